This design comes from an exercise in tuning for small area on the open sky130 flow, not from production work.
RTL that was checked went through simulation tests only; none was proved equivalent to the original.
The runs stand in the order in which they began. Some may have run side by side, so a run need not build on the results above it, and the first need not be the original design.
Not every run is shown, and edits may drop behaviour that the tests do not exercise.
For runs 3 to 5, only the layout was checked, not whether the RTL still works.
Power is estimated from default activity; no workload was simulated.

==> design/flow/config.mk <==
export PLATFORM = sky130hd
export DESIGN_NAME = rv_exec_top
export DESIGN_NICKNAME = rv_exec_top
export VERILOG_FILES = /design/flow/design.v
export SDC_FILE = /design/flow/constraint.sdc
export NUM_CORES = 4
export LEC_CHECK = 0
export CAP_MARGIN = 20
export CORE_MARGIN = 2
export CORE_UTILIZATION = 40
export SETUP_SLACK_MARGIN = 0.4
export SLEW_MARGIN = 20
==> design/flow/constraint.sdc <==
create_clock -name core_clock -period 6.5 [get_ports {i_clk}]
set_input_delay 1.3000 -clock core_clock [delete_from_list [all_inputs] [get_ports {i_clk}]]
set_output_delay 1.3000 -clock core_clock [all_outputs]
set_load 0.01 [all_outputs]
==> design/flow/design.v <==
`timescale 1ns/100ps
package rv_pkg;
   localparam int XLEN = 32;
   localparam int NREGS = 32;
   typedef logic [XLEN-1:0] word_t;
   typedef logic [$clog2(NREGS)-1:0] reg_addr_t;
   typedef logic [31:0] inst_t;
   localparam logic [4:0] OPC_LUI = 5'b01101;
   localparam logic [4:0] OPC_OP = 5'b01100;
   localparam logic [4:0] OPC_OPIMM = 5'b00100;
   localparam logic [2:0] F3_ADD = 3'b000;
   localparam logic [2:0] F3_SLL = 3'b001;
   localparam logic [2:0] F3_SR = 3'b101;
   localparam logic [6:0] F7_BASE = 7'h00;
   localparam logic [6:0] F7_ALT = 7'h20;
   typedef enum logic [3:0] {
      ALU_ADD = 4'b0000,
      ALU_SUB = 4'b1000,
      ALU_SLL = 4'b0001,
      ALU_SLT = 4'b0010,
      ALU_SLTU = 4'b0011,
      ALU_XOR = 4'b0100,
      ALU_SRL = 4'b0101,
      ALU_SRA = 4'b1101,
      ALU_OR = 4'b0110,
      ALU_AND = 4'b0111
   } alu_op_t;
   typedef struct packed {
      logic [3:0] op;  
      logic use_imm;  
      word_t imm;
   } alu_req_t;
   typedef struct packed {
      logic valid;
      logic illegal;
      reg_addr_t rd;
   } wb_tag_t;
   typedef struct packed {
      logic valid;
      logic illegal;
      reg_addr_t rd;
      word_t data;
   } wb_t;
   localparam int OPERAND_LATENCY = 1;
   localparam int WB_LATENCY = 3;
endpackage
`timescale 1ns/100ps
module rv_decoder (
   input  rv_pkg::inst_t     i_inst,
   output rv_pkg::reg_addr_t o_rs1,
   output rv_pkg::reg_addr_t o_rs2,
   output rv_pkg::reg_addr_t o_rd,
   output rv_pkg::alu_req_t  o_alu_req,
   output logic              o_illegal
);
   logic [4:0] opcode;
   logic [2:0] funct3;
   logic [6:0] funct7;
   rv_pkg::word_t imm_i;
   rv_pkg::word_t imm_u;
   assign opcode = i_inst[6:2];
   assign funct3 = i_inst[14:12];
   assign funct7 = i_inst[31:25];
   assign imm_i = {{20{i_inst[31]}}, i_inst[31:20]};
   assign imm_u = {i_inst[31:12], 12'b0};
   always_comb begin
      o_rs1 = i_inst[19:15];
      o_rs2 = i_inst[24:20];
      o_rd = i_inst[11:7];
      o_alu_req.op = rv_pkg::ALU_ADD;
      o_alu_req.use_imm = 1'b0;
      o_alu_req.imm = imm_i;
      o_illegal = 1'b0;
      if (i_inst[1:0] != 2'b11) begin  
         o_illegal = 1'b1;
      end else begin
         case (opcode)
            rv_pkg::OPC_LUI: begin
               o_rs1 = '0;
               o_alu_req.use_imm = 1'b1;
               o_alu_req.imm = imm_u;
            end
            rv_pkg::OPC_OP: begin
               o_alu_req.op = {funct7[5], funct3};
               if (funct7 == rv_pkg::F7_ALT) begin
                  o_illegal = (funct3 != rv_pkg::F3_ADD) && (funct3 != rv_pkg::F3_SR);
               end else begin
                  o_illegal = (funct7 != rv_pkg::F7_BASE);
               end
            end
            rv_pkg::OPC_OPIMM: begin
               o_alu_req.op = {(funct3 == rv_pkg::F3_SR) & funct7[5], funct3};
               o_alu_req.use_imm = 1'b1;
               if (funct3 == rv_pkg::F3_SLL) begin
                  o_illegal = (funct7 != rv_pkg::F7_BASE);
               end else if (funct3 == rv_pkg::F3_SR) begin
                  o_illegal = (funct7 != rv_pkg::F7_BASE) && (funct7 != rv_pkg::F7_ALT);
               end
            end
            default: begin
               o_illegal = 1'b1;
            end
         endcase
      end
   end
endmodule
`timescale 1ns/100ps
module rv_regfile (
   input  logic              i_clk,
   input  rv_pkg::reg_addr_t i_rs1,
   input  rv_pkg::reg_addr_t i_rs2,
   input  rv_pkg::wb_t       i_wb,
   output rv_pkg::word_t     o_op1,
   output rv_pkg::word_t     o_op2
);
   rv_pkg::word_t mem [rv_pkg::NREGS];
   logic wr_en;
   logic wr_en_q;
   rv_pkg::reg_addr_t wr_rd_q;
   rv_pkg::word_t wr_data_q;
   rv_pkg::word_t op1_q;
   rv_pkg::word_t op2_q;
   assign wr_en = i_wb.valid && !i_wb.illegal && (i_wb.rd != '0);
   function automatic rv_pkg::word_t read_port(rv_pkg::reg_addr_t rs);
      rv_pkg::word_t val;
      if (rs == '0) begin
         val = '0;
      end else if (wr_en && (i_wb.rd == rs)) begin
         val = i_wb.data;
      end else if (wr_en_q && (wr_rd_q == rs)) begin
         val = wr_data_q;
      end else begin
         val = mem[rs];
      end
      read_port = val;
   endfunction
   always_ff @(posedge i_clk) begin
      wr_en_q <= wr_en;
      wr_rd_q <= i_wb.rd;
      wr_data_q <= i_wb.data;
      if (wr_en_q) begin
         mem[wr_rd_q] <= wr_data_q;
      end
      op1_q <= read_port(i_rs1);
      op2_q <= read_port(i_rs2);
   end
   assign o_op1 = op1_q;
   assign o_op2 = op2_q;
endmodule
`timescale 1ns/100ps
module rv_alu (
   input  logic             i_clk,
   input  rv_pkg::word_t    i_op1,
   input  rv_pkg::word_t    i_op2,
   input  rv_pkg::alu_req_t i_req,
   output rv_pkg::word_t    o_result
);
   rv_pkg::word_t op1_p;
   rv_pkg::word_t op2_p;
   logic [3:0] op_p;
   logic [3:0] op_pp;
   rv_pkg::word_t add_pp;
   rv_pkg::word_t sub_pp;
   rv_pkg::word_t xor_pp;
   rv_pkg::word_t or_pp;
   rv_pkg::word_t and_pp;
   rv_pkg::word_t sll_pp;
   rv_pkg::word_t srl_pp;
   rv_pkg::word_t sra_pp;
   logic sh16_pp;       
   logic slt_hi_pp;
   logic sltu_hi_pp;
   logic hi_eq_pp;
   logic lt_lo_pp;      
   always_ff @(posedge i_clk) begin
      op1_p <= i_op1;
      op2_p <= i_req.use_imm ? i_req.imm : i_op2;
      op_p <= i_req.op;
   end
   always_ff @(posedge i_clk) begin
      op_pp <= op_p;
      add_pp <= op1_p + op2_p;
      sub_pp <= op1_p - op2_p;
      xor_pp <= op1_p ^ op2_p;
      or_pp <= op1_p | op2_p;
      and_pp <= op1_p & op2_p;
      sll_pp <= op1_p << op2_p[3:0];
      srl_pp <= op1_p >> op2_p[3:0];
      sra_pp <= $signed(op1_p) >>> op2_p[3:0];
      sh16_pp <= op2_p[4];
      slt_hi_pp <= $signed(op1_p[31:16]) < $signed(op2_p[31:16]);
      sltu_hi_pp <= op1_p[31:16] < op2_p[31:16];
      hi_eq_pp <= op1_p[31:16] == op2_p[31:16];
      lt_lo_pp <= op1_p[15:0] < op2_p[15:0];
   end
   always_comb begin
      case (op_pp)
         rv_pkg::ALU_ADD: o_result = add_pp;
         rv_pkg::ALU_SUB: o_result = sub_pp;
         rv_pkg::ALU_SLL: o_result = sh16_pp ? {sll_pp[15:0], 16'b0} : sll_pp;
         rv_pkg::ALU_SRL: o_result = sh16_pp ? {16'b0, srl_pp[31:16]} : srl_pp;
         rv_pkg::ALU_SRA: begin
            o_result = sh16_pp ? {{16{sra_pp[31]}}, sra_pp[31:16]} : sra_pp;
         end
         rv_pkg::ALU_SLT: o_result = {31'b0, hi_eq_pp ? lt_lo_pp : slt_hi_pp};
         rv_pkg::ALU_SLTU: o_result = {31'b0, hi_eq_pp ? lt_lo_pp : sltu_hi_pp};
         rv_pkg::ALU_XOR: o_result = xor_pp;
         rv_pkg::ALU_OR: o_result = or_pp;
         rv_pkg::ALU_AND: o_result = and_pp;
         default: o_result = add_pp;
      endcase
   end
endmodule
`timescale 1ns/100ps
module stage_delay #(
   parameter int DEPTH = 1,
   parameter int WIDTH = 1
) (
   input  logic i_clk,
   input  logic i_rst,
   input  logic [WIDTH-1:0] i_d,
   output logic [WIDTH-1:0] o_q
);
   logic [WIDTH-1:0] pipe [DEPTH];
   always_ff @(posedge i_clk) begin
      if (i_rst) begin
         for (int i = 0; i < DEPTH; i++) begin
            pipe[i] <= '0;
         end
      end else begin
         pipe[0] <= i_d;
         for (int i = 1; i < DEPTH; i++) begin
            pipe[i] <= pipe[i-1];
         end
      end
   end
   assign o_q = pipe[DEPTH-1];
endmodule
`timescale 1ns/100ps
module rv_exec_top (
   input  logic          i_clk,
   input  logic          i_rst,
   input  logic          i_valid,
   input  rv_pkg::inst_t i_inst,
   output logic          o_wb_valid,
   output logic          o_wb_illegal,
   output logic [4:0]    o_wb_rd,
   output logic [31:0]   o_wb_data
);
   rv_pkg::wb_t o_wb;
   rv_pkg::reg_addr_t rs1;
   rv_pkg::reg_addr_t rs2;
   rv_pkg::reg_addr_t rd;
   logic illegal;
   rv_pkg::alu_req_t alu_req;
   rv_pkg::alu_req_t alu_req_d;
   rv_pkg::wb_tag_t tag;
   rv_pkg::wb_tag_t tag_d;
   rv_pkg::word_t op1;
   rv_pkg::word_t op2;
   rv_pkg::word_t result;
   rv_decoder i_rv_decoder (
      .i_inst    (i_inst),
      .o_rs1     (rs1),
      .o_rs2     (rs2),
      .o_rd      (rd),
      .o_alu_req (alu_req),
      .o_illegal (illegal)
   );
   assign tag = {i_valid, i_valid && illegal, rd};
   stage_delay #(.DEPTH(rv_pkg::OPERAND_LATENCY), .WIDTH(37)) i_req_delay (
      .i_clk (i_clk),
      .i_rst (i_rst),
      .i_d   (alu_req),
      .o_q   (alu_req_d)
   );
   stage_delay #(.DEPTH(rv_pkg::WB_LATENCY), .WIDTH(7)) i_tag_delay (
      .i_clk (i_clk),
      .i_rst (i_rst),
      .i_d   (tag),
      .o_q   (tag_d)
   );
   rv_regfile i_rv_regfile (
      .i_clk (i_clk),
      .i_rs1 (rs1),
      .i_rs2 (rs2),
      .i_wb  (o_wb),
      .o_op1 (op1),
      .o_op2 (op2)
   );
   rv_alu i_rv_alu (
      .i_clk    (i_clk),
      .i_op1    (op1),
      .i_op2    (op2),
      .i_req    (alu_req_d),
      .o_result (result)
   );
   assign o_wb = {tag_d.valid, tag_d.illegal, tag_d.rd, result};
   assign o_wb_valid = o_wb.valid;
   assign o_wb_illegal = o_wb.illegal;
   assign o_wb_rd = o_wb.rd;
   assign o_wb_data = o_wb.data;
endmodule
==> design/flow/run.sh <==
#!/bin/bash
# synth_recipe.tcl (not shown) runs the flow's synth.tcl, then flattens the netlist and writes it again
# the make line also repeats each setting of config.mk as NAME=value (left out here)
make -C /OpenROAD-flow-scripts/flow DESIGN_CONFIG=/design/flow/config.mk WORK_HOME=/design/flow/orfs CLKGATE_MAP_FILE= SYNTH_SCRIPT=/design/flow/synth_recipe.tcl finish
==> flow_metrics.env, run 1 <==
export IMPL_final_hold_viol_count=0
export IMPL_netlist_area_mm2=0.0678
export IMPL_grt_pass1_wl_mm=344
export IMPL_cap_viol_max_count=0
export IMPL_tightest_slew_ns=1.20
export IMPL_grt_pass1_vias=46300
export IMPL_slowest_stage="a22oi_1"
export IMPL_async_flop_share_pct=0
export IMPL_dieArea_mm2=0.173
export IMPL_wire_per_inst_um=33.9
export IMPL_netlist_top_cells_area="edfxtp_1 45%, dfxtp_1 14%, mux4_2 14%, mux2i_1 2.6%, ha_1 1.8%"
export IMPL_synth_edf_count=1024
export IMPL_ant_nets=0
export IMPL_holdPathEnd="i_rv_alu.op1_p[20]$_DFF_P_"
export IMPL_cts_buffers=161
export IMPL_syn_area_per_cell_um2=14.0
export IMPL_synth_top_cell_area_share_pct=45.3
export IMPL_clock_path_buffers=3
export IMPL_clock_sinks=1498
export IMPL_grt_overflow_total=0
export IMPL_timing_fmax_ghz=0.167
export IMPL_start_kind="flop"
export IMPL_placedInstanceArea_mm2=0.0715
export IMPL_port_buffers=73
export IMPL_min_period_ns=5.98
export IMPL_whs_path_depth=0
export IMPL_r2r_setup_slack_ns=2.46
export IMPL_synth_cells=4855
export IMPL_route_detailed_drc=0
export IMPL_grt_max_degree=103
export IMPL_drt_first_pass_iters=9
export IMPL_final_net_count=5008
export IMPL_die_h_um=416
export IMPL_report_final_slew_viol_count=0
export IMPL_fill_cells=15000
export IMPL_path_cells="and4b_1 > a22oi_1 > a22oi_1 > o22ai_1 > inv_1 > clkdlybuf4s50_1"
export IMPL_num_rows=151
export IMPL_relSlewSlack_pct=19.8
export IMPL_end_kind="output pin"
export IMPL_fin_crit_sh_pct=91.9
export IMPL_dieWidth_um=416
export IMPL_cp_data_arrival_time_ns=4.68
export IMPL_outcome="finished clean"
export IMPL_p_leak_nw=26.2
export IMPL_worst_setup_path_type="reg2out"
export IMPL_drive_above_1_share_pct=19.8
export IMPL_post_dp_hpwl_mm=156
export IMPL_routed_wl_mm=245
export IMPL_ys_ff_latch=1498
export IMPL_synth_most_common_cell="edfxtp_1"
export IMPL_r2r_end="i_rv_alu.sub_pp[24]$_DFF_P_"
export IMPL_track_usage_pct=27.8
export IMPL_initial_core_util_pct=40.2
export IMPL_post_cts_buffers=0
export IMPL_place_congestion=0.940
export IMPL_reg2reg_depth=11
export IMPL_num_antenna_cells=0
export IMPL_drt_iter0_markers=6886
export IMPL_synth_flop_cell="edfxtp_1"
export IMPL_tns_ns=0
export IMPL_antenna_found_initial=12
export IMPL_design_area_mm2=0.0770
export IMPL_worstHoldStart="i_rv_regfile.op1_q[20]$_SDFF_PN0_"
export IMPL_synth_top_area_cell="edfxtp_1"
export IMPL_root_buffer="clkbuf_16"
export IMPL_tritoncts="built"
export IMPL_irDropWorstVdd_v=0.000307
export IMPL_htree_levels=4
export IMPL_core_area_mm2=0.169
export IMPL_hp_class="reg2reg"
export IMPL_holdWs_ns=0.314
export IMPL_skew_ns=0.0493
export IMPL_yosys_top_cells_count="1024 x edfxtp_1, 474 x dfxtp_1, 408 x mux4_2, 282 x nor2_1, 249 x nand2_1"
export IMPL_clkLatencyLatePin_ns=0.84
export IMPL_crit_top_cell="a22oi_1"
export IMPL_via_per_inst=6.53
export IMPL_critPathMaxStageDelay_ns=0.73
export IMPL_synth_distinct_cells=85
export IMPL_setup_viol=0
export IMPL_area_growth_pct=13.5
export IMPL_rsz0062_at_grt="no"
export IMPL_ys_seq_area_share_pct=59.3
export IMPL_powerDensity_mw_per_mm2=347
export IMPL_vias=47200
export IMPL_synth_warnings=7
export IMPL_ios=74
export IMPL_path_clk_slew_ns=0.06
export IMPL_crit_path_max_fanout=25
export IMPL_rr_startpoint="i_rv_alu.op2_p[2]$_DFF_P_"
export IMPL_critPathRequiredTime_ns=5.20
-- per-layer routing --
layer  share of wire (%)  GRT usage, %  wire [um]
met5               0.039             0         96
met4                 6.0          14.5      14800
met3                  12          7.59      28800
met2                  46          44.3     114000
met1                  36          34.6      87600
-- cells in the final DEF, fill, tap and decap left out, types with 64 or more instances in the layout --
cell             count
nand3_1             77
a21oi_1            228
a22oi_1             98
buf_4              155
nor2_1             241
mux2i_1            178
ha_1                99
nand2_1            247
edfxtp_1          1024
clkbuf_16          164
o221ai_1            68
inv_1              162
o22ai_1            119
clkdlybuf4s50_1     64
dfxtp_1            452
mux4_2             408
o21ai_0            156
-- power by group --
| part | switching, mW | total, mW | internal [mW] | leakage [nW] |
|---|---|---|---|---|
| registers | 1.17 | 13.0 | 11.9 | 13.2 |
| clock network | 3.99 | 9.37 | 5.38 | 2.66 |
| logic | 2.78 | 4.28 | 1.50 | 10.3 |
| total | 7.94 | 26.7 | 18.8 | 26.2 |
-- through the flow --
| stage | instances | setup WS, ns | utilization (%) | power, mW |
|---|---|---|---|---|
| after floorplan | 4855 | 2.92 | - | 15.0 |
| after global placement | 6923 | 1.07 | 42.3 | 17.3 |
| after detailed placement | 6925 | 1.05 | 42.3 | 17.3 |
| after CTS | 7225 | 0.461 | 45.5 | 26.6 |
| after global routing | 7227 | 0.515 | 45.6 | 27.4 |
| final | 7227 | 0.524 | 45.6 | 26.7 |
-- cell type report --
type / count / area [um^2] / area share, %
Sequential cell: 1498 / 40300 / 52.3
Multi-Input combinational cell: 2806 / 25800 / 33.5
Clock buffer: 234 / 4660 / 6.05
Tap cell: 2218 / 2780 / 3.60
Timing Repair Buffer: 237 / 2120 / 2.76
Clock inverter: 66 / 736 / 0.955
Inverter: 168 / 632 / 0.821
-- worst max-delay path, delay by kind of cell, from the launching register on --
| kind | cells | cell delay [ns] |
|---|---|---|
| buffers and inverters | 2 | 1.03 |
| AOI/OAI and AO/OA | 3 | 1.71 |
| DFF | 1 | 0.63 |
| and+or+nand+nor | 1 | 0.48 |
-- worst max-delay path by stage --
stage / start / end / depth (start not counted)
after floorplan: i_rv_alu.op2_p[2]$_DFF_P_ / i_rv_alu.sub_pp[30]$_DFF_P_ / 14
after global placement: i_inst[18] / i_rv_regfile.op1_q[3]$_SDFF_PN0_ / 11
after detailed placement: i_inst[18] / i_rv_regfile.op1_q[3]$_SDFF_PN0_ / 11
after CTS: i_rv_alu.op_pp[1]$_DFF_P_ / o_wb_data[23] / 6
after global routing: i_rv_alu.op_pp[2]$_DFF_P_ / o_wb_data[6] / 8
final: i_rv_alu.op_pp[1]$_DFF_P_ / o_wb_data[4] / 6
-- cell families after synthesis --
logic type	synth area share, %
AO/OA/AOI/OAI	11.9
XOR/XNOR	0.943
adder cells (fa/ha/maj)	1.89
buffers and inverters	3.28
flip-flops	59.3
multiplexers	16.9
AND/OR/NAND/NOR	5.80
-- repair_timing --
| action | CTS | global route |
|---|---|---|
| resized for setup | 2 | 4 |
| hold buffers | 0 | 0 |
| setup endpoints to repair | 2 | 4 |
-- flip-flops by register name, summed over array words and instances, names as in the netlist, 21 cells and up --
name	cells
i_rv_alu.srl_pp	32
i_rv_regfile.mem	1024
i_rv_regfile.wr_data_q	32
i_rv_alu.and_pp	32
i_rv_alu.op2_p	32
i_rv_alu.sll_pp	32
i_rv_alu.sub_pp	31
i_req_delay.pipe	37
i_rv_regfile.op1_q	32
i_rv_regfile.op2_q	32
i_rv_alu.xor_pp	31
i_rv_alu.or_pp	32
i_tag_delay.pipe	21
i_rv_alu.op1_p	32
i_rv_alu.add_pp	32
==> inputs of run 2 (changes only) <==
==> design/flow/design.v (replaced) <==
`timescale 1ns/100ps
package rv_pkg;
   localparam logic [6:0] OPC_LUI = 7'b0110111;
   localparam logic [6:0] OPC_OP = 7'b0110011;
   localparam logic [6:0] OPC_OPIMM = 7'b0010011;
endpackage
`timescale 1ns/100ps
module rv_decoder (
   input  logic [31:0] i_inst,
   output logic        o_lui,
   output logic        o_op,
   output logic        o_illegal
);
   logic [2:0] f3;
   logic [6:0] f7;
   logic opimm;
   assign f3 = i_inst[14:12];
   assign f7 = i_inst[31:25];
   assign o_lui = (i_inst[6:0] == rv_pkg::OPC_LUI);
   assign o_op = (i_inst[6:0] == rv_pkg::OPC_OP);
   assign opimm = (i_inst[6:0] == rv_pkg::OPC_OPIMM);
   always_comb begin
      if (o_lui) begin
         o_illegal = 1'b0;
      end else if (o_op) begin
         o_illegal = !((f7 == 7'h00) || ((f7 == 7'h20) && ((f3 == 3'd0) || (f3 == 3'd5))));
      end else if (opimm) begin
         o_illegal = ((f3 == 3'd1) && (f7 != 7'h00)) ||
                     ((f3 == 3'd5) && (f7 != 7'h00) && (f7 != 7'h20));
      end else begin
         o_illegal = 1'b1;
      end
   end
endmodule
module rv_sel_dec (
   input  logic        i_en,
   input  logic [4:0]  i_a,
   output logic [31:1] o_sel
);
   always_comb begin
      for (int r = 1; r < 32; r++) begin
         o_sel[r] = i_en && (i_a == 5'(r));
      end
   end
endmodule
`timescale 1ns/100ps
module rv_aoi222 (
   input  logic a1, a2, b1, b2, c1, c2,
   output logic y
);
   assign y = ~((a1 & a2) | (b1 & b2) | (c1 & c2));
endmodule
module rv_nand2 (
   input  logic a, b,
   output logic y
);
   assign y = ~(a & b);
endmodule
module rv_nand3 (
   input  logic a, b, c,
   output logic y
);
   assign y = ~(a & b & c);
endmodule
module rv_nand4 (
   input  logic a, b, c, d,
   output logic y
);
   assign y = ~(a & b & c & d);
endmodule
module rv_or3 (
   input  logic a, b, c,
   output logic y
);
   assign y = a | b | c;
endmodule
module rv_rd_bit (
   input  logic [31:1] i_sel,
   input  logic [31:1] i_d,
   output logic        o_q
);
   logic [9:0] t;    
   logic       t31;
   logic [2:0] u;
   for (genvar k = 0; k < 10; k++) begin : g_aoi
      rv_aoi222 i_aoi (
         .a1 (i_sel[3*k+1]), .a2 (i_d[3*k+1]),
         .b1 (i_sel[3*k+2]), .b2 (i_d[3*k+2]),
         .c1 (i_sel[3*k+3]), .c2 (i_d[3*k+3]),
         .y  (t[k])
      );
   end
   rv_nand2 i_n31 (.a(i_sel[31]), .b(i_d[31]), .y(t31));
   rv_nand4 i_u0 (.a(t[0]), .b(t[1]), .c(t[2]), .d(t[3]), .y(u[0]));
   rv_nand4 i_u1 (.a(t[4]), .b(t[5]), .c(t[6]), .d(t[7]), .y(u[1]));
   rv_nand3 i_u2 (.a(t[8]), .b(t[9]), .c(t31), .y(u[2]));
   rv_or3 i_q (.a(u[0]), .b(u[1]), .c(u[2]), .y(o_q));
endmodule
module rv_regfile (
   input  logic [31:1]  i_sel,
   input  logic [991:0] i_mem,
   output logic [31:0]  o_q
);
   for (genvar b = 0; b < 32; b++) begin : g_bit
      logic [31:1] d;
      for (genvar r = 1; r < 32; r++) begin : g_r
         assign d[r] = i_mem[32*(r-1) + b];
      end
      rv_rd_bit i_bit (.i_sel(i_sel), .i_d(d), .o_q(o_q[b]));
   end
endmodule
`timescale 1ns/100ps
module rv_alu (
   input  logic [31:0] i_a,
   input  logic [31:0] i_b,
   input  logic        i_inv,     
   input  logic        i_kp,      
   input  logic        i_kc,      
   input  logic        i_kg,      
   input  logic        i_shift,   
   input  logic        i_left,    
   input  logic        i_sra,     
   input  logic        i_slt,
   input  logic        i_sltu,
   output logic [31:0] o_result
);
   logic [31:0] bx;
   logic [31:0] p;
   logic [31:0] g;
   logic [32:0] c;
   logic        lt;
   logic [4:0]  s;
   logic [4:0]  t;
   logic [31:0] rot [0:5];
   logic [31:0] keep;    
   logic [31:0] mkeep;
   logic [31:0] fill;
   assign bx = i_b ^ {32{i_inv}};
   assign p = i_a ^ bx;
   assign g = i_a & bx;
   logic [31:0] gg [0:5];
   logic [31:0] pp [0:5];
   always_comb begin
      gg[0] = g;
      pp[0] = p;
      gg[0][0] = g[0] | (p[0] & i_inv);
      for (int l = 1; l <= 5; l++) begin
         gg[l] = gg[l-1];
         pp[l] = pp[l-1];
         for (int i = 0; i < 32; i++) begin
            if (((i + 1) % (1 << l)) == 0) begin
               gg[l][i] = gg[l-1][i] | (pp[l-1][i] & gg[l-1][i - (1 << (l-1))]);
               pp[l][i] = pp[l-1][i] & pp[l-1][i - (1 << (l-1))];
            end
         end
      end
   end
   logic [31:0] gd [0:4];
   always_comb begin
      gd[4] = gg[5];
      for (int l = 4; l >= 1; l--) begin
         if (l < 4) gd[l] = gd[l+1];
         for (int i = 0; i < 32; i++) begin
            if ((((i + 1) % (1 << l)) == (1 << (l-1))) && (i >= (1 << l))) begin
               gd[l][i] = gd[l][i] | (pp[l-1][i] & gd[l][i - (1 << (l-1))]);
            end
         end
      end
   end
   always_comb begin
      c[0] = i_inv;
      for (int i = 0; i < 32; i++) begin
         c[i+1] = gd[1][i];
      end
   end
   assign lt = i_sltu ? ~c[32] : ((i_a[31] ^ i_b[31]) ? i_a[31] : (p[31] ^ c[31]));
   assign s = i_b[4:0];
   assign t = i_left ? (~s + 5'd1) : s;
   always_comb begin
      rot[0] = i_a;
      for (int l = 0; l < 5; l++) begin
         for (int i = 0; i < 32; i++) begin
            rot[l+1][i] = t[l] ? rot[l][(i + (1 << l)) % 32] : rot[l][i];
         end
      end
   end
   always_comb begin
      for (int i = 0; i < 32; i++) begin
         keep[i] = i_left ? (5'(i) >= s) : (5'(31 - i) >= s);
      end
   end
   assign mkeep = keep & {32{i_shift}};
   assign fill = ~keep & {32{i_sra & i_a[31]}};
   always_comb begin
      o_result = ((p & {32{i_kp}}) ^ ((c[31:0] & {32{i_kc}}) | (g & {32{i_kg}})))
                 | (rot[5] & mkeep) | fill;
      o_result[0] = o_result[0] | ((i_slt | i_sltu) & lt);
   end
endmodule
`timescale 1ns/100ps
module stage_delay (
   input  logic i_clk,
   input  logic i_rst,
   input  logic i_d,
   output logic o_q
);
   always_ff @(posedge i_clk) begin
      o_q <= i_d & ~i_rst;
   end
endmodule
`timescale 1ns/100ps
module rv_exec_top (
   input  logic          i_clk,
   input  logic          i_rst,
   input  logic          i_valid,
   input  logic [31:0]   i_inst,
   output logic          o_wb_valid,
   output logic          o_wb_illegal,
   output logic [4:0]    o_wb_rd,
   output logic [31:0]   o_wb_data
);
   logic dec_lui;
   logic dec_op;
   logic dec_illegal;
   logic        s1_valid;
   logic        s1_illegal;
   logic        s1_lui;
   logic        s1_op;
   logic [31:7] s1_inst;
   logic        s2_valid;
   logic        s2_illegal;
   logic [4:0]  s2_rd;
   logic [31:0] s2_data;
   logic        s3_valid;
   logic        s3_illegal;
   logic [4:0]  s3_rd;
   logic [31:0] s3_data;
   logic [31:0]  mem [1:31];
   logic [991:0] mem_flat;
   logic [31:1]  wsel;
   logic [31:1]  rsel1;
   logic [31:1]  rsel2;
   logic [31:0] rs1_val;
   logic [31:0] rs2_val;
   logic [31:0] op2;
   logic [2:0]  f3;
   logic        alt;
   logic [31:0] result;
   rv_decoder i_rv_decoder (
      .i_inst    (i_inst),
      .o_lui     (dec_lui),
      .o_op      (dec_op),
      .o_illegal (dec_illegal)
   );
   stage_delay i_v1 (.i_clk(i_clk), .i_rst(i_rst), .i_d(i_valid), .o_q(s1_valid));
   stage_delay i_v2 (.i_clk(i_clk), .i_rst(i_rst), .i_d(s1_valid), .o_q(s2_valid));
   stage_delay i_v3 (.i_clk(i_clk), .i_rst(i_rst), .i_d(s2_valid), .o_q(s3_valid));
   always_ff @(posedge i_clk) begin
      s1_illegal <= dec_illegal;
      s1_lui <= dec_lui;
      s1_op <= dec_op;
      s1_inst <= i_inst[31:7];
      s2_illegal <= s1_illegal;
      s2_rd <= s1_inst[11:7];
      s2_data <= result;
      s3_illegal <= s2_illegal;
      s3_rd <= s2_rd;
      s3_data <= s2_data;
   end
   rv_sel_dec i_wdec (.i_en(s3_valid && !s3_illegal), .i_a(s3_rd), .o_sel(wsel));
   always_ff @(posedge i_clk) begin
      for (int r = 1; r < 32; r++) begin
         if (wsel[r]) begin
            mem[r] <= s3_data;
         end
      end
   end
   always_comb begin
      for (int r = 1; r < 32; r++) begin
         mem_flat[32*(r-1) +: 32] = mem[r];
      end
   end
   rv_sel_dec i_rdec1 (.i_en(!s1_lui), .i_a(s1_inst[19:15]), .o_sel(rsel1));
   rv_sel_dec i_rdec2 (.i_en(1'b1), .i_a(s1_inst[24:20]), .o_sel(rsel2));
   rv_regfile i_rd1 (.i_sel(rsel1), .i_mem(mem_flat), .o_q(rs1_val));
   rv_regfile i_rd2 (.i_sel(rsel2), .i_mem(mem_flat), .o_q(rs2_val));
   assign op2 = s1_op ? rs2_val :
                s1_lui ? {s1_inst[31:12], 12'b0} : {{20{s1_inst[31]}}, s1_inst[31:20]};
   assign f3 = s1_inst[14:12];
   assign alt = s1_inst[30];
   rv_alu i_rv_alu (
      .i_a      (rs1_val),
      .i_b      (op2),
      .i_inv    (!s1_lui && ((f3 == 3'd0) ? (s1_op && alt) : (f3[2:1] == 2'b01))),
      .i_kp     (s1_lui || (f3 == 3'd0) || (f3 == 3'd4) || (f3 == 3'd6)),
      .i_kc     (s1_lui || (f3 == 3'd0)),
      .i_kg     (!s1_lui && f3[2] && f3[1]),
      .i_shift  (!s1_lui && (f3[1:0] == 2'b01)),
      .i_left   (!s1_lui && (f3 == 3'd1)),
      .i_sra    (!s1_lui && (f3 == 3'd5) && alt),
      .i_slt    (!s1_lui && (f3 == 3'd2)),
      .i_sltu   (!s1_lui && (f3 == 3'd3)),
      .o_result (result)
   );
   assign o_wb_valid = s3_valid;
   assign o_wb_illegal = s3_illegal;
   assign o_wb_rd = s3_rd;
   assign o_wb_data = s3_data;
endmodule
--- a/design/flow/config.mk
+++ b/design/flow/config.mk
@@ -7,6 +7,7 @@
 export LEC_CHECK = 0
 export CAP_MARGIN = 20
 export CORE_MARGIN = 2
-export CORE_UTILIZATION = 40
+export CORE_UTILIZATION = 55
 export SETUP_SLACK_MARGIN = 0.4
 export SLEW_MARGIN = 20
+export SYNTH_HIERARCHICAL = 1
==> flow_metrics.env, run 2 <==
export IMPL_area_growth_pct=15.8
export IMPL_grt_overflow_total=0
export IMPL_synth_most_common_cell="edfxtp_1"
export IMPL_root_buffer="clkbuf_16"
export IMPL_whs_path_depth=0
export IMPL_port_buffers=73
export IMPL_critPathBufInv=1
export IMPL_use_met3_pct=9.67
export IMPL_skew_ns=0.0440
export IMPL_synth_warnings=16
export IMPL_relSlewSlack_pct=20.4
export IMPL_route_detailed_drc=0
export IMPL_irDropWorstVdd_v=0.000256
export IMPL_path_cells="nand4bb_2 > nor2_4 > buf_4 > a222oi_1 > nand4_1 > or3_1 > a22o_1 > xor2_1 > ha_1 > and4_1 > and2_1 > a211oi_2 > nor4_1 > or3_1 > a31oi_1 > xnor2_1 > o311ai_0"
export IMPL_report_final_slew_viol_count=0
export IMPL_layout_commonest_cell="edfxtp_1"
export IMPL_dieArea_mm2=0.0876
export IMPL_async_flop_share_pct=0
export IMPL_track_usage_pct=40.3
export IMPL_place_ws_ns=0.378
export IMPL_outcome="finished clean"
export IMPL_netlist_top_cells_area="edfxtp_1 64%, a222oi_1 14%, dfxtp_1 4.6%, mux4_2 2.1%, nand4_1 1.8%"
export IMPL_initial_core_util_pct=55.3
export IMPL_post_dp_hpwl_mm=115
export IMPL_place_congestion=0.989
export IMPL_reg_top3="mem: 992 flops, s2_data: 32 flops, s3_data: 32 flops"
export IMPL_r2r_setup_slack_ns=0.31
export IMPL_hp_class="reg2reg"
export IMPL_crit_start="s1_inst[24]$_DFF_P_"
export IMPL_crit_cells=17
export IMPL_grt_max_degree=55
export IMPL_ant_nets=0
export IMPL_drt_first_pass_iters=13
export IMPL_final_cell_mix="992 x edfxtp_1, 643 x a222oi_1, 169 x nand2_1, 165 x buf_4, 135 x nand4_1"
export IMPL_fill_cells=6186
export IMPL_synth_top_cell_area_share_pct=63.6
export IMPL_worstHoldStart="s2_data[3]$_DFF_P_"
export IMPL_vias=35800
export IMPL_syn_area_per_cell_um2=15.7
export IMPL_cp_top_family="simple AND/OR/NAND/NOR gates"
export IMPL_cts_hold_buf=0
export IMPL_cts_buffers=113
export IMPL_worst_setup_path_type="reg2reg"
export IMPL_p_leak_nw=17.6
export IMPL_gr_usage_met2_pct=59.1
export IMPL_critPathRequiredTime_ns=7.01
export IMPL_synth_top_area_cell="edfxtp_1"
export IMPL_reg2reg_depth=17
export IMPL_grt_pass1_vias=33700
export IMPL_clock_sinks=1099
export IMPL_critPathMaxStageDelay_ns=0.61
export IMPL_drive_above_1_share_pct=15.6
export IMPL_ios=74
export IMPL_drt_iter0_markers=8042
export IMPL_min_period_ns=6.19
export IMPL_htree_levels=3
export IMPL_start_kind="flop"
export IMPL_timing_fmax_ghz=0.162
export IMPL_rr_startpoint="s1_inst[24]$_DFF_P_"
export IMPL_routed_wl_mm=178
export IMPL_grt_busiest_layer="met2"
export IMPL_fin_crit_sh_pct=95.2
export IMPL_netlist_area_mm2=0.0469
export IMPL_regMostFlops="mem"
export IMPL_num_rows=107
export IMPL_yosys_top_cells_count="992 x edfxtp_1, 643 x a222oi_1, 169 x nand2_1, 135 x nand4_1, 130 x nor2_1"
export IMPL_tns_ns=0
export IMPL_setup_viol=0
export IMPL_end_kind="flop"
export IMPL_final_net_count=3345
export IMPL_die_h_um=296
export IMPL_crit_top_cell="or3_1"
export IMPL_setup_ws_ns=0.313
export IMPL_tritoncts="built"
export IMPL_cap_viol_max_count=0
export IMPL_powerDensity_mw_per_mm2=314
export IMPL_tightest_slew_ns=1.19
export IMPL_crit_path_max_fanout=18
export IMPL_clock_path_buffers=3
export IMPL_cp_data_arrival_time_ns=6.69
export IMPL_antenna_found_initial=6
export IMPL_wire_per_inst_um=39.4
export IMPL_clkLatencyLatePin_ns=0.73
export IMPL_via_per_inst=7.91
export IMPL_final_hold_viol_count=0
export IMPL_synth_flop_cell="edfxtp_1"
export IMPL_synth_edf_count=992
export IMPL_ys_seq_area_share_pct=68.1
export IMPL_synth_distinct_cells=75
export IMPL_ys_ff_latch=1099
export IMPL_path_clk_slew_ns=0.06
export IMPL_rsz0062_at_grt="yes"
export IMPL_slowest_stage="dfxtp_1"
export IMPL_dieWidth_um=296
export IMPL_grt_met1_usage_pct=53.9
export IMPL_core_area_mm2=0.0847
export IMPL_largest_reg_flops=992
export IMPL_grt_pass1_wl_mm=247
export IMPL_synth_cells=2987
[run 2: layer usage]
layer | wire, um | vias up
met2 | 76800 | 3229
met3 | 26100 | 569
met1 | 61300 | 17600
met4 | 13900 | 4
met5 | 31 | -
li1 | - | 14300
[run 2: metrics by stage]
stage	utilization, %	cells	power, mW	area (um^2)	hold slack, ns
after CTS	63.9	4510	17.0	54200	0.326
after global routing	64.0	4516	17.4	54200	0.332
after global placement	59.7	4297	10.7	50600	0.311
final	64.0	4521	17.0	54300	0.325
after floorplan	-	2994	9.58	46900	0.310
after detailed placement	59.7	4297	10.8	50600	0.312
[run 2: modules after synthesis, one instance, submodules excluded, excerpt]
| module | cells | copies in the design |
|---|---|---|
| rv_sel_dec | 46 | 3 |
| rv_aoi222 | 1 | 640 |
| rv_nand3 | 1 | 64 |
| rv_nand2 | 1 | 64 |
| rv_exec_top | 1199 | 1 |
| rv_or3 | 1 | 64 |
| stage_delay | 2 | 3 |
| rv_decoder | 15 | 1 |
| rv_alu | 669 | 1 |
[run 2: worst paths after layout]
path,end
worst max register to register,s2_data[19]$_DFF_P_
worst max-delay path,s2_data[19]$_DFF_P_
worst min-delay path,s3_data[3]$_DFF_P_
worst min register to register,s3_data[3]$_DFF_P_
[run 2: cell families after synthesis]
| group | Yosys count | synth area share, % |
|---|---|---|
| multiplexers | 147 | 4.39 |
| AO/OA/AOI/OAI | 879 | 17.0 |
| buffers and inverters | 88 | 0.892 |
| other | 1 | 0.00800 |
| XOR/XNOR | 60 | 1.12 |
| flip-flops | 1099 | 68.1 |
| adder cells (fa/ha/maj) | 36 | 0.961 |
| AND/OR/NAND/NOR | 677 | 7.49 |
[run 2: area by class of cell]
cell class | count | area, um^2 | share of cell area, %
Clock buffer | 144 | 3010 | 5.54
Tap cell | 1144 | 1430 | 2.64
Multi-Input combinational cell | 1807 | 15200 | 28.0
Sequential cell | 1099 | 31900 | 58.9
Timing Repair Buffer | 240 | 2010 | 3.70
Inverter | 13 | 48.8 | 0.0899
Clock inverter | 69 | 594 | 1.10
Antenna cell | 5 | 12.5 | 0.0231
[run 2: timing repair]
action / in CTS / in global routing
endpoints found under the setup margin: 1 / 8
setup buffers: 0 / 5
cloned: 0 / 0
gates resized for setup: 1 / 4
endpoints found under the hold margin: 0 / 0
pin swaps: 0 / 4
[run 2: power by group]
part           total, mW  switching [mW]  internal, mW
Combinational       2.29            1.62         0.675
Sequential          8.41           0.143          8.27
Clock               6.32            2.76          3.55
==> inputs of run 3 (changes only) <==
--- a/design/flow/design.v
+++ b/design/flow/design.v
@@ -74,6 +74,42 @@
 );
    assign y = a | b | c;
 endmodule
+module rv_nor2 (
+   input  logic a, b,
+   output logic y
+);
+   assign y = ~(a | b);
+endmodule
+module rv_oai22 (
+   input  logic a1, a2, b1, b2,
+   output logic y
+);
+   assign y = ~((a1 | a2) & (b1 | b2));
+endmodule
+module rv_oa21 (
+   input  logic a1, a2, b1,
+   output logic y
+);
+   assign y = (a1 | a2) & b1;
+endmodule
+module rv_nand2b (
+   input  logic an, b,
+   output logic y
+);
+   assign y = ~(~an & b);
+endmodule
+module rv_xor2 (
+   input  logic a, b,
+   output logic y
+);
+   assign y = a ^ b;
+endmodule
+module rv_xnor2 (
+   input  logic a, b,
+   output logic y
+);
+   assign y = ~(a ^ b);
+endmodule
 module rv_rd_bit (
    input  logic [31:1] i_sel,
    input  logic [31:1] i_d,
@@ -96,9 +132,35 @@
    rv_nand3 i_u2 (.a(t[8]), .b(t[9]), .c(t31), .y(u[2]));
    rv_or3 i_q (.a(u[0]), .b(u[1]), .c(u[2]), .y(o_q));
 endmodule
-module rv_regfile (
+module rv_rd_bitx (
+   input  logic [31:1] i_sel,
+   input  logic [31:1] i_d,
+   input  logic        i_xn,
+   output logic        o_q
+);
+   logic [9:0] t;
+   logic       t31;
+   logic [2:0] u;
+   for (genvar k = 0; k < 10; k++) begin : g_aoi
+      rv_aoi222 i_aoi (
+         .a1 (i_sel[3*k+1]), .a2 (i_d[3*k+1]),
+         .b1 (i_sel[3*k+2]), .b2 (i_d[3*k+2]),
+         .c1 (i_sel[3*k+3]), .c2 (i_d[3*k+3]),
+         .y  (t[k])
+      );
+   end
+   rv_nand2 i_n31 (.a(i_sel[31]), .b(i_d[31]), .y(t31));
+   rv_nand4 i_u0 (.a(t[0]), .b(t[1]), .c(t[2]), .d(t[3]), .y(u[0]));
+   rv_nand4 i_u1 (.a(t[4]), .b(t[5]), .c(t[6]), .d(t[7]), .y(u[1]));
+   rv_nand4 i_u2 (.a(t[8]), .b(t[9]), .c(t31), .d(i_xn), .y(u[2]));
+   rv_or3 i_q (.a(u[0]), .b(u[1]), .c(u[2]), .y(o_q));
+endmodule
+module rv_regfile #(
+   parameter int XLO = 0
+) (
    input  logic [31:1]  i_sel,
    input  logic [991:0] i_mem,
+   input  logic [31:0]  i_xn,
    output logic [31:0]  o_q
 );
    for (genvar b = 0; b < 32; b++) begin : g_bit
@@ -106,95 +168,151 @@
       for (genvar r = 1; r < 32; r++) begin : g_r
          assign d[r] = i_mem[32*(r-1) + b];
       end
-      rv_rd_bit i_bit (.i_sel(i_sel), .i_d(d), .o_q(o_q[b]));
+      if (b >= XLO) begin : g_x
+         rv_rd_bitx i_bit (.i_sel(i_sel), .i_d(d), .i_xn(i_xn[b]), .o_q(o_q[b]));
+      end else begin : g_nx
+         rv_rd_bit i_bit (.i_sel(i_sel), .i_d(d), .o_q(o_q[b]));
+      end
    end
 endmodule
 `timescale 1ns/100ps
-module rv_alu (
-   input  logic [31:0] i_a,
-   input  logic [31:0] i_b,
-   input  logic        i_inv,     
-   input  logic        i_kp,      
-   input  logic        i_kc,      
-   input  logic        i_kg,      
-   input  logic        i_shift,   
-   input  logic        i_left,    
-   input  logic        i_sra,     
-   input  logic        i_slt,
-   input  logic        i_sltu,
-   output logic [31:0] o_result
+module rv_alu_carry (
+   input  logic [31:0] i_pn,
+   input  logic [31:0] i_gn,
+   input  logic        i_cin,
+   output logic [32:1] o_cn
 );
-   logic [31:0] bx;
-   logic [31:0] p;
-   logic [31:0] g;
-   logic [32:0] c;
-   logic        lt;
-   logic [4:0]  s;
-   logic [4:0]  t;
-   logic [31:0] rot [0:5];
-   logic [31:0] keep;    
-   logic [31:0] mkeep;
-   logic [31:0] fill;
-   assign bx = i_b ^ {32{i_inv}};
-   assign p = i_a ^ bx;
-   assign g = i_a & bx;
-   logic [31:0] gg [0:5];
-   logic [31:0] pp [0:5];
+   logic [31:0] gu [0:5];
+   logic [31:0] pu [0:5];
+   logic [31:0] gd [1:5];
    always_comb begin
-      gg[0] = g;
-      pp[0] = p;
-      gg[0][0] = g[0] | (p[0] & i_inv);
+      gu[0] = ~i_gn;
+      pu[0] = ~i_pn;
+      gu[0][0] = ~i_gn[0] | (~i_pn[0] & i_cin);
       for (int l = 1; l <= 5; l++) begin
-         gg[l] = gg[l-1];
-         pp[l] = pp[l-1];
+         gu[l] = gu[l-1];
+         pu[l] = pu[l-1];
          for (int i = 0; i < 32; i++) begin
             if (((i + 1) % (1 << l)) == 0) begin
-               gg[l][i] = gg[l-1][i] | (pp[l-1][i] & gg[l-1][i - (1 << (l-1))]);
-               pp[l][i] = pp[l-1][i] & pp[l-1][i - (1 << (l-1))];
+               gu[l][i] = gu[l-1][i] | (pu[l-1][i] & gu[l-1][i - (1 << (l-1))]);
+               pu[l][i] = pu[l-1][i] & pu[l-1][i - (1 << (l-1))];
             end
          end
       end
-   end
-   logic [31:0] gd [0:4];
-   always_comb begin
-      gd[4] = gg[5];
+      gd[5] = gu[5];
       for (int l = 4; l >= 1; l--) begin
-         if (l < 4) gd[l] = gd[l+1];
+         gd[l] = gd[l+1];
          for (int i = 0; i < 32; i++) begin
             if ((((i + 1) % (1 << l)) == (1 << (l-1))) && (i >= (1 << l))) begin
-               gd[l][i] = gd[l][i] | (pp[l-1][i] & gd[l][i - (1 << (l-1))]);
+               gd[l][i] = gd[l+1][i] | (pu[l-1][i] & gd[l+1][i - (1 << (l-1))]);
             end
          end
       end
-   end
-   always_comb begin
-      c[0] = i_inv;
       for (int i = 0; i < 32; i++) begin
-         c[i+1] = gd[1][i];
+         o_cn[i+1] = ~gd[1][i];
       end
    end
-   assign lt = i_sltu ? ~c[32] : ((i_a[31] ^ i_b[31]) ? i_a[31] : (p[31] ^ c[31]));
-   assign s = i_b[4:0];
-   assign t = i_left ? (~s + 5'd1) : s;
+endmodule
+module rv_alu_therm (
+   input  logic [4:0]  i_s,
+   input  logic        i_shift,
+   output logic [31:0] o_th
+);
    always_comb begin
-      rot[0] = i_a;
-      for (int l = 0; l < 5; l++) begin
-         for (int i = 0; i < 32; i++) begin
-            rot[l+1][i] = t[l] ? rot[l][(i + (1 << l)) % 32] : rot[l][i];
-         end
+      for (int j = 0; j < 32; j++) begin
+         o_th[j] = i_shift && (5'(j) >= i_s);
       end
    end
-   always_comb begin
-      for (int i = 0; i < 32; i++) begin
-         keep[i] = i_left ? (5'(i) >= s) : (5'(31 - i) >= s);
+endmodule
+module rv_alu_samt (
+   input  logic [4:0] i_s,
+   input  logic       i_left,
+   output logic [4:0] o_t,
+   output logic [4:0] o_tn
+);
+   assign o_t = i_left ? (~i_s + 5'd1) : i_s;
+   assign o_tn = ~o_t;
+endmodule
+module rv_alu_lt (
+   input  logic i_pn31,
+   input  logic i_cn31,
+   input  logic i_cn32,
+   input  logic i_a31,
+   input  logic i_slt,
+   input  logic i_sltu,
+   output logic o_xn
+);
+   assign o_xn = ~((i_sltu & i_cn32) | (i_slt & (i_pn31 ? i_a31 : i_cn31)));
+endmodule
+module rv_alu (
+   input  logic [31:0] i_a,
+   input  logic [31:0] i_b,
+   input  logic        i_inv,     
+   input  logic        i_kpn,     
+   input  logic        i_kcn,     
+   input  logic        i_kgn,     
+   input  logic        i_shift,   
+   input  logic        i_left,    
+   input  logic        i_right,   
+   input  logic        i_sra,     
+   input  logic        i_slt,
+   input  logic        i_sltu,
+   output logic [31:0] o_result
+);
+   logic [31:0] bx;
+   logic [31:0] pn;
+   logic [31:0] gn;
+   logic [32:0] cn;
+   logic [4:0]  t;
+   logic [4:0]  tn;
+   logic [31:0] rot [0:5];    
+   logic [31:0] th;
+   logic [31:0] mn;           
+   logic [31:0] fn;           
+   logic        fill;
+   logic        ltn;
+   logic [31:0] kpg;
+   logic [31:0] cg;
+   logic [31:0] ln;
+   logic [31:0] rn;
+   for (genvar i = 0; i < 32; i++) begin : g_pg
+      rv_xor2 i_bx (.a(i_b[i]), .b(i_inv), .y(bx[i]));
+      rv_xnor2 i_p (.a(i_a[i]), .b(bx[i]), .y(pn[i]));
+      rv_nand2 i_g (.a(i_a[i]), .b(bx[i]), .y(gn[i]));
+   end
+   assign cn[0] = ~i_inv;
+   rv_alu_carry i_carry (.i_pn(pn), .i_gn(gn), .i_cin(i_inv), .o_cn(cn[32:1]));
+   rv_alu_samt i_samt (.i_s(i_b[4:0]), .i_left(i_left), .o_t(t), .o_tn(tn));
+   assign rot[0] = i_a;
+   for (genvar l = 0; l < 5; l++) begin : g_rot
+      for (genvar i = 0; i < 32; i++) begin : g_b
+         rv_oai22 i_m (
+            .a1 (rot[l][(i + (1 << l)) % 32]), .a2 (tn[l]),
+            .b1 (rot[l][i]),                   .b2 (t[l]),
+            .y  (rot[l+1][i])
+         );
       end
    end
-   assign mkeep = keep & {32{i_shift}};
-   assign fill = ~keep & {32{i_sra & i_a[31]}};
-   always_comb begin
-      o_result = ((p & {32{i_kp}}) ^ ((c[31:0] & {32{i_kc}}) | (g & {32{i_kg}})))
-                 | (rot[5] & mkeep) | fill;
-      o_result[0] = o_result[0] | ((i_slt | i_sltu) & lt);
+   rv_alu_therm i_therm (.i_s(i_b[4:0]), .i_shift(i_shift), .o_th(th));
+   assign fill = i_sra & i_a[31];
+   for (genvar i = 0; i < 32; i++) begin : g_mask
+      rv_oai22 i_mn (.a1(i_right), .a2(th[i]), .b1(i_left), .b2(th[31-i]), .y(mn[i]));
+      rv_nand2b i_fn (.an(th[31-i]), .b(fill), .y(fn[i]));
+   end
+   rv_alu_lt i_lt (
+      .i_pn31 (pn[31]), .i_cn31 (cn[31]), .i_cn32 (cn[32]), .i_a31 (i_a[31]),
+      .i_slt (i_slt), .i_sltu (i_sltu), .o_xn (ltn)
+   );
+   for (genvar i = 0; i < 32; i++) begin : g_res
+      rv_nor2 i_kp (.a(pn[i]), .b(i_kpn), .y(kpg[i]));
+      rv_oai22 i_cg (.a1(cn[i]), .a2(i_kcn), .b1(gn[i]), .b2(i_kgn), .y(cg[i]));
+      rv_xnor2 i_l (.a(kpg[i]), .b(cg[i]), .y(ln[i]));
+      rv_oa21 i_r (.a1(rot[5][i]), .a2(mn[i]), .b1(fn[i]), .y(rn[i]));
+      if (i == 0) begin : g_lt
+         rv_nand3 i_o (.a(ln[i]), .b(rn[i]), .c(ltn), .y(o_result[i]));
+      end else begin : g_nlt
+         rv_nand2 i_o (.a(ln[i]), .b(rn[i]), .y(o_result[i]));
+      end
    end
 endmodule
 `timescale 1ns/100ps
@@ -242,7 +360,9 @@
    logic [31:1]  rsel2;
    logic [31:0] rs1_val;
    logic [31:0] rs2_val;
-   logic [31:0] op2;
+   logic        imm;
+   logic [31:0] x1n;
+   logic [31:0] x2n;
    logic [2:0]  f3;
    logic        alt;
    logic [31:0] result;
@@ -281,22 +401,24 @@
       end
    end
    rv_sel_dec i_rdec1 (.i_en(!s1_lui), .i_a(s1_inst[19:15]), .o_sel(rsel1));
-   rv_sel_dec i_rdec2 (.i_en(1'b1), .i_a(s1_inst[24:20]), .o_sel(rsel2));
-   rv_regfile i_rd1 (.i_sel(rsel1), .i_mem(mem_flat), .o_q(rs1_val));
-   rv_regfile i_rd2 (.i_sel(rsel2), .i_mem(mem_flat), .o_q(rs2_val));
-   assign op2 = s1_op ? rs2_val :
-                s1_lui ? {s1_inst[31:12], 12'b0} : {{20{s1_inst[31]}}, s1_inst[31:20]};
+   rv_sel_dec i_rdec2 (.i_en(s1_op), .i_a(s1_inst[24:20]), .o_sel(rsel2));
+   assign imm = !s1_op && !s1_lui;
+   assign x1n = ~({s1_inst[31:12], 12'b0} & {32{s1_lui}});
+   assign x2n = ~({{20{s1_inst[31]}}, s1_inst[31:20]} & {32{imm}});
+   rv_regfile #(.XLO(12)) i_rd1 (.i_sel(rsel1), .i_mem(mem_flat), .i_xn(x1n), .o_q(rs1_val));
+   rv_regfile #(.XLO(0)) i_rd2 (.i_sel(rsel2), .i_mem(mem_flat), .i_xn(x2n), .o_q(rs2_val));
    assign f3 = s1_inst[14:12];
    assign alt = s1_inst[30];
    rv_alu i_rv_alu (
       .i_a      (rs1_val),
-      .i_b      (op2),
+      .i_b      (rs2_val),
       .i_inv    (!s1_lui && ((f3 == 3'd0) ? (s1_op && alt) : (f3[2:1] == 2'b01))),
-      .i_kp     (s1_lui || (f3 == 3'd0) || (f3 == 3'd4) || (f3 == 3'd6)),
-      .i_kc     (s1_lui || (f3 == 3'd0)),
-      .i_kg     (!s1_lui && f3[2] && f3[1]),
+      .i_kpn    (!(s1_lui || (f3 == 3'd0) || (f3 == 3'd4) || (f3 == 3'd6))),
+      .i_kcn    (!(s1_lui || (f3 == 3'd0))),
+      .i_kgn    (!(!s1_lui && f3[2] && f3[1])),
       .i_shift  (!s1_lui && (f3[1:0] == 2'b01)),
       .i_left   (!s1_lui && (f3 == 3'd1)),
+      .i_right  (!s1_lui && (f3 == 3'd5)),
       .i_sra    (!s1_lui && (f3 == 3'd5) && alt),
       .i_slt    (!s1_lui && (f3 == 3'd2)),
       .i_sltu   (!s1_lui && (f3 == 3'd3)),
--- a/design/flow/config.mk
+++ b/design/flow/config.mk
@@ -7,7 +7,8 @@
 export LEC_CHECK = 0
 export CAP_MARGIN = 20
 export CORE_MARGIN = 2
-export CORE_UTILIZATION = 55
-export SETUP_SLACK_MARGIN = 0.4
+export CORE_UTILIZATION = 45
+export CTS_BUF_LIST = sky130_fd_sc_hd__clkbuf_8
+export SETUP_SLACK_MARGIN = 0.1
 export SLEW_MARGIN = 20
 export SYNTH_HIERARCHICAL = 1
==> flow_metrics.env, run 3 <==
export IMPL_outcome="finished clean"
export IMPL_cp_data_arrival_time_ns=6.84
export IMPL_final_net_count=3378
export IMPL_cap_viol_max_count=0
export IMPL_reg2reg_depth=18
export IMPL_syn_area_per_cell_um2=15.6
export IMPL_routed_wl_mm=189
export IMPL_cts_resized=0
export IMPL_drt_first_pass_iters=15
export IMPL_wire_per_inst_um=39.4
export IMPL_worst_setup_path_type="reg2reg"
export IMPL_synth_cells=2913
export IMPL_num_rows=116
export IMPL_synth_warnings=19
export IMPL_r2r_setup_slack_ns=0.38
export IMPL_hp_class="reg2reg"
export IMPL_dieWidth_um=322
export IMPL_min_period_ns=6.12
export IMPL_clock_sinks=1099
export IMPL_initial_core_util_pct=45.4
export IMPL_core_area_mm2=0.100
export IMPL_critPathRequiredTime_ns=7.22
export IMPL_grt_max_degree=43
export IMPL_tightest_slew_ns=1.19
export IMPL_final_cell_mix="992 x edfxtp_1, 640 x a222oi_1, 225 x o22ai_1, 202 x clkbuf_8, 189 x buf_4"
export IMPL_start_kind="flop"
export IMPL_dieArea_mm2=0.103
export IMPL_relSlewSlack_pct=20.8
export IMPL_final_hold_viol_count=0
export IMPL_place_inst=4456
export IMPL_port_buffers=73
export IMPL_netlist_area_mm2=0.0454
export IMPL_place_ws_ns=0.590
export IMPL_powerDensity_mw_per_mm2=304
export IMPL_p_total_mw=16.2
export IMPL_report_final_slew_viol_count=0
export IMPL_largest_reg_flops=992
export IMPL_setup_ws_ns=0.380
export IMPL_layout_commonest_cell="edfxtp_1"
export IMPL_ant_nets=0
export IMPL_cts_hold_buf=0
export IMPL_tritoncts="built"
export IMPL_rr_startpoint="s1_inst[23]$_DFF_P_"
export IMPL_via_per_inst=7.61
export IMPL_crit_path_max_fanout=32
export IMPL_worstHoldStart="s2_rd[0]$_DFF_P_"
export IMPL_holdPathEnd="s3_rd[0]$_DFF_P_"
export IMPL_track_usage_pct=35.7
export IMPL_tns_ns=0
export IMPL_grt_pass1_vias=34300
export IMPL_regMostFlops="mem"
export IMPL_antenna_found_initial=24
export IMPL_reg_top3="mem: 992 flops, s2_data: 32 flops, s3_data: 32 flops"
export IMPL_place_congestion=1.08
export IMPL_vias=36500
export IMPL_clkLatencyLatePin_ns=0.90
export IMPL_grt_overflow_total=0
export IMPL_root_buffer="clkbuf_8"
export IMPL_setup_viol=0
export IMPL_fin_cells=4802
export IMPL_htree_levels=4
export IMPL_die_h_um=322
export IMPL_ios=74
export IMPL_grt_pass1_wl_mm=260
export IMPL_end_kind="flop"
export IMPL_fin_crit_sh_pct=94.1
export IMPL_p_leak_nw=17.0
export IMPL_clock_path_buffers=3
export IMPL_route_detailed_drc=0
export IMPL_drt_iter0_markers=9301
export IMPL_path_clk_slew_ns=0.06
export IMPL_area_growth_pct=17.3
export IMPL_whs_path_depth=0
export IMPL_irDropWorstVdd_v=0.000208
export IMPL_holdWs_ns=0.296
export IMPL_r2r_end="s2_data[0]$_DFF_P_"
export IMPL_drive_above_1_share_pct=16.2
export IMPL_post_cts_buffers=0
export IMPL_skew_ns=0.0859
export IMPL_timing_fmax_ghz=0.163
export IMPL_post_dp_hpwl_mm=125
export IMPL_cts_buffers=181
export IMPL_rsz0062_at_grt="no"
## run 3: cell type report
type | instances | area [um^2]
tap | 1298 | 1620
multi-input combinational | 1779 | 13700
antenna | 15 | 37.5
sequential | 1099 | 31900
fill | 8195 | 46800
inverter | 9 | 33.8
clock buffer | 202 | 2780
clock inverter | 128 | 678
timing repair buffer | 272 | 2390
## run 3: worst max-delay path, stage by stage (launching register included)
cell,delay [ns]
dfxtp_1,0.63
nand4bb_1,0.46
nor2_4,1.04
a222oi_1,0.25
nand4_1,0.38
or3_1,0.19
xor2_1,0.22
xnor2_1,0.18
nor4_2,0.38
nand2_1,0.17
or4_1,0.48
a211oi_2,0.26
o31a_1,0.18
nor2_1,0.08
o31a_1,0.30
o21a_1,0.20
mux2_1,0.29
a22oi_2,0.15
nand3_1,0.09
## run 3: power by group
group / internal (mW) / switching (mW) / total, mW / leakage (nW)
Combinational: 0.525 / 1.45 / 1.98 / 5.03
Clock: 2.98 / 2.85 / 5.83 / 2.01
Sequential: 8.22 / 0.150 / 8.37 / 9.94
Total: 11.7 / 4.46 / 16.2 / 17.0
## run 3: metrics by stage
stage	utilization, %	cell area (um^2)
after floorplan	-	45400
after global placement	49.5	49500
after detailed placement	49.7	49700
after CTS	53.2	53200
after global routing	53.2	53200
final	53.2	53200
## run 3: worst max-delay path by stage
stage	start	endpoint	slack [ns]	cells past startpoint
floorplan	s1_op$_DFF_P_	s2_data[0]$_DFF_P_	0.71	14
global placement	s1_op$_DFF_P_	s2_data[0]$_DFF_P_	0.67	18
detailed placement	s1_op$_DFF_P_	s2_data[0]$_DFF_P_	0.59	18
CTS	s1_op$_DFF_P_	s2_data[0]$_DFF_P_	0.57	18
global route	s1_op$_DFF_P_	s2_data[0]$_DFF_P_	0.24	18
finish	s1_inst[23]$_DFF_P_	s2_data[0]$_DFF_P_	0.38	18
## run 3: metal layers
metal | vias up | track usage (%) | share of wire (%)
met5 | - | 0 | 0.050
met4 | 14 | 19.8 | 6.4
met3 | 606 | 12.4 | 15
met2 | 3286 | 53.2 | 44
met1 | 18100 | 45.5 | 35
li1 | 14500 | - | -
==> inputs of run 4 (changes only) <==
--- a/design/flow/design.v
+++ b/design/flow/design.v
@@ -86,6 +86,18 @@
 );
    assign y = ~((a1 | a2) & (b1 | b2));
 endmodule
+module rv_ao22 (
+   input  logic a1, a2, b1, b2,
+   output logic y
+);
+   assign y = (a1 & a2) | (b1 & b2);
+endmodule
+module rv_inv (
+   input  logic a,
+   output logic y
+);
+   assign y = ~a;
+endmodule
 module rv_oa21 (
    input  logic a1, a2, b1,
    output logic y
@@ -388,11 +400,15 @@
       s3_data <= s2_data;
    end
    rv_sel_dec i_wdec (.i_en(s3_valid && !s3_illegal), .i_a(s3_rd), .o_sel(wsel));
-   always_ff @(posedge i_clk) begin
-      for (int r = 1; r < 32; r++) begin
-         if (wsel[r]) begin
-            mem[r] <= s3_data;
-         end
+   for (genvar r = 1; r < 32; r++) begin : g_reg
+      logic        wseln;
+      logic [31:0] nxt;
+      rv_inv i_wn (.a(wsel[r]), .y(wseln));
+      for (genvar b = 0; b < 32; b++) begin : g_bit
+         rv_ao22 i_hold (.a1(wsel[r]), .a2(s3_data[b]), .b1(wseln), .b2(mem[r][b]), .y(nxt[b]));
+      end
+      always_ff @(posedge i_clk) begin
+         mem[r] <= nxt;
       end
    end
    always_comb begin
==> design/flow/flow/run.sh (new file) <==
#!/bin/bash
# Layout: the standard flow (standard.sh, ORFS) with a lighter clock tree
# and small port buffers.
set -euo pipefail

# port buffers: a small buffer instead of the default pick
export BUFFER_PORTS_ARGS="-buffer_cell sky130_fd_sc_hd__buf_2"
# clock tree: bigger sink clusters of clkbuf_8, no dummy loads
export CTS_ARGS="-sink_clustering_enable -repair_clock_nets -sink_clustering_size 16 -sink_clustering_max_diameter 60 -buf_list sky130_fd_sc_hd__clkbuf_8 -dont_use_dummy_load"

bash standard.sh > standard.log 2>&1
==> design/flow/standard.sh (new file) <==
#!/bin/bash
# synth_recipe.tcl (not shown) runs the flow's synth.tcl, then flattens the netlist and writes it again
# the make line also repeats each setting of config.mk as NAME=value (left out here)
make -C /OpenROAD-flow-scripts/flow DESIGN_CONFIG=/design/flow/config.mk WORK_HOME=/design/flow/orfs CLKGATE_MAP_FILE= SYNTH_SCRIPT=/design/flow/synth_recipe.tcl "${@:-finish}"
--- a/design/flow/config.mk
+++ b/design/flow/config.mk
@@ -7,8 +7,7 @@
 export LEC_CHECK = 0
 export CAP_MARGIN = 20
 export CORE_MARGIN = 2
-export CORE_UTILIZATION = 45
-export CTS_BUF_LIST = sky130_fd_sc_hd__clkbuf_8
+export CORE_UTILIZATION = 40
 export SETUP_SLACK_MARGIN = 0.1
 export SLEW_MARGIN = 20
 export SYNTH_HIERARCHICAL = 1
removed: design/flow/run.sh
==> flow_metrics.env, run 4 <==
export IMPL_outcome="finished clean"
export IMPL_routed_wl_mm=212
export IMPL_root_buffer="clkbuf_8"
export IMPL_holdWs_ns=0.263
export IMPL_ios=74
export IMPL_cp_data_arrival_time_ns=6.84
export IMPL_via_per_inst=7.66
export IMPL_final_net_count=4334
export IMPL_worstHoldStart="s2_data[18]$_DFF_P_"
export IMPL_layout_commonest_cell="dfxtp_1"
export IMPL_multi_input_area_mm2=0.0227
export IMPL_cts_hold_buf=0
export IMPL_cts_resized=0
export IMPL_critPathRequiredTime_ns=7.15
export IMPL_worst_setup_path_type="reg2reg"
export IMPL_path_cells="nand2b_1 > buf_4 > nor2_4 > buf_12 > buf_4 > buf_4 > a222oi_1 > nand4_1 > or3_1 > xor2_1 > xnor2_1 > or4_4 > o41ai_2 > buf_4 > a31oi_1 > o31ai_2 > a21boi_1 > mux2_1 > a22oi_2 > nand3_1"
export IMPL_clock_path_buffers=3
export IMPL_die_h_um=337
export IMPL_rr_startpoint="s1_inst[21]$_DFF_P_"
export IMPL_port_buffers=73
export IMPL_largest_reg_flops=992
export IMPL_core_area_mm2=0.110
export IMPL_final_hold_viol_count=0
export IMPL_setup_viol=0
export IMPL_start_kind="flop"
export IMPL_crit_path_max_fanout=14
export IMPL_drive_above_1_share_pct=12.1
export IMPL_seqCellArea_mm2=0.0220
export IMPL_powerDensity_mw_per_mm2=227
export IMPL_irDropWorstVdd_v=0.000195
export IMPL_tritoncts="built"
export IMPL_post_dp_hpwl_mm=134
export IMPL_slowest_stage="nand2b_1"
export IMPL_wire_per_inst_um=36.6
export IMPL_critPathMaxStageDelay_ns=0.59
export IMPL_r2r_setup_slack_ns=0.31
export IMPL_hp_class="reg2reg"
export IMPL_clock_sinks=1099
export IMPL_whs_path_depth=0
export IMPL_grt_overflow_total=0
export IMPL_relSlewSlack_pct=21.4
export IMPL_route_detailed_drc=0
export IMPL_track_usage_pct=35.6
export IMPL_vias=44400
export IMPL_place_congestion=1.03
export IMPL_htree_levels=3
export IMPL_rsz0062_at_grt="no"
export IMPL_skew_ns=0.136
export IMPL_placedInstanceArea_mm2=0.0487
export IMPL_reg2reg_depth=20
export IMPL_end_kind="flop"
export IMPL_p_leak_nw=17.5
export IMPL_synth_cells=3934
export IMPL_tightest_slew_ns=1.18
export IMPL_cap_viol_max_count=0
export IMPL_num_rows=122
export IMPL_area_growth_pct=13.3
export IMPL_regMostFlops="mem"
export IMPL_fin_cells=5795
export IMPL_synth_warnings=20
export IMPL_fin_crit_sh_pct=95.3
export IMPL_tns_ns=0
export IMPL_grt_pass1_wl_mm=296
export IMPL_netlist_area_mm2=0.0442
export IMPL_cts_buffers=98
export IMPL_clkLatencyLatePin_ns=0.85
export IMPL_dieArea_mm2=0.113
export IMPL_min_period_ns=6.19
export IMPL_syn_area_per_cell_um2=11.2
export IMPL_grt_pass1_vias=40300
export IMPL_timing_fmax_ghz=0.161
export IMPL_path_clk_slew_ns=0.10
export IMPL_report_final_slew_viol_count=0
export IMPL_reg_top3="mem: 992 flops, s2_data: 32 flops, s3_data: 32 flops"
export IMPL_antenna_found_initial=23
export IMPL_initial_core_util_pct=40.2
export IMPL_drt_iter0_markers=10500
export IMPL_fill_cells=10400
export IMPL_drt_first_pass_iters=14
export IMPL_r2r_end="s2_data[0]$_DFF_P_"
export IMPL_grt_max_degree=41
export IMPL_ant_nets=0
export IMPL_dieWidth_um=337
export IMPL_final_cell_mix="1097 x dfxtp_1, 992 x a22o_1, 640 x a222oi_1, 225 x o22ai_1, 206 x buf_4"
export IMPL_holdPathEnd="s3_data[18]$_DFF_P_"
export IMPL_crit_top_cell="buf_4"
export IMPL_design_area_mm2=0.0502
export IMPL_place_inst=5678
run 4: layout make-up:
class / count / share of cell area, %
Inverter: 43 / 0.322
Clock buffer: 98 / 2.69
Sequential cell: 1099 / 43.9
Antenna cell: 11 / 0.0549
Timing Repair Buffer: 287 / 4.13
Tap cell: 1488 / 3.71
Multi-Input combinational cell: 2769 / 45.2
run 4: how the worst max path moves through the flow:
stage               cells past startpoint           startpoint                  to  slack (ns)
floorplan                              14        s1_op$_DFF_P_  s2_data[0]$_DFF_P_        0.64
global placement                       18  s1_inst[21]$_DFF_P_  s2_data[0]$_DFF_P_        0.72
detailed placement                     19        s1_op$_DFF_P_  s2_data[0]$_DFF_P_        0.62
CTS                                    19        s1_op$_DFF_P_  s2_data[0]$_DFF_P_        0.53
global route                           20  s1_inst[21]$_DFF_P_  s2_data[0]$_DFF_P_        0.21
finish                                 20  s1_inst[21]$_DFF_P_  s2_data[0]$_DFF_P_        0.31
run 4: through the flow:
stage,power [mW],util [%],worst slack [ns]
floorplan,7.44,-,0.636
global placement,7.87,44.2,0.725
detailed placement,7.88,44.2,0.616
CTS,11.3,45.4,0.530
global route,11.7,45.5,0.207
finish,11.4,45.5,0.306
run 4: metal layers:
metal / global-route usage, % / vias to the layer above / share of wire (%)
li1: - / 18300 / -
met1: 47.0 / 21600 / 38
met2: 49.8 / 3770 / 40
met3: 12.0 / 672 / 15
met4: 21.8 / 6 / 7.2
met5: 0 / - / 0.019
run 4: where the power goes:
group | total, mW | leakage [nW] | internal, mW | switching [mW]
combinational | 0.943 | 7.88 | 0.227 | 0.715
sequential | 6.82 | 8.88 | 6.78 | 0.0405
clock | 3.62 | 0.705 | 1.34 | 2.28
total | 11.4 | 17.5 | 8.35 | 3.04
run 4: timing repair:
action / CTS / global route
endpoints found under the hold margin: 0 / 0
setup buffers: 0 / 6
endpoints found under the setup margin: 0 / 1
run 4: critical path: cells and delay by family (launching register included):
kind,cells,cell delay [ns]
simple gates,6,2.31
compound gates,6,1.46
buf+inv,5,1.01
flops,1,0.47
xor+xnor,2,0.43
mux,1,0.31
==> inputs of run 5 (changes only) <==
==> design/flow/flow/run.sh (replaced) <==
#!/bin/bash
# Layout: the standard flow (standard.sh, ORFS) with a lighter clock tree
# and small port buffers.
set -euo pipefail

# port buffers: a small buffer instead of the default pick
export BUFFER_PORTS_ARGS="-buffer_cell sky130_fd_sc_hd__buf_1"
# clock tree: bigger sink clusters of clkbuf_4, no dummy loads
export CTS_ARGS="-sink_clustering_enable -repair_clock_nets -sink_clustering_size 8 -sink_clustering_max_diameter 40 -buf_list sky130_fd_sc_hd__clkbuf_4 -dont_use_dummy_load"

bash standard.sh > standard.log 2>&1
--- a/design/flow/config.mk
+++ b/design/flow/config.mk
@@ -5,9 +5,9 @@
 export SDC_FILE = /design/flow/constraint.sdc
 export NUM_CORES = 4
 export LEC_CHECK = 0
-export CAP_MARGIN = 20
+export CAP_MARGIN = 5
 export CORE_MARGIN = 2
 export CORE_UTILIZATION = 40
 export SETUP_SLACK_MARGIN = 0.1
-export SLEW_MARGIN = 20
+export SLEW_MARGIN = 5
 export SYNTH_HIERARCHICAL = 1
==> flow_metrics.env, run 5 <==
export IMPL_min_period_ns=6.24
export IMPL_final_net_count=4421
export IMPL_tightest_slew_ns=1.21
export IMPL_rr_startpoint="s1_inst[20]$_DFF_P_"
export IMPL_dieArea_mm2=0.113
export IMPL_port_buffers=73
export IMPL_fin_crit_sh_pct=96.0
export IMPL_r2r_end="s2_data[0]$_DFF_P_"
export IMPL_cap_viol_max_count=0
export IMPL_reg2reg_depth=18
export IMPL_crit_path_max_fanout=27
export IMPL_cp_data_arrival_time_ns=7.20
export IMPL_synth_warnings=20
export IMPL_ant_nets=0
export IMPL_end_kind="flop"
export IMPL_crit_path_end="s2_data[0]$_DFF_P_"
export IMPL_tritoncts="built"
export IMPL_report_final_slew_viol_count=0
export IMPL_tns_ns=0
export IMPL_die_h_um=337
export IMPL_seqCellArea_mm2=0.0220
export IMPL_layout_commonest_cell="dfxtp_1"
export IMPL_drt_iter0_markers=11100
export IMPL_area_growth_pct=13.1
export IMPL_regMostFlops="mem"
export IMPL_irDropWorstVdd_v=0.000139
export IMPL_place_inst=5698
export IMPL_clock_sinks=1099
export IMPL_worst_setup_path_type="reg2reg"
export IMPL_ios=74
export IMPL_place_congestion=1.07
export IMPL_powerDensity_mw_per_mm2=227
export IMPL_setup_viol=0
export IMPL_relSlewSlack_pct=19.4
export IMPL_track_usage_pct=36.6
export IMPL_outcome="finished clean"
export IMPL_start_kind="flop"
export IMPL_holdWs_ns=0.203
export IMPL_r2r_setup_slack_ns=0.26
export IMPL_multi_input_area_mm2=0.0226
export IMPL_grt_max_degree=41
export IMPL_antenna_found_initial=25
export IMPL_final_cell_mix="1096 x dfxtp_1, 992 x a22o_1, 640 x a222oi_1, 225 x o22ai_1, 223 x buf_4"
export IMPL_route_detailed_drc=0
export IMPL_dieWidth_um=337
export IMPL_fill_cells=10300
export IMPL_crit_start="s1_inst[20]$_DFF_P_"
export IMPL_synth_cells=3934
export IMPL_root_buffer="clkbuf_4"
export IMPL_clock_path_buffers=3
export IMPL_final_hold_viol_count=0
export IMPL_hp_class="reg2reg"
export IMPL_cts_hold_buf=0
export IMPL_initial_core_util_pct=40.2
export IMPL_syn_area_per_cell_um2=11.2
export IMPL_drt_first_pass_iters=15
export IMPL_cts_buffers=173
export IMPL_routed_wl_mm=216
export IMPL_core_area_mm2=0.110
export IMPL_largest_reg_flops=992
export IMPL_num_rows=122
export IMPL_timing_fmax_ghz=0.160
export IMPL_via_per_inst=7.67
export IMPL_clkLatencyLatePin_ns=1.16
export IMPL_grt_pass1_vias=41400
export IMPL_reg_top3="mem: 992 flops, s2_data: 32 flops, s3_data: 32 flops"
export IMPL_skew_ns=0.182
export IMPL_critPathRequiredTime_ns=7.47
export IMPL_wire_per_inst_um=36.7
export IMPL_vias=45100
export IMPL_grt_overflow_total=0
export IMPL_drive_above_1_share_pct=12.1
export IMPL_fin_cells=5881
export IMPL_p_leak_nw=17.4
export IMPL_grt_pass1_wl_mm=304
export IMPL_rsz0062_at_grt="no"
export IMPL_post_dp_hpwl_mm=137
export IMPL_htree_levels=4
export IMPL_netlist_area_mm2=0.0442
export IMPL_path_clk_slew_ns=0.10
run 5: final cells by class:
type	instances	share of cell area [%]
timing repair buffer	301	4.09
sequential	1099	44.0
inverter	43	0.323
clock buffer	173	2.60
antenna	10	0.0500
multi-input combinational	2767	45.2
tap	1488	3.72
run 5: worst min path at each step:
| stage | start | to | slack [ns] | cells past startpoint |
|---|---|---|---|---|
| after floorplan | s1_illegal$_DFF_P_ | s2_illegal$_DFF_P_ | 0.31 | 0 |
| after global placement | s2_data[2]$_DFF_P_ | s3_data[2]$_DFF_P_ | 0.31 | 0 |
| after detailed placement | s2_data[20]$_DFF_P_ | s3_data[20]$_DFF_P_ | 0.31 | 0 |
| after CTS | i_inst[20] | s1_inst[20]$_DFF_P_ | 0.11 | 1 |
| after global routing | i_inst[10] | s1_inst[10]$_DFF_P_ | 0.18 | 1 |
| final | s2_data[11]$_DFF_P_ | s3_data[11]$_DFF_P_ | 0.20 | 0 |
run 5: timing repair:
action / CTS / global route
setup endpoints to repair: 0 / 5
hold endpoints to repair: 0 / 0
resized for setup: 0 / 2
setup buffers: 0 / 0
run 5: per-stage QoR:
step	setup slack [ns]	utilization [%]	instance area (um^2)	power (mW)
2_1_floorplan	0.636	-	44200	7.44
3_3_place_gp	0.591	44.2	48700	7.88
3_5_place_dp	0.607	44.2	48700	7.88
4_1_cts	0.423	45.4	50000	11.3
5_1_grt	0.157	45.4	50000	11.7
6_report	0.263	45.4	50000	11.4
run 5: where the power goes:
group / switching [mW] / total [mW] / internal (mW)
Combinational: 0.708 / 0.931 / 0.222
Clock: 2.38 / 3.59 / 1.21
Sequential: 0.0604 / 6.84 / 6.78
Total: 3.15 / 11.4 / 8.22
run 5: critical path, cell delays in order (launching register included):
cell      delay, ns
dfxtp_1        0.67
nand2_1        0.51
nor2_4         1.00
a222oi_1       0.29
nand4_1        0.30
or3_1          0.21
xor2_1         0.26
xnor2_1        0.11
buf_4          0.15
or4_4          0.52
or4_4          0.45
o41ai_2        0.24
buf_4          0.18
a31oi_1        0.16
o31ai_2        0.30
a21boi_1       0.13
mux2_1         0.30
a22oi_2        0.15
nand3_1        0.09
run 5: per-layer routing:
layer | track usage (%) | vias to the layer above | share of wire, %
met4 | 23.6 | 10 | 7.6
met3 | 12.1 | 764 | 15
met2 | 51.0 | 4033 | 40
li1 | - | 18500 | -
met5 | 0 | - | 0.032
met1 | 48.2 | 21800 | 37
==> inputs of run 6 (changes only) <==
--- a/design/flow/design.v
+++ b/design/flow/design.v
@@ -225,26 +225,6 @@
       end
    end
 endmodule
-module rv_alu_therm (
-   input  logic [4:0]  i_s,
-   input  logic        i_shift,
-   output logic [31:0] o_th
-);
-   always_comb begin
-      for (int j = 0; j < 32; j++) begin
-         o_th[j] = i_shift && (5'(j) >= i_s);
-      end
-   end
-endmodule
-module rv_alu_samt (
-   input  logic [4:0] i_s,
-   input  logic       i_left,
-   output logic [4:0] o_t,
-   output logic [4:0] o_tn
-);
-   assign o_t = i_left ? (~i_s + 5'd1) : i_s;
-   assign o_tn = ~o_t;
-endmodule
 module rv_alu_lt (
    input  logic i_pn31,
    input  logic i_cn31,
@@ -265,7 +245,6 @@
    input  logic        i_kgn,     
    input  logic        i_shift,   
    input  logic        i_left,    
-   input  logic        i_right,   
    input  logic        i_sra,     
    input  logic        i_slt,
    input  logic        i_sltu,
@@ -275,18 +254,16 @@
    logic [31:0] pn;
    logic [31:0] gn;
    logic [32:0] cn;
-   logic [4:0]  t;
-   logic [4:0]  tn;
-   logic [31:0] rot [0:5];    
-   logic [31:0] th;
-   logic [31:0] mn;           
-   logic [31:0] fn;           
+   logic [4:0]  s;
+   logic [4:0]  sn;
+   logic [31:0] sh [0:5];     
    logic        fill;
+   logic        filln;
+   logic [31:0] shn;          
    logic        ltn;
    logic [31:0] kpg;
    logic [31:0] cg;
    logic [31:0] ln;
-   logic [31:0] rn;
    for (genvar i = 0; i < 32; i++) begin : g_pg
       rv_xor2 i_bx (.a(i_b[i]), .b(i_inv), .y(bx[i]));
       rv_xnor2 i_p (.a(i_a[i]), .b(bx[i]), .y(pn[i]));
@@ -294,22 +271,40 @@
    end
    assign cn[0] = ~i_inv;
    rv_alu_carry i_carry (.i_pn(pn), .i_gn(gn), .i_cin(i_inv), .o_cn(cn[32:1]));
-   rv_alu_samt i_samt (.i_s(i_b[4:0]), .i_left(i_left), .o_t(t), .o_tn(tn));
-   assign rot[0] = i_a;
-   for (genvar l = 0; l < 5; l++) begin : g_rot
-      for (genvar i = 0; i < 32; i++) begin : g_b
-         rv_oai22 i_m (
-            .a1 (rot[l][(i + (1 << l)) % 32]), .a2 (tn[l]),
-            .b1 (rot[l][i]),                   .b2 (t[l]),
-            .y  (rot[l+1][i])
-         );
-      end
-   end
-   rv_alu_therm i_therm (.i_s(i_b[4:0]), .i_shift(i_shift), .o_th(th));
    assign fill = i_sra & i_a[31];
-   for (genvar i = 0; i < 32; i++) begin : g_mask
-      rv_oai22 i_mn (.a1(i_right), .a2(th[i]), .b1(i_left), .b2(th[31-i]), .y(mn[i]));
-      rv_nand2b i_fn (.an(th[31-i]), .b(fill), .y(fn[i]));
+   assign filln = ~fill;
+   assign s = {i_b[4] | ~i_shift, i_b[3:0]};
+   assign sn = {~i_b[4] | ~i_shift, ~i_b[3:0]};
+   for (genvar i = 0; i < 32; i++) begin : g_rev
+      rv_oai22 i_m (
+         .a1 (i_a[31-i]), .a2 (~i_left),
+         .b1 (i_a[i]),    .b2 (i_left),
+         .y  (sh[0][i])
+      );
+   end
+   for (genvar l = 0; l < 5; l++) begin : g_sh
+      for (genvar i = 0; i < 32; i++) begin : g_b
+         if (i + (1 << l) < 32) begin : g_in
+            rv_oai22 i_m (
+               .a1 (sh[l][i + (1 << l)]), .a2 (sn[l]),
+               .b1 (sh[l][i]),            .b2 (s[l]),
+               .y  (sh[l+1][i])
+            );
+         end else begin : g_fill
+            rv_oai22 i_m (
+               .a1 ((l % 2 == 0) ? filln : fill), .a2 (sn[l]),
+               .b1 (sh[l][i]),                    .b2 (s[l]),
+               .y  (sh[l+1][i])
+            );
+         end
+      end
+   end
+   for (genvar i = 0; i < 32; i++) begin : g_out
+      rv_oai22 i_m (
+         .a1 (sh[5][31-i]), .a2 (~i_left),
+         .b1 (sh[5][i]),    .b2 (i_left),
+         .y  (shn[i])
+      );
    end
    rv_alu_lt i_lt (
       .i_pn31 (pn[31]), .i_cn31 (cn[31]), .i_cn32 (cn[32]), .i_a31 (i_a[31]),
@@ -319,11 +314,10 @@
       rv_nor2 i_kp (.a(pn[i]), .b(i_kpn), .y(kpg[i]));
       rv_oai22 i_cg (.a1(cn[i]), .a2(i_kcn), .b1(gn[i]), .b2(i_kgn), .y(cg[i]));
       rv_xnor2 i_l (.a(kpg[i]), .b(cg[i]), .y(ln[i]));
-      rv_oa21 i_r (.a1(rot[5][i]), .a2(mn[i]), .b1(fn[i]), .y(rn[i]));
       if (i == 0) begin : g_lt
-         rv_nand3 i_o (.a(ln[i]), .b(rn[i]), .c(ltn), .y(o_result[i]));
+         rv_nand3 i_o (.a(ln[i]), .b(shn[i]), .c(ltn), .y(o_result[i]));
       end else begin : g_nlt
-         rv_nand2 i_o (.a(ln[i]), .b(rn[i]), .y(o_result[i]));
+         rv_nand2 i_o (.a(ln[i]), .b(shn[i]), .y(o_result[i]));
       end
    end
 endmodule
@@ -384,9 +378,11 @@
       .o_op      (dec_op),
       .o_illegal (dec_illegal)
    );
-   stage_delay i_v1 (.i_clk(i_clk), .i_rst(i_rst), .i_d(i_valid), .o_q(s1_valid));
-   stage_delay i_v2 (.i_clk(i_clk), .i_rst(i_rst), .i_d(s1_valid), .o_q(s2_valid));
-   stage_delay i_v3 (.i_clk(i_clk), .i_rst(i_rst), .i_d(s2_valid), .o_q(s3_valid));
+   always_ff @(posedge i_clk) begin
+      s1_valid <= i_valid && !i_rst;
+      s2_valid <= s1_valid && !i_rst;
+      s3_valid <= s2_valid && !i_rst;
+   end
    always_ff @(posedge i_clk) begin
       s1_illegal <= dec_illegal;
       s1_lui <= dec_lui;
@@ -434,7 +430,6 @@
       .i_kgn    (!(!s1_lui && f3[2] && f3[1])),
       .i_shift  (!s1_lui && (f3[1:0] == 2'b01)),
       .i_left   (!s1_lui && (f3 == 3'd1)),
-      .i_right  (!s1_lui && (f3 == 3'd5)),
       .i_sra    (!s1_lui && (f3 == 3'd5) && alt),
       .i_slt    (!s1_lui && (f3 == 3'd2)),
       .i_sltu   (!s1_lui && (f3 == 3'd3)),
==> flow_metrics.env, run 6 <==
export IMPL_outcome="finished clean"
export IMPL_drive_above_1_share_pct=11.3
export IMPL_die_h_um=334
export IMPL_final_net_count=4302
export IMPL_clock_sinks=1099
export IMPL_final_cell_mix="1098 x dfxtp_1, 992 x a22o_1, 640 x a222oi_1, 257 x o22ai_1, 197 x buf_4"
export IMPL_report_final_slew_viol_count=0
export IMPL_holdPathEnd="s3_rd[2]$_DFF_P_"
export IMPL_skew_ns=0.170
export IMPL_root_buffer="clkbuf_4"
export IMPL_min_period_ns=6.26
export IMPL_worstHoldStart="s2_rd[2]$_DFF_P_"
export IMPL_cts_resized=0
export IMPL_grt_pass1_vias=40900
export IMPL_vias=44200
export IMPL_grt_max_degree=65
export IMPL_largest_reg_flops=992
export IMPL_placedInstanceArea_mm2=0.0476
export IMPL_place_inst=5506
export IMPL_irDropWorstVdd_v=0.000147
export IMPL_utilization_pct=45.2
export IMPL_layout_commonest_cell="dfxtp_1"
export IMPL_port_buffers=73
export IMPL_cts_buffers=173
export IMPL_num_rows=121
export IMPL_fin_crit_sh_pct=96.3
export IMPL_rr_startpoint="s1_op$_DFF_P_"
export IMPL_drt_first_pass_iters=14
export IMPL_synth_cells=3834
export IMPL_drt_iter0_markers=9962
export IMPL_rsz0062_at_grt="no"
export IMPL_setup_viol=0
export IMPL_grt_pass1_wl_mm=294
export IMPL_core_area_mm2=0.108
export IMPL_cts_hold_buf=0
export IMPL_critPathRequiredTime_ns=7.41
export IMPL_regMostFlops="mem"
export IMPL_reg_top3="mem: 992 flops, s2_data: 32 flops, s3_data: 32 flops"
export IMPL_start_kind="flop"
export IMPL_ios=74
export IMPL_clock_path_buffers=3
export IMPL_tritoncts="built"
export IMPL_area_growth_pct=12.5
export IMPL_wire_per_inst_um=37.0
export IMPL_ant_nets=0
export IMPL_final_hold_viol_count=0
export IMPL_place_congestion=1.00
export IMPL_powerDensity_mw_per_mm2=232
export IMPL_crit_path_max_fanout=33
export IMPL_dieArea_mm2=0.111
export IMPL_track_usage_pct=35.8
export IMPL_routed_wl_mm=210
export IMPL_post_dp_hpwl_mm=133
export IMPL_worst_setup_path_type="reg2reg"
export IMPL_path_clk_slew_ns=0.10
export IMPL_via_per_inst=7.76
export IMPL_syn_area_per_cell_um2=11.4
export IMPL_fin_cells=5691
export IMPL_cp_data_arrival_time_ns=7.17
export IMPL_dieWidth_um=334
export IMPL_tns_ns=0
export IMPL_htree_levels=4
export IMPL_hp_class="reg2reg"
export IMPL_reg2reg_depth=13
export IMPL_design_area_mm2=0.0490
export IMPL_post_cts_buffers=0
export IMPL_relSlewSlack_pct=15.8
export IMPL_antenna_found_initial=27
export IMPL_synth_warnings=17
export IMPL_grt_overflow_total=0
export IMPL_clkLatencyLatePin_ns=1.16
export IMPL_cap_viol_max_count=0
export IMPL_route_detailed_drc=0
export IMPL_netlist_area_mm2=0.0435
export IMPL_timing_fmax_ghz=0.160
export IMPL_end_kind="flop"
export IMPL_r2r_setup_slack_ns=0.24
export IMPL_r2r_end="s2_data[18]$_DFF_P_"
export IMPL_initial_core_util_pct=40.1
export IMPL_tightest_slew_ns=1.26
export IMPL_whs_path_depth=0
export IMPL_p_leak_nw=17.0
[run 6: worst max-delay path by stage]
stage	start	to	cells after the start
after detailed placement	s1_op$_DFF_P_	s2_data[0]$_DFF_P_	17
after global placement	s1_op$_DFF_P_	s2_data[0]$_DFF_P_	17
after floorplan	s1_op$_DFF_P_	s2_data[0]$_DFF_P_	18
final	s1_op$_DFF_P_	s2_data[18]$_DFF_P_	13
after CTS	s1_op$_DFF_P_	s2_data[0]$_DFF_P_	17
after global routing	s1_op$_DFF_P_	s2_data[19]$_DFF_P_	17
[run 6: final cells by class]
cell class              instances  area (um^2)
repair buffers                271         1770
clock buffers                 173         1300
diodes                         12         30.0
inverters                      40          150
fillers                     10200        59400
multi-input cells            2682        21900
flip-flops and latches       1099        22000
well taps                    1414         1770
[run 6: critical path: stages (launching register included)]
cell and delay, ns:
dfxtp_1 0.55, nand4b_1 0.60, nor2_4 1.19, a222oi_1 0.29, nand4_1 0.45, or3_1 0.32, buf_4 0.38, inv_1 0.50
o22ai_1 0.41, o22ai_1 0.14, o22ai_1 0.27, o22ai_1 0.18, o22ai_1 0.63, nand2_1 0.11
[run 6: stage by stage]
| stage | total power, mW | setup slack (ns) | hold slack, ns |
|---|---|---|---|
| after CTS | 11.4 | 0.572 | 0.168 |
| after global routing | 11.7 | 0.237 | 0.196 |
| final | 11.4 | 0.239 | 0.255 |
| after global placement | 7.88 | 0.706 | 0.311 |
| after floorplan | 7.41 | 0.778 | 0.310 |
| after detailed placement | 7.88 | 0.603 | 0.312 |
[run 6: layer usage]
metal	vias up	GRT usage (%)	share of wire [%]
li1	18200	-	-
met1	21300	46.5	37
met2	3973	49.2	40
met3	747	13.1	15
met4	14	24.1	7.5
met5	-	0.0434	0.039
[run 6: where the power goes]
| group | total (mW) | leakage (nW) | internal [mW] | switching (mW) |
|---|---|---|---|---|
| clock network | 3.60 | 0.796 | 1.21 | 2.38 |
| logic | 0.916 | 7.32 | 0.193 | 0.724 |
| registers | 6.85 | 8.88 | 6.80 | 0.0569 |
| total | 11.4 | 17.0 | 8.20 | 3.16 |
==> inputs of run 7 (changes only) <==
--- a/design/flow/config.mk
+++ b/design/flow/config.mk
@@ -7,7 +7,7 @@
 export LEC_CHECK = 0
 export CAP_MARGIN = 5
 export CORE_MARGIN = 2
-export CORE_UTILIZATION = 40
-export SETUP_SLACK_MARGIN = 0.1
+export CORE_UTILIZATION = 60
+export SETUP_SLACK_MARGIN = 0.3
 export SLEW_MARGIN = 5
 export SYNTH_HIERARCHICAL = 1
==> flow_metrics.env, run 7 <==
export IMPL_syn_area_per_cell_um2=11.4
export IMPL_fin_crit_sh_pct=93.2
export IMPL_cts_buffers=163
export IMPL_design_area_mm2=0.0483
export IMPL_timing_fmax_ghz=0.165
export IMPL_skew_ns=0.180
export IMPL_track_usage_pct=54.1
export IMPL_tightest_slew_ns=1.31
export IMPL_num_rows=98
export IMPL_final_hold_viol_count=0
export IMPL_grt_overflow_total=0
export IMPL_final_cell_mix="1099 x dfxtp_1, 992 x a22o_1, 640 x a222oi_1, 257 x o22ai_1, 193 x buf_4"
export IMPL_ios=74
export IMPL_place_congestion=1.09
export IMPL_drive_above_1_share_pct=11.2
export IMPL_synth_cells=3834
export IMPL_cap_viol_max_count=0
export IMPL_powerDensity_mw_per_mm2=232
export IMPL_crit_path_max_fanout=32
export IMPL_critPathMaxStageDelay_ns=0.61
export IMPL_pwr_share_seq_pct=61.3
export IMPL_clkPwrFrac_pct=30.8
export IMPL_path_cells="nand4b_1 > nor2_2 > buf_4 > a222oi_1 > nand4_1 > or3_1 > xor2_1 > xnor2_1 > nor4_2 > nand2_1 > or4_1 > a211oi_2 > o31a_1 > nor2_1 > o31a_1 > o21a_1 > mux2_1 > a22oi_2 > nand3_1"
export IMPL_p_leak_nw=17.0
export IMPL_rsz0062_at_grt="no"
export IMPL_start_kind="flop"
export IMPL_end_kind="flop"
export IMPL_crit_start="s1_inst[24]$_DFF_P_"
export IMPL_drt_first_pass_iters=22
export IMPL_post_cts_buffers=0
export IMPL_outcome="finished clean"
export IMPL_grt_pass1_vias=44300
export IMPL_relSlewSlack_pct=12.1
export IMPL_htree_levels=4
export IMPL_via_per_inst=9.12
export IMPL_vias=47700
export IMPL_clkLatencyLatePin_ns=1.16
export IMPL_grt_max_degree=65
export IMPL_clock_path_buffers=3
export IMPL_antenna_found_initial=34
export IMPL_reg_top3="mem: 992 flops, s2_data: 32 flops, s3_data: 32 flops"
export IMPL_irDropWorstVdd_v=0.000177
export IMPL_cp_data_arrival_time_ns=6.95
export IMPL_grt_busiest_layer="met2"
export IMPL_wire_per_inst_um=40.5
export IMPL_ant_nets=0
export IMPL_post_dp_hpwl_mm=132
export IMPL_tns_ns=0
export IMPL_port_buffers=73
export IMPL_report_final_slew_viol_count=0
export IMPL_critPathRequiredTime_ns=7.39
export IMPL_route_detailed_drc=0
export IMPL_layout_commonest_cell="dfxtp_1"
export IMPL_dieArea_mm2=0.0747
export IMPL_combPwrFrac_pct=7.9
export IMPL_final_net_count=4291
export IMPL_netlist_area_mm2=0.0435
export IMPL_routed_wl_mm=211
export IMPL_area_growth_pct=11.0
export IMPL_initial_core_util_pct=60.8
export IMPL_min_period_ns=6.06
export IMPL_grt_met1_usage_pct=67.0
export IMPL_grt_pass1_wl_mm=299
export IMPL_clock_sinks=1099
export IMPL_core_area_mm2=0.0716
export IMPL_hp_class="in2reg"
export IMPL_place_inst=5041
export IMPL_synth_warnings=17
export IMPL_crit_top_cell="o31a_1"
export IMPL_placedInstanceArea_mm2=0.0470
export IMPL_p_sw_mw=3.09
export IMPL_drt_iter0_markers=15100
export IMPL_slowest_stage="a222oi_1"
export IMPL_root_buffer="clkbuf_4"
export IMPL_regMostFlops="mem"
export IMPL_rr_startpoint="s1_inst[24]$_DFF_P_"
export IMPL_die_h_um=273
export IMPL_use_met3_pct=28.1
export IMPL_dieWidth_um=273
export IMPL_gr_usage_met2_pct=71.8
export IMPL_largest_reg_flops=992
export IMPL_worstHoldStart="i_inst[27]"
export IMPL_worst_setup_path_type="reg2reg"
export IMPL_intPower_mw=8.13
export IMPL_setup_viol=0
export IMPL_fin_cells=5227
export IMPL_swShare_pct=27.5
export IMPL_tritoncts="built"
export IMPL_path_clk_slew_ns=0.09
[run 7: what timing repair did]
action	in CTS	in global routing
hold endpoints to repair	0	0
resized for setup	0	2
setup endpoints to repair	0	4
hold buffers	0	0
[run 7: layout make-up]
class	instances	area (um^2)
Fill cell	5530	23300
Sequential cell	1099	22000
Multi-Input combinational cell	2682	21900
Timing Repair Buffer	270	1800
Clock buffer	163	1220
Tap cell	950	1190
Inverter	40	150
Antenna cell	23	57.6
[run 7: worst max-delay path: cells and delay by family (launching register included)]
family	cells	cell delay [ns]
DFF	1	0.52
and+or+nand+nor	9	2.61
buffers and inverters	1	0.36
AOI/OAI and AO/OA	6	1.67
xor gates and xnor gates	2	0.40
muxes	1	0.29
[run 7: worst paths after layout]
path / depth (start not counted) / slack, ns / to
setup / recovery: 19 / 0.44 / s2_data[0]$_DFF_P_
hold reg to reg: 0 / 0.32 / s3_data[18]$_DFF_P_
hold / removal: 1 / 0.25 / s1_inst[27]$_DFF_P_
setup reg to reg: 19 / 0.44 / s2_data[0]$_DFF_P_
[run 7: metal layers]
| metal | part of all wire [%] | routed length, um |
|---|---|---|
| met5 | 0.088 | 187 |
| met4 | 9.9 | 21000 |
| met3 | 20 | 42100 |
| met2 | 37 | 78900 |
| met1 | 33 | 69200 |
[run 7: through the flow]
| step | setup WS, ns | power, mW | hold WS (ns) | util, % |
|---|---|---|---|---|
| finish | 0.439 | 11.2 | 0.252 | 67.4 |
| global route | 0.344 | 11.4 | 0.296 | 67.4 |
| CTS | 0.679 | 11.1 | 0.269 | 67.3 |
| detailed placement | 0.757 | 7.84 | 0.312 | 65.6 |
| global placement | 0.814 | 7.82 | 0.310 | 65.6 |
| floorplan | 0.778 | 7.41 | 0.310 | - |
[run 7: power groups by stage]
stage | Combinational (mW) | Sequential (mW) | Clock [mW]
4_1_cts | 0.819 | 6.86 | 3.39
6_report | 0.889 | 6.87 | 3.46
2_1_floorplan | 0.282 | 7.13 | 0
3_3_place_gp | 0.803 | 7.02 | 0
5_1_grt | 0.885 | 6.88 | 3.67
3_5_place_dp | 0.817 | 7.02 | 0
==> inputs of run 8 (changes only) <==
==> design/flow/config.mk (replaced) <==
export PLATFORM = sky130hd
export DESIGN_NAME = rv_exec_top
export DESIGN_NICKNAME = rv_exec_top
export VERILOG_FILES = /design/flow/design.v
export SDC_FILE = /design/flow/constraint.sdc
export NUM_CORES = 4
export LEC_CHECK = 0
export CAP_MARGIN = 15
export CORE_MARGIN = 2
export CORE_UTILIZATION = 40
export SETUP_SLACK_MARGIN = 0.25
export SLEW_MARGIN = 15
export SYNTH_HIERARCHICAL = 1
==> flow_metrics.env, run 8 <==
export IMPL_vias=44600
export IMPL_dieArea_mm2=0.111
export IMPL_via_per_inst=7.83
export IMPL_clkLatencyLatePin_ns=1.24
export IMPL_final_hold_viol_count=0
export IMPL_drt_first_pass_iters=15
export IMPL_outcome="finished clean"
export IMPL_ant_nets=0
export IMPL_cp_data_arrival_time_ns=7.21
export IMPL_place_inst=5506
export IMPL_grt_pass1_wl_mm=294
export IMPL_reg_top3="mem: 992 flops, s2_data: 32 flops, s3_data: 32 flops"
export IMPL_synth_cells=3834
export IMPL_utilization_pct=45.2
export IMPL_netlist_area_mm2=0.0435
export IMPL_fill_cells=10200
export IMPL_ios=74
export IMPL_rsz0062_at_grt="no"
export IMPL_dieWidth_um=334
export IMPL_end_kind="flop"
export IMPL_critPathBufInv=1
export IMPL_routed_wl_mm=212
export IMPL_largest_reg_flops=992
export IMPL_regMostFlops="mem"
export IMPL_worst_setup_path_type="reg2reg"
export IMPL_crit_top_cell="o31a_1"
export IMPL_design_area_mm2=0.0490
export IMPL_clock_sinks=1099
export IMPL_start_kind="flop"
export IMPL_cap_viol_max_count=0
export IMPL_final_net_count=4309
export IMPL_path_cells="nand2b_1 > nor2_2 > buf_4 > a222oi_1 > nand4_1 > or3_1 > xor2_1 > xnor2_1 > or4_1 > a21oi_1 > o31a_1 > nor2_1 > o31a_1 > o21a_1 > mux2_1 > a22oi_2 > nand3_1"
export IMPL_p_total_mw=11.4
export IMPL_cts_buffers=173
export IMPL_root_buffer="clkbuf_4"
export IMPL_cts_hold_buf=0
export IMPL_final_cell_mix="1098 x dfxtp_1, 992 x a22o_1, 640 x a222oi_1, 257 x o22ai_1, 200 x buf_4"
export IMPL_slowest_stage="nand2b_1"
export IMPL_fin_crit_sh_pct=95.3
export IMPL_powerDensity_mw_per_mm2=232
export IMPL_core_area_mm2=0.108
export IMPL_hp_class="in2reg"
export IMPL_p_leak_nw=17.0
export IMPL_initial_core_util_pct=40.1
export IMPL_track_usage_pct=35.8
export IMPL_report_final_slew_viol_count=0
export IMPL_holdWs_ns=0.187
export IMPL_synth_warnings=17
export IMPL_critPathRequiredTime_ns=7.52
export IMPL_area_growth_pct=12.7
export IMPL_critPathMaxStageDelay_ns=0.77
export IMPL_path_clk_slew_ns=0.10
export IMPL_die_h_um=334
export IMPL_skew_ns=0.183
export IMPL_cp_top_family="simple AND/OR/NAND/NOR gates"
export IMPL_tritoncts="built"
export IMPL_post_dp_hpwl_mm=133
export IMPL_clock_path_buffers=3
export IMPL_place_congestion=1.00
export IMPL_timing_fmax_ghz=0.161
export IMPL_port_buffers=73
export IMPL_num_rows=121
export IMPL_grt_pass1_vias=40900
export IMPL_crit_path_max_fanout=12
export IMPL_drt_iter0_markers=10200
export IMPL_layout_commonest_cell="dfxtp_1"
export IMPL_wire_per_inst_um=37.2
export IMPL_placedInstanceArea_mm2=0.0476
export IMPL_min_period_ns=6.20
export IMPL_grt_overflow_total=0
export IMPL_relSlewSlack_pct=16.0
export IMPL_irDropWorstVdd_v=0.000145
export IMPL_syn_area_per_cell_um2=11.4
export IMPL_tns_ns=0
export IMPL_setup_ws_ns=0.304
export IMPL_route_detailed_drc=0
export IMPL_fin_cells=5701
export IMPL_htree_levels=4
export IMPL_tightest_slew_ns=1.26
export IMPL_antenna_found_initial=27
export IMPL_setup_viol=0
export IMPL_grt_max_degree=65
export IMPL_place_ws_ns=0.603
export IMPL_drive_above_1_share_pct=11.5
run 8: cell count changes in the layout (fill, tap and decap cells not counted), moves of 2 or more:
cell	previous run	this run
nor2_4	63	80
clkbuf_4	163	173
buf_4	193	200
inv_2	4	2
buf_12	4	2
nor2_2	32	18
nand2b_1	8	10
inv_1	29	35
nand2b_2	2	0
clkinv_1	7	3
diode_2	23	15
run 8: layout make-up:
class / count / area, um^2 / share of cell area [%]
multi-input combinational: 2685 / 22000 / 44.8
tap: 1414 / 1770 / 3.61
inverter: 40 / 150 / 0.306
clock buffer: 173 / 1300 / 2.65
sequential: 1099 / 22000 / 44.9
timing repair buffer: 275 / 1820 / 3.70
antenna: 15 / 37.5 / 0.0765
run 8: power breakdown:
part           switching (mW)  leakage [nW]  internal [mW]
clock network            2.41         0.796           1.21
logic                   0.727          7.34          0.193
registers              0.0572          8.88           6.80
run 8: path summary, 6_finish.rpt:
kind | end | cells after the start | slack, ns | start
worst max register to register | s2_data[0]$_DFF_P_ | 17 | 0.30 | s1_inst[21]$_DFF_P_
worst max-delay path | s2_data[0]$_DFF_P_ | 17 | 0.30 | s1_inst[21]$_DFF_P_
worst min-delay path | s1_inst[25]$_DFF_P_ | 1 | 0.19 | i_inst[25]
worst min register to register | s3_rd[2]$_DFF_P_ | 0 | 0.25 | s2_rd[2]$_DFF_P_
run 8: per-layer routing:
metal | share of wire, % | track usage [%]
met5 | 0.075 | 0.0434
met4 | 7.5 | 24.1
met3 | 15 | 13.1
met2 | 40 | 49.2
met1 | 37 | 46.5
run 8: worst register-to-register path, delay by kind of cell (launching register included):
kind            cells  cell delay (ns)
compound gates      6             1.38
xor+xnor            2             0.45
buf+inv             1             0.30
flops               1             0.41
mux                 1             0.29
simple gates        7             3.21
run 8: what timing repair did:
action,CTS,global route
setup buffers,0,4
resized for setup,0,0
endpoints found under the setup margin,0,1
==> inputs of run 9 (changes only) <==
==> design/flow/flow/run.sh (replaced) <==
#!/bin/bash
# Layout: the standard flow (standard.sh, ORFS) with a lighter clock tree
# and small port buffers.
set -euo pipefail

# port buffers: a small buffer instead of the default pick
export BUFFER_PORTS_ARGS="-buffer_cell sky130_fd_sc_hd__buf_1"
# clock tree: bigger sink clusters of clkbuf_4, no dummy loads
export CTS_ARGS="-sink_clustering_enable -repair_clock_nets -sink_clustering_size 10 -sink_clustering_max_diameter 40 -buf_list sky130_fd_sc_hd__clkbuf_4 -dont_use_dummy_load"

bash standard.sh > standard.log 2>&1
==> flow_metrics.env, run 9 <==
export IMPL_outcome="finished clean"
export IMPL_dieWidth_um=334
export IMPL_timing_fmax_ghz=0.162
export IMPL_routed_wl_mm=212
export IMPL_root_buffer="clkbuf_4"
export IMPL_drt_iter0_markers=10100
export IMPL_tritoncts="built"
export IMPL_end_kind="flop"
export IMPL_clkPwrFrac_pct=30.7
export IMPL_skew_ns=0.183
export IMPL_relSlewSlack_pct=15.9
export IMPL_largest_reg_flops=992
export IMPL_port_buffers=73
export IMPL_die_h_um=334
export IMPL_cts_buffers=156
export IMPL_fin_crit_sh_pct=94.7
export IMPL_syn_area_per_cell_um2=11.4
export IMPL_route_detailed_drc=0
export IMPL_combPwrFrac_pct=8.2
export IMPL_final_cell_mix="1098 x dfxtp_1, 992 x a22o_1, 640 x a222oi_1, 257 x o22ai_1, 201 x buf_4"
export IMPL_vias=44500
export IMPL_p_sw_mw=3.13
export IMPL_grt_overflow_total=0
export IMPL_setup_viol=0
export IMPL_rsz0062_at_grt="no"
export IMPL_clock_path_buffers=3
export IMPL_ant_nets=0
export IMPL_start_kind="flop"
export IMPL_grt_pass1_vias=40600
export IMPL_initial_core_util_pct=40.1
export IMPL_wire_per_inst_um=37.2
export IMPL_holdWs_ns=0.216
export IMPL_grt_pass1_wl_mm=293
export IMPL_area_growth_pct=12.4
export IMPL_pwr_share_seq_pct=61.1
export IMPL_regMostFlops="mem"
export IMPL_via_per_inst=7.83
export IMPL_intPower_mw=8.09
export IMPL_num_rows=121
export IMPL_final_net_count=4292
export IMPL_drive_above_1_share_pct=11.1
export IMPL_track_usage_pct=35.8
export IMPL_path_clk_slew_ns=0.11
export IMPL_worst_setup_path_type="reg2reg"
export IMPL_layout_commonest_cell="dfxtp_1"
export IMPL_core_area_mm2=0.108
export IMPL_synth_warnings=17
export IMPL_p_leak_nw=16.9
export IMPL_irDropWorstVdd_v=0.000158
export IMPL_r2r_setup_slack_ns=0.34
export IMPL_wl_met1_mm=79.5
export IMPL_synth_cells=3834
export IMPL_dr_wl_met3_mm=31.7
export IMPL_crit_path_max_fanout=26
export IMPL_swShare_pct=27.9
export IMPL_report_final_slew_viol_count=0
export IMPL_tightest_slew_ns=1.26
export IMPL_hp_class="reg2reg"
export IMPL_place_congestion=1.00
export IMPL_min_period_ns=6.16
export IMPL_reg_top3="mem: 992 flops, s2_data: 32 flops, s3_data: 32 flops"
export IMPL_netlist_area_mm2=0.0435
export IMPL_post_dp_hpwl_mm=133
export IMPL_tns_ns=0
export IMPL_clkLatencyLatePin_ns=1.15
export IMPL_grt_max_degree=65
export IMPL_critPathRequiredTime_ns=7.43
export IMPL_powerDensity_mw_per_mm2=229
export IMPL_drt_first_pass_iters=13
export IMPL_ios=74
export IMPL_highest_layer="met5"
export IMPL_cp_data_arrival_time_ns=7.08
export IMPL_antenna_found_initial=27
export IMPL_cap_viol_max_count=0
export IMPL_clock_sinks=1099
export IMPL_dieArea_mm2=0.111
export IMPL_htree_levels=4
export IMPL_wl_met2_mm=84.4
export IMPL_final_hold_viol_count=0
==> run 9: layout make-up <==
type	count	area, um^2
fillers	10200	59500
well taps	1414	1770
multi-input cells	2685	22000
clock buffers	156	1170
repair buffers	275	1800
inverters	40	150
diodes	13	32.5
flip-flops and latches	1099	22000
==> run 9: layer usage <==
metal,vias up,global-route usage (%)
met4,10,24.0
met2,3959,49.2
met1,21600,46.6
li1,18100,-
met3,758,12.7
met5,-,0.825
==> run 9: worst paths after layout <==
| path | from | endpoint | cells after the start |
|---|---|---|---|
| worst max-delay path | s1_op$_DFF_P_ | s2_data[0]$_DFF_P_ | 17 |
| worst min register to register | s2_data[11]$_DFF_P_ | s3_data[11]$_DFF_P_ | 0 |
| worst min-delay path | s2_data[11]$_DFF_P_ | s3_data[11]$_DFF_P_ | 0 |
| worst max register to register | s1_op$_DFF_P_ | s2_data[0]$_DFF_P_ | 17 |
==> run 9: metrics by stage <==
stage | util, % | area [um^2] | instances | total power [mW] | setup WS [ns]
after floorplan | - | 43500 | 3834 | 7.41 | 0.778
after global placement | 44.0 | 47600 | 5506 | 7.88 | 0.706
after detailed placement | 44.0 | 47600 | 5506 | 7.88 | 0.603
after CTS | 45.0 | 48800 | 5662 | 11.2 | 0.507
after global routing | 45.1 | 48900 | 5674 | 11.5 | 0.268
final | 45.1 | 48900 | 5682 | 11.2 | 0.345
==> run 9: repair_timing <==
action,4_1_cts,5_1_grt
hold buffers,0,0
endpoints found under the setup margin,0,2
setup buffers,0,4
resized for setup,0,0
==> run 9: critical path, stage by stage (launching register included) <==
cell	delay, ns
dfxtp_1	0.55
nand4bb_1	0.62
nor2_4	1.07
a222oi_1	0.27
nand4_1	0.39
or3_1	0.34
xor2_1	0.24
xnor2_1	0.15
a2111oi_1	0.48
o21ai_1	0.23
a211oi_2	0.31
o31a_1	0.18
nor2_1	0.07
o31a_1	0.28
o21a_1	0.19
mux2_1	0.29
a22oi_2	0.15
nand3_1	0.10
==> run 9: power by group through the flow <==
stage / sequential, mW / combinational, mW / clock [mW]
6_report: 6.85 / 0.920 / 3.44
3_3_place_gp: 7.01 / 0.875 / 0
2_1_floorplan: 7.13 / 0.282 / 0
3_5_place_dp: 7.01 / 0.868 / 0
5_1_grt: 6.86 / 0.932 / 3.72
4_1_cts: 6.85 / 0.870 / 3.47
==> inputs of run 10 (changes only) <==
--- a/design/flow/config.mk
+++ b/design/flow/config.mk
@@ -7,7 +7,7 @@
 export LEC_CHECK = 0
 export CAP_MARGIN = 15
 export CORE_MARGIN = 2
-export CORE_UTILIZATION = 40
+export CORE_UTILIZATION = 60
 export SETUP_SLACK_MARGIN = 0.25
 export SLEW_MARGIN = 15
 export SYNTH_HIERARCHICAL = 1
==> flow_metrics.env, run 10 <==
export IMPL_combPwrFrac_pct=8.0
export IMPL_vias=47400
export IMPL_report_final_slew_viol_count=0
export IMPL_min_period_ns=6.12
export IMPL_routed_wl_mm=212
export IMPL_cap_viol_max_count=0
export IMPL_synth_cells=3834
export IMPL_syn_area_per_cell_um2=11.4
export IMPL_critPathRequiredTime_ns=7.39
export IMPL_end_kind="flop"
export IMPL_intPower_mw=8.02
export IMPL_post_cts_buffers=0
export IMPL_final_cell_mix="1099 x dfxtp_1, 992 x a22o_1, 640 x a222oi_1, 257 x o22ai_1, 193 x buf_4"
export IMPL_num_rows=98
export IMPL_setup_ws_ns=0.383
export IMPL_start_kind="flop"
export IMPL_r2r_setup_slack_ns=0.38
export IMPL_clkLatencyLatePin_ns=1.11
export IMPL_cp_data_arrival_time_ns=7.01
export IMPL_fin_crit_sh_pct=94.1
export IMPL_place_congestion=1.09
export IMPL_via_per_inst=9.10
export IMPL_tightest_slew_ns=1.22
export IMPL_final_hold_viol_count=0
export IMPL_clkPwrFrac_pct=29.7
export IMPL_clock_sinks=1099
export IMPL_synth_warnings=17
export IMPL_tritoncts="built"
export IMPL_track_usage_pct=54.2
export IMPL_die_h_um=273
export IMPL_cts_buffers=146
export IMPL_area_growth_pct=10.7
export IMPL_drive_above_1_share_pct=10.8
export IMPL_powerDensity_mw_per_mm2=229
export IMPL_wire_per_inst_um=40.6
export IMPL_ios=74
export IMPL_grt_overflow_total=0
export IMPL_outcome="finished clean"
export IMPL_pwr_share_seq_pct=62.2
export IMPL_root_buffer="clkbuf_4"
export IMPL_largest_reg_flops=992
export IMPL_crit_path_max_fanout=25
export IMPL_route_detailed_drc=0
export IMPL_dieArea_mm2=0.0747
export IMPL_cts_hold_buf=0
export IMPL_rsz0062_at_grt="no"
export IMPL_cts_resized=0
export IMPL_clock_path_buffers=3
export IMPL_post_dp_hpwl_mm=132
export IMPL_tns_ns=0
export IMPL_regMostFlops="mem"
export IMPL_p_leak_nw=16.9
export IMPL_irDropWorstVdd_v=0.000220
export IMPL_layout_commonest_cell="dfxtp_1"
export IMPL_p_sw_mw=3.03
export IMPL_relSlewSlack_pct=18.4
export IMPL_netlist_area_mm2=0.0435
export IMPL_drt_iter0_markers=14600
export IMPL_grt_pass1_vias=44100
export IMPL_whs_path_depth=0
export IMPL_grt_max_degree=65
export IMPL_final_net_count=4274
export IMPL_swShare_pct=27.4
export IMPL_setup_viol=0
export IMPL_grt_pass1_wl_mm=300
export IMPL_hp_class="reg2reg"
export IMPL_reg2reg_depth=17
export IMPL_path_clk_slew_ns=0.10
export IMPL_timing_fmax_ghz=0.163
export IMPL_dieWidth_um=273
export IMPL_port_buffers=73
export IMPL_drt_first_pass_iters=23
export IMPL_worst_setup_path_type="reg2reg"
export IMPL_reg_top3="mem: 992 flops, s2_data: 32 flops, s3_data: 32 flops"
export IMPL_skew_ns=0.147
export IMPL_fill_cells=5515
export IMPL_initial_core_util_pct=60.8
export IMPL_core_area_mm2=0.0716
export IMPL_p_total_mw=11.0
export IMPL_place_ws_ns=0.757
export IMPL_htree_levels=4
export IMPL_ant_nets=0
export IMPL_antenna_found_initial=38
==> run 10: routing by layer <==
layer	GRT usage [%]	vias to the layer above	share of wire, %
met5	1.35	-	0.17
met4	36.8	24	10
met3	28.2	1672	20
met2	72.4	5610	37
met1	66.9	22000	33
li1	-	18100	-
==> run 10: critical path, cell delays in order (launching register included) <==
cell and delay (ns):
dfxtp_1 0.56, nand4bb_1 0.65, nor2_4 1.01, a222oi_1 0.23, nand4_1 0.28, or3_1 0.50, xor2_1 0.25, xnor2_1 0.18
a2111oi_1 0.47, o21ai_1 0.25, a211oi_2 0.30, o31a_1 0.17, nor2_1 0.10, o31a_1 0.29, o21a_1 0.19, mux2_1 0.29
a22oi_2 0.15, nand3_1 0.10
==> run 10: final cells by class <==
cell class / instances / area [um^2] / share of cell area, %
clock buffer: 146 / 1100 / 2.28
timing repair buffer: 270 / 1800 / 3.74
antenna: 25 / 62.6 / 0.130
multi-input combinational: 2682 / 21900 / 45.4
inverter: 40 / 150 / 0.312
sequential: 1099 / 22000 / 45.7
tap: 950 / 1190 / 2.47
==> run 10: power by group through the flow <==
stage / Clock (mW) / Combinational (mW) / Sequential, mW
detailed placement: 0 / 0.817 / 7.02
global placement: 0 / 0.803 / 7.02
CTS: 3.23 / 0.819 / 6.87
floorplan: 0 / 0.282 / 7.13
finish: 3.29 / 0.888 / 6.87
global route: 3.53 / 0.885 / 6.88
==> run 10: through the flow <==
stage          hold slack [ns]  std cells  util, %  instance area, um^2
2_1_floorplan            0.310       3834        -                43500
3_3_place_gp             0.310       5041     65.6                47000
3_5_place_dp             0.312       5041     65.6                47000
4_1_cts                  0.233       5187     67.2                48100
5_1_grt                  0.238       5197     67.2                48100
6_report                 0.240       5212     67.3                48200
==> run 10: final timing paths <==
| path | startpoint | end |
|---|---|---|
| min reg2reg | s2_data[20]$_DFF_P_ | s3_data[20]$_DFF_P_ |
| min | s2_data[20]$_DFF_P_ | s3_data[20]$_DFF_P_ |
| max reg2reg | s1_op$_DFF_P_ | s2_data[0]$_DFF_P_ |
| max | s1_op$_DFF_P_ | s2_data[0]$_DFF_P_ |
==> inputs of run 11 (changes only) <==
--- a/design/flow/config.mk
+++ b/design/flow/config.mk
@@ -7,7 +7,7 @@
 export LEC_CHECK = 0
 export CAP_MARGIN = 15
 export CORE_MARGIN = 2
-export CORE_UTILIZATION = 60
+export CORE_UTILIZATION = 50
 export SETUP_SLACK_MARGIN = 0.25
 export SLEW_MARGIN = 15
 export SYNTH_HIERARCHICAL = 1
==> flow_metrics.env, run 11 <==
export IMPL_outcome="finished clean"
export IMPL_hp_class="in2reg"
export IMPL_cp_data_arrival_time_ns=7.15
export IMPL_crit_start="s1_op$_DFF_P_"
export IMPL_setup_viol=0
export IMPL_intPower_mw=8.06
export IMPL_cts_buffers=152
export IMPL_largest_reg_flops=992
export IMPL_regMostFlops="mem"
export IMPL_whs_path_depth=1
export IMPL_netlist_area_mm2=0.0435
export IMPL_holdPathEnd="s1_inst[9]$_DFF_P_"
export IMPL_final_hold_viol_count=0
export IMPL_grt_max_degree=65
export IMPL_placedInstanceArea_mm2=0.0473
export IMPL_initial_core_util_pct=50.3
export IMPL_critPathRequiredTime_ns=7.48
export IMPL_crit_path_max_fanout=12
export IMPL_cap_viol_max_count=0
export IMPL_vias=46100
export IMPL_antenna_found_initial=47
export IMPL_place_congestion=1.04
export IMPL_end_kind="flop"
export IMPL_ant_nets=0
export IMPL_worst_setup_path_type="reg2reg"
export IMPL_irDropWorstVdd_v=0.000184
export IMPL_tightest_slew_ns=1.28
export IMPL_tritoncts="built"
export IMPL_path_clk_slew_ns=0.10
export IMPL_skew_ns=0.129
export IMPL_port_buffers=73
export IMPL_layout_commonest_cell="dfxtp_1"
export IMPL_pwr_share_seq_pct=61.5
export IMPL_relSlewSlack_pct=14.6
export IMPL_reg2reg_depth=16
export IMPL_reg_top3="mem: 992 flops, s2_data: 32 flops, s3_data: 32 flops"
export IMPL_r2r_setup_slack_ns=0.33
export IMPL_grt_overflow_total=0
export IMPL_cts_hold_buf=0
export IMPL_drt_first_pass_iters=20
export IMPL_start_kind="flop"
export IMPL_synth_warnings=17
export IMPL_num_rows=108
export IMPL_area_growth_pct=11.8
export IMPL_post_dp_hpwl_mm=137
export IMPL_clock_path_buffers=3
export IMPL_place_ws_ns=0.498
export IMPL_setup_ws_ns=0.332
export IMPL_grt_pass1_vias=42200
export IMPL_ios=74
export IMPL_synth_cells=3834
export IMPL_root_buffer="clkbuf_4"
export IMPL_drt_iter0_markers=11100
export IMPL_track_usage_pct=46.2
export IMPL_htree_levels=4
export IMPL_tns_ns=0
export IMPL_routed_wl_mm=218
export IMPL_fin_crit_sh_pct=94.9
export IMPL_final_cell_mix="1098 x dfxtp_1, 992 x a22o_1, 640 x a222oi_1, 257 x o22ai_1, 193 x buf_4"
export IMPL_p_sw_mw=3.08
export IMPL_drive_above_1_share_pct=11.1
export IMPL_dieWidth_um=299
export IMPL_core_area_mm2=0.0865
export IMPL_p_total_mw=11.1
export IMPL_clkPwrFrac_pct=30.2
export IMPL_worstHoldStart="i_inst[9]"
export IMPL_via_per_inst=8.50
export IMPL_combPwrFrac_pct=8.2
export IMPL_grt_pass1_wl_mm=305
export IMPL_clkLatencyLatePin_ns=1.21
export IMPL_rr_startpoint="s1_op$_DFF_P_"
export IMPL_design_area_mm2=0.0487
export IMPL_final_net_count=4289
export IMPL_die_h_um=299
export IMPL_powerDensity_mw_per_mm2=229
export IMPL_route_detailed_drc=0
export IMPL_r2r_end="s2_data[0]$_DFF_P_"
export IMPL_holdWs_ns=0.222
export IMPL_swShare_pct=27.6
export IMPL_wire_per_inst_um=40.2
export IMPL_timing_fmax_ghz=0.162
export IMPL_syn_area_per_cell_um2=11.4
export IMPL_report_final_slew_viol_count=0
export IMPL_clock_sinks=1099
export IMPL_dieArea_mm2=0.0894
export IMPL_p_leak_nw=16.9
export IMPL_min_period_ns=6.17
export IMPL_rsz0062_at_grt="no"
## run 11: through the flow
stage,utilization (%),cells
after floorplan,-,3834
after global placement,54.7,5244
after detailed placement,54.7,5245
after CTS,56.0,5397
after global routing,56.2,5414
final,56.3,5428
## run 11: area by class of cell
cell class,instances,area [um^2]
Inverter,40,150
Multi-Input combinational cell,2688,22000
Clock buffer,152,1140
Fill cell,7528,37800
Tap cell,1155,1450
Antenna cell,21,52.6
Sequential cell,1099,22000
Timing Repair Buffer,273,1850
## run 11: worst max-delay path by stage
stage | to | slack, ns | cells after the start
global placement | s2_data[0]$_DFF_P_ | 0.53 | 19
CTS | s2_data[0]$_DFF_P_ | 0.40 | 19
detailed placement | s2_data[0]$_DFF_P_ | 0.50 | 19
floorplan | s2_data[0]$_DFF_P_ | 0.78 | 18
finish | s2_data[0]$_DFF_P_ | 0.33 | 16
global route | s2_data[0]$_DFF_P_ | 0.28 | 19
## run 11: critical path, cell delays in order, from the launching register on
cell and delay (ns):
dfxtp_1 0.60, nand4bb_2 0.66, nor2_2 1.18, a222oi_1 0.38
nand4_1 0.38, or3_1 0.25, xor2_1 0.34, xnor2_1 0.20
or4_1 0.55, a21oi_1 0.12, o31a_1 0.17, nor2_1 0.09
o31a_1 0.29, o21a_1 0.19, mux2_1 0.30, a22oi_2 0.15
nand3_1 0.10
## run 11: layer usage
metal  vias up  track usage (%)  wire length (um)
li1      18200                -                 -
met1     22300             58.8             76600
met2      4613             64.5             85900
met3      1044             18.8             37200
met4        28             29.5             18300
met5         -                0               196
## run 11: power groups by stage
| stage | sequential [mW] | clock [mW] | combinational (mW) |
|---|---|---|---|
| CTS | 6.85 | 3.36 | 0.853 |
| detailed placement | 7.01 | 0 | 0.851 |
| floorplan | 7.13 | 0 | 0.282 |
| global placement | 7.00 | 0 | 0.839 |
| global route | 6.86 | 3.65 | 0.919 |
| finish | 6.86 | 3.37 | 0.915 |
## run 11: repair_timing
| action | 4_1_cts | 5_1_grt |
|---|---|---|
| gates resized for setup | 0 | 6 |
| endpoints found under the setup margin | 0 | 6 |
| setup buffers | 0 | 4 |

[static timing again, ports no longer ideal]
No port has a modelled driver above. Below, the same layouts with a new extraction and two added sets of constraints. Step 1, drivers: a clkbuf_16 drives i_clk and a buf_2 each remaining input, both assumed. Step 2 times the ports against the registers' clock, not the clock port: input delays grow and output delays shrink by t, the midpoint of the rising clock arrivals with the driver on. a / b / c = no drivers / after step 1 / after step 2; a / b = the first two.
run | shift t [ns] | setup slack, ns | worst setup path after step 2 | worst slew at a driven data input, ns
run 1 | 0.893 | 0.524 / 0.444 / 0.827 | input to register | 0.07
run 2 | 0.772 | 0.313 / 0.313 / 0.313 | register to register | 0.04
run 3 | 0.926 | 0.380 / 0.380 / 0.380 | register to register | 0.05
run 4 | 0.865 | 0.306 / 0.306 / 0.306 | register to register | 0.04
run 5 | 1.146 | 0.263 / 0.263 / 0.263 | register to register | 0.03
run 6 | 1.150 | 0.239 / 0.239 / 0.239 | register to register | 0.05
run 7 | 1.145 | 0.439 / 0.439 / 0.439 | register to register | 0.09
run 8 | 1.220 | 0.304 / 0.304 / 0.304 | register to register | 0.05
run 9 | 1.123 | 0.345 / 0.345 / 0.345 | register to register | 0.05
run 10 | 1.104 | 0.383 / 0.383 / 0.383 | register to register | 0.09
run 11 | 1.214 | 0.332 / 0.332 / 0.332 | register to register | 0.08
After both steps every run listed still meets setup and hold.
